Background: an optimization exercise with open tools, aiming at small area and a short achievable clock period. Do not read the settings as production practice.
RTL that was checked went through simulation tests only; none was proved equivalent to the original.
Order is by start time. A run may have started before the one above it ended, and the first run may already hold edits.
The series may have gaps, and a smaller design here may also do less where the tests do not look.
For run 1, only the layout was checked, not whether the RTL still works.
Power figures rest on the tool's default switching activity, not on a simulated workload.

==> design/flow/design.v <==
module bus_trace_card #(
  parameter int DATAWIDTH    = 16,
  parameter int CTRLWIDTH    = 14,
  parameter int DEPTH        = 64,
  parameter int POST_TRIGGER = 16
) (
  input  logic                             clk,
  input  logic                             rst_n,
  input  logic [DATAWIDTH-1:0]             data,
  input  logic [DATAWIDTH-1:0]             addr,
  input  logic [CTRLWIDTH-1:0]             ctrl,
  input  logic                             rd_req,
  output logic                             rd_valid,
  output logic [2*DATAWIDTH+CTRLWIDTH-1:0] rd_data,
  input  logic                             arm,
  input  logic [DATAWIDTH-1:0]             trig_addr,
  input  logic [DATAWIDTH-1:0]             trig_mask,
  output logic [$clog2(DEPTH):0]           count,
  output logic                             armed,
  output logic                             triggered,
  output logic                             done
);
  localparam int AW = $clog2(DEPTH);
  localparam int CW = AW + 1;
  localparam int EW = 2*DATAWIDTH + CTRLWIDTH;
  localparam logic [1:0] S_IDLE  = 2'd0;
  localparam logic [1:0] S_ARMED = 2'd1;
  localparam logic [1:0] S_POST  = 2'd2;
  localparam logic [1:0] S_DONE  = 2'd3;
  localparam logic [AW-1:0] POST_LAST = AW'((POST_TRIGGER == 0) ? 0 : POST_TRIGGER - 1);
  localparam logic [CW-1:0] COUNT_MAX = CW'(DEPTH);
  logic [1:0]    state;
  logic [AW-1:0] wr_ptr;
  logic [AW-1:0] rd_ptr;
  logic [AW-1:0] post_cnt;
  logic [EW-1:0] mem [DEPTH];
  logic [EW-1:0] sample;
  logic          match;
  logic          capturing;
  logic          qualify;
  logic          wr_en;
  logic          enter_done;
  logic [CW-1:0] count_inc;
  assign sample    = {addr, data, ctrl};
  assign match     = ((addr ^ trig_addr) & trig_mask) == '0;
  assign capturing = (state == S_ARMED) || (state == S_POST);
  logic [EW-1:0] last_entry;
  logic          first_sample;
  assign qualify = capturing &&
                   (first_sample || (sample != last_entry) || ((state == S_ARMED) && match));
  always_ff @(posedge clk or negedge rst_n) begin
    if (!rst_n) begin
      last_entry   <= '0;
      first_sample <= 1'b1;
    end else if (arm) begin
      first_sample <= 1'b1;
    end else if (wr_en) begin
      last_entry   <= sample;
      first_sample <= 1'b0;
    end
  end
  assign wr_en     = qualify && !arm;
  assign count_inc = (count == COUNT_MAX) ? count : count + CW'(1);
  assign enter_done = wr_en &&
                      (((state == S_ARMED) && match && (POST_TRIGGER == 0)) ||
                       ((state == S_POST) && (post_cnt == POST_LAST)));
  always_ff @(posedge clk) begin
    if (wr_en) begin
      mem[wr_ptr] <= sample;
    end
  end
  always_ff @(posedge clk or negedge rst_n) begin
    if (!rst_n) begin
      state    <= S_IDLE;
      wr_ptr   <= '0;
      rd_ptr   <= '0;
      post_cnt <= '0;
      count    <= '0;
      rd_valid <= 1'b0;
      rd_data  <= '0;
    end else if (arm) begin
      state    <= S_ARMED;
      wr_ptr   <= '0;
      post_cnt <= '0;
      count    <= '0;
      rd_valid <= 1'b0;
    end else begin
      rd_valid <= 1'b0;
      if (wr_en) begin
        wr_ptr   <= wr_ptr + AW'(1);
        count    <= count_inc;
        post_cnt <= (state == S_POST) ? post_cnt + AW'(1) : '0;
      end
      if (enter_done) begin
        state  <= S_DONE;
        rd_ptr <= wr_ptr + AW'(1) - count_inc[AW-1:0];
      end else if (wr_en && (state == S_ARMED) && match) begin
        state <= S_POST;
      end
      if ((state == S_DONE) && rd_req && (count != '0)) begin
        rd_data  <= mem[rd_ptr];
        rd_valid <= 1'b1;
        rd_ptr   <= rd_ptr + AW'(1);
        count    <= count - CW'(1);
      end
    end
  end
  assign armed     = (state == S_ARMED);
  assign triggered = (state == S_POST) || (state == S_DONE);
  assign done      = (state == S_DONE);
endmodule
==> design/flow/run.sh <==
#!/bin/bash
# synth_recipe.tcl (not shown) runs the flow's synth.tcl, then flattens the netlist and writes it again
# the make line also repeats each setting of config.mk as NAME=value (left out here)
make -C /OpenROAD-flow-scripts/flow DESIGN_CONFIG=/design/flow/config.mk WORK_HOME=/design/flow/orfs CLKGATE_MAP_FILE= SYNTH_SCRIPT=/design/flow/synth_recipe.tcl finish
==> design/flow/config.mk <==
export PLATFORM = sky130hd
export DESIGN_NAME = bus_trace_card
export DESIGN_NICKNAME = bus_trace_card
export VERILOG_FILES = /design/flow/design.v
export SDC_FILE = /design/flow/constraint.sdc
export NUM_CORES = 4
export LEC_CHECK = 0
export CAP_MARGIN = 20
export CORE_MARGIN = 2
export CORE_UTILIZATION = 40
export SLEW_MARGIN = 20
==> design/flow/constraint.sdc <==
create_clock -name core_clock -period 5.0 [get_ports {clk}]
set_input_delay 1.0000 -clock core_clock [delete_from_list [all_inputs] [get_ports {clk}]]
set_output_delay 1.0000 -clock core_clock [all_outputs]
set_load 0.01 [all_outputs]
==> out/summary.json, run 1 <==
{
  "status": {"value": "finished clean"},
  "syn_avg_cell_area": {"value": 24.2, "unit": "sq um"},
  "critPathLaunchType": {"value": "input port"},
  "detailed_place_hpwl": {"value": 195000, "unit": "um"},
  "antenna_left": {"value": 0},
  "post_synth_top_flop": {"value": "sky130_fd_sc_hd__edfxtp_1"},
  "slew-limit-headroom": {"value": 0.235},
  "clock_latency": {"value": 0.89, "unit": "ns"},
  "ys_seq_area_frac": {"value": 0.775},
  "drive_gt1_frac": {"value": 0.332},
  "power-per-cell-area": {"value": 397, "unit": "nW/um^2"},
  "rows": {"value": 199},
  "period_minus_slack": {"value": 4.18, "unit": "ns"},
  "path_clk_slew": {"value": 0.06, "unit": "ns"},
  "finalNetCount": {"value": 5425},
  "post_cts_resized": {"value": 0},
  "worst_path_dominant_cell_family": {"value": "simple AND/OR/NAND/NOR gates"},
  "design.die.area": {"value": 299000, "unit": "sq um"},
  "synthCells": {"value": 4871},
  "grt_util_all_layers": {"value": 0.204},
  "drcViolationCount": {"value": 0},
  "overflow": {"value": 0},
  "path_cells": {"value": "clkdlybuf4s50_1, xor2_1, a22oi_1, nand4_1, a2111oi_4, buf_4, o21ai_4, or3_1, buf_4, nor2_4, buf_4"},
  "rsz0062_at_grt": {"value": "false"},
  "io_buffers": {"value": 138},
  "min-delay-path-class": {"value": "flip-flop to flip-flop"},
  "yosysUniqueCellTypes": {"value": 56},
  "cpMaxStageDelayCell": {"value": "sky130_fd_sc_hd__nor2_4"},
  "grt_met2_use": {"value": 0.322},
  "worst-endpoint-required": {"value": 5.53, "unit": "ns"},
  "postRouteWirelength": {"value": 308000, "unit": "um"},
  "synth-seq-cells": {"value": 3065},
  "synth_top_area_cell": {"value": "sky130_fd_sc_hd__edfxtp_1"},
  "grt_max_usage_layer": {"value": "met2"},
  "synth_nets": {"value": 4967},
  "timing.critical_path.mode_cell": {"value": "sky130_fd_sc_hd__buf_4"},
  "min_period_over_period": {"value": 0.836},
  "clock.fmax": {"value": 239, "unit": "MHz"},
  "grt_first_pass_wirelength": {"value": 433000, "unit": "um"},
  "finalSetupViolCount": {"value": 0},
  "highest_ir_drop_seen_on_vdd": {"value": 0.000296, "unit": "V"},
  "power_leakage": {"value": 42.6, "unit": "nW"},
  "drt-pass1-iter-count": {"value": 6},
  "die_width": {"value": 547, "unit": "um"},
  "wl_per_cell": {"value": 32.4, "unit": "um"},
  "worst_pin_slew": {"value": 1.15, "unit": "ns"},
  "grt_max_degree": {"value": 104},
  "synth_edf_count": {"value": 2944},
  "critPathKind": {"value": "input port to flip-flop"},
  "finalWeightedCongestion": {"value": 0.827},
  "crit_buf_inv": {"value": 4},
  "grtUsageMet3": {"value": 0.0384},
  "areaGrowthSynthToFinish": {"value": 16.0, "unit": "%"},
  "htree_levels": {"value": 5},
  "chipHeight": {"value": 547, "unit": "um"},
  "cts_tree": {"value": "done"},
  "coreArea": {"value": 294000, "unit": "sq um"},
  "yosys.area.top_type_share": {"value": 0.750},
  "hold_violations": {"value": 0},
  "finalCoreUtilization": {"value": 0.466},
  "floorplan.io_pins": {"value": 139},
  "initialDrtViolationCount": {"value": 6768},
  "route.vias.total": {"value": 55000},
  "clock_tree.root_cell": {"value": "sky130_fd_sc_hd__clkbuf_16"},
  "post_synth_instance_area": {"value": 118000, "unit": "sq um"},
  "antenna_violations_before_repair": {"value": 32},
  "longest_clk_path_bufs": {"value": 4},
  "cts_num_sinks": {"value": 3065},
  "slew_violations": {"value": 0},
  "initial_core_util": {"value": 0.402},
  "cap_viol_max_count": {"value": 0},
  "hold_ws": {"value": 0.508, "unit": "ns"},
  "endpoint_kind": {"value": "flip-flop"},
  "timing.critical_path.fanout_max": {"value": 25},
  "clock-skew-final": {"value": 0.0522, "unit": "ns"},
  "met1_use_gr": {"value": 0.291},
  "worst_path_largest_cell_delay": {"value": 0.84, "unit": "ns"},
  "synth.top_cells.by_area": {"value": "sky130_fd_sc_hd__edfxtp_1, sky130_fd_sc_hd__mux4_2, sky130_fd_sc_hd__dfrtp_1"},
  "grt_pass1_vias": {"value": 55100},
  "synthesis.yosys.warnings": {"value": 1},
  "mostFrequentLayoutCells": {"value": "sky130_fd_sc_hd__edfxtp_1, sky130_fd_sc_hd__mux4_2, sky130_fd_sc_hd__clkbuf_16"},
  "drt-vias-per-instance": {"value": 5.79},
  "cts_made_buffers": {"value": 316},
  "async_reset_ff_frac": {"value": 0.0395},
  "layout_commonest_cell": {"value": "sky130_fd_sc_hd__edfxtp_1"},
  "worstPathArrival": {"value": 4.71, "unit": "ns"}
}
## final timing paths
check / start / to / slack [ns] / cells after the start
setup / recovery: trig_addr[10] / mem[3][4] / 0.82 / 11
hold reg to reg: last_entry[23] / last_entry[23] / 0.51 / 1
max in group asynchronous: rst_n / rd_data[4] / 3.50 / 3
setup reg to reg: state[1] / mem[3][4] / 0.95 / 10
min in group asynchronous: rst_n / last_entry[28] / 0.55 / 2
hold / removal: last_entry[23] / last_entry[23] / 0.51 / 1
## worst reg2reg max path, cell delays in order, from the launching register on
cell and delay (ns):
sky130_fd_sc_hd__dfrtp_1 0.52, sky130_fd_sc_hd__inv_1 0.11, sky130_fd_sc_hd__ha_1 0.21, sky130_fd_sc_hd__nand4_1 0.15, sky130_fd_sc_hd__a2111oi_4 0.56, sky130_fd_sc_hd__buf_4 0.23
sky130_fd_sc_hd__o21ai_4 0.07, sky130_fd_sc_hd__or3_1 0.41, sky130_fd_sc_hd__buf_4 0.19, sky130_fd_sc_hd__nor2_4 0.84, sky130_fd_sc_hd__buf_4 0.42
## flip-flops by register name, indices dropped and copies added, names as in the netlist, 2 cells and up
signal and flops:
count 7, last_entry 46, mem 2944, post_cnt 6
rd_data 46, rd_ptr 6, state 2, wr_ptr 6
## layer usage
metal,part of all wire,vias to the layer above
met5,0.00039,-
li1,-,22000
met3,0.080,422
met1,0.41,30300
met2,0.48,2174
met4,0.029,18
## report_power, final
group,leakage (nW),internal [mW],total [mW],switching (mW)
Clock,4.82,13.1,22.7,9.58
Sequential,28.0,28.3,28.5,0.167
Combinational,9.72,1.24,3.16,1.93
Total,42.6,42.6,54.3,11.7
## cell families (layout without fill, tap and decap cells)
group,after synthesis,after routing,share of synthesized area
other,0,8,0
muxes,1062,1062,0.189
AOI/OAI and AO/OA,122,122,0.00820
adders and majority gates,14,14,0.00155
buffers and inverters,299,998,0.0103
xor gates and xnor gates,70,70,0.00520
and+or+nand+nor,239,239,0.0107
DFF,3065,3065,0.775
## repair_timing
item	CTS	global route
hold endpoints to repair	22	0
setup buffers	0	0
hold buffers	1	0
## cells in the mapped netlist, types with 3 or more instances
library cell / number
sky130_fd_sc_hd__nand3_1: 12
sky130_fd_sc_hd__o21ai_0: 9
sky130_fd_sc_hd__a22oi_1: 6
sky130_fd_sc_hd__o221ai_1: 3
sky130_fd_sc_hd__xnor2_1: 49
sky130_fd_sc_hd__or2_2: 5
sky130_fd_sc_hd__nand4_1: 13
sky130_fd_sc_hd__buf_1: 45
sky130_fd_sc_hd__clkbuf_1: 160
sky130_fd_sc_hd__mux2i_1: 50
sky130_fd_sc_hd__nor4_1: 39
sky130_fd_sc_hd__xor2_1: 21
sky130_fd_sc_hd__a21oi_1: 24
sky130_fd_sc_hd__nor3_1: 49
sky130_fd_sc_hd__mux2_2: 92
sky130_fd_sc_hd__inv_1: 20
sky130_fd_sc_hd__edfxtp_1: 2944
sky130_fd_sc_hd__a21o_1: 6
sky130_fd_sc_hd__mux4_2: 920
sky130_fd_sc_hd__dfrtp_1: 120
sky130_fd_sc_hd__ha_1: 13
sky130_fd_sc_hd__nor2_1: 48
sky130_fd_sc_hd__nand2b_1: 10
sky130_fd_sc_hd__a31oi_1: 7
sky130_fd_sc_hd__or3_1: 11
sky130_fd_sc_hd__buf_2: 73
sky130_fd_sc_hd__nand2_1: 24
sky130_fd_sc_hd__or3b_2: 3
sky130_fd_sc_hd__o21ai_1: 4
sky130_fd_sc_hd__a221o_1: 44
sky130_fd_sc_hd__and2_1: 4
sky130_fd_sc_hd__nand3b_1: 3
sky130_fd_sc_hd__o211ai_1: 3
sky130_fd_sc_hd__nor2b_1: 10
## stage by stage
stage / power (mW) / instances / TNS [ns] / instance area (sq um) / setup slack, ns
after floorplan: 30.5 / 4871 / -1013.27 / 118000 / -0.659
after global placement: 32.2 / 8927 / -35.79 / 127000 / -0.261
after detailed placement: 32.2 / 8929 / -4.55 / 127000 / -0.163
after CTS: 54.8 / 9489 / 0 / 137000 / 0.732
after global routing: 55.9 / 9490 / 0 / 137000 / 0.655
final: 54.3 / 9497 / 0 / 137000 / 0.821
## cell type report
type,instances,area (sq um)
Antenna cell,8,20.0
Clock buffer,395,8390
Clock inverter,164,1480
Fill cell,23700,157000
Inverter,21,78.8
Multi-Input combinational cell,1507,26000
Sequential cell,3065,91500
Tap cell,3919,4900
Timing Repair Buffer,418,4450
==> run 2, diff against run 1 <==
==> design/flow/design.v (replaced) <==
module bus_trace_card #(
  parameter int DATAWIDTH    = 16,
  parameter int CTRLWIDTH    = 14,
  parameter int DEPTH        = 64,
  parameter int POST_TRIGGER = 16
) (
  input  logic                             clk,
  input  logic                             rst_n,
  input  logic [DATAWIDTH-1:0]             data,
  input  logic [DATAWIDTH-1:0]             addr,
  input  logic [CTRLWIDTH-1:0]             ctrl,
  input  logic                             rd_req,
  output logic                             rd_valid,
  output logic [2*DATAWIDTH+CTRLWIDTH-1:0] rd_data,
  input  logic                             arm,
  input  logic [DATAWIDTH-1:0]             trig_addr,
  input  logic [DATAWIDTH-1:0]             trig_mask,
  output logic [$clog2(DEPTH):0]           count,
  output logic                             armed,
  output logic                             triggered,
  output logic                             done
);
  localparam int AW = $clog2(DEPTH);
  localparam int CW = AW + 1;
  localparam int EW = 2*DATAWIDTH + CTRLWIDTH;
  localparam int PW = (POST_TRIGGER > 1) ? $clog2(POST_TRIGGER) : 1;
  localparam logic [PW-1:0] POST_LAST = PW'((POST_TRIGGER == 0) ? 0 : POST_TRIGGER - 1);
  logic          post;         
  logic [AW-1:0] wr_ptr;       
  logic [AW-1:0] rd_ptr;       
  logic [PW-1:0] post_cnt;
  logic [EW-1:0] mem [DEPTH];
  logic [EW-1:0] sample;
  logic [EW-1:0] last_entry;
  logic          first_sample;
  logic          match;
  logic          qualify;
  logic          wr_en;
  logic          rd_en;
  logic          full;
  logic          wr_pend;      
  assign sample  = {addr, data, ctrl};
  assign match   = ((addr ^ trig_addr) & trig_mask) == '0;
  assign full    = count[AW];
  assign qualify = (armed || post) &&
                   (first_sample || (sample != last_entry) || (armed && match));
  assign wr_en   = qualify && !arm;
  assign rd_en   = done && rd_req && (count != '0) && !arm;
  always_ff @(posedge clk) begin
    last_entry <= sample;
  end
  always_ff @(posedge clk or negedge rst_n) begin
    if (!rst_n) begin
      first_sample <= 1'b1;
      wr_pend      <= 1'b0;
    end else begin
      first_sample <= arm;
      wr_pend      <= wr_en;
    end
  end
  for (genvar i = 0; i < DEPTH; i++) begin : g_row
    always_ff @(posedge clk) begin
      if (wr_pend && (wr_ptr == AW'(i + 1))) begin
        mem[i] <= last_entry;
      end
    end
  end
  logic [EW-1:0] rd_word;
  always_comb begin
    rd_word = '0;
    for (int i = 0; i < DEPTH; i++) begin
      if (rd_ptr == AW'(i)) rd_word = rd_word | mem[i];
    end
  end
  always_ff @(posedge clk or negedge rst_n) begin
    if (!rst_n) begin
      armed     <= 1'b0;
      post      <= 1'b0;
      triggered <= 1'b0;
      done      <= 1'b0;
      wr_ptr    <= '0;
      rd_ptr    <= '0;
      post_cnt  <= '0;
      count     <= '0;
      rd_valid  <= 1'b0;
      rd_data   <= '0;
    end else if (arm) begin
      armed     <= 1'b1;
      post      <= 1'b0;
      triggered <= 1'b0;
      done      <= 1'b0;
      wr_ptr    <= '0;
      rd_ptr    <= '0;
      post_cnt  <= '0;
      count     <= '0;
      rd_valid  <= 1'b0;
    end else begin
      rd_valid <= rd_en;
      if (wr_en) begin
        wr_ptr <= wr_ptr + AW'(1);
        if (full) rd_ptr <= rd_ptr + AW'(1);
        else      count  <= count + CW'(1);
        if (post) post_cnt <= post_cnt + PW'(1);
        if (armed && match) begin
          armed     <= 1'b0;
          triggered <= 1'b1;
          if (POST_TRIGGER == 0) done <= 1'b1;
          else                   post <= 1'b1;
        end
        if (post && (post_cnt == POST_LAST)) begin
          post <= 1'b0;
          done <= 1'b1;
        end
      end
      if (rd_en) begin
        rd_data <= rd_word;
        rd_ptr  <= rd_ptr + AW'(1);
        count   <= count - CW'(1);
      end
    end
  end
endmodule
==> run 2 against run 1 <==
Compared with the run above: still clean on timing, DRC and antenna; synthesized cell count up 25%; maximum frequency grew 3.2%; combinational power down 68%; clock skew up 0.022 ns; area after synthesis down 6.5%; power fell by 4.3%; worst setup slack better by 0.13 ns; via count increased by 35%; final cell count up 11%; global-route usage grew 14 points; highest routed layer unchanged.
==> out/summary.json, run 2 <==
{
  "status": {"value": "finished clean", "change": "unchanged"},
  "clock_latency": {"value": 0.97, "unit": "ns", "change": "was 0.89 ns"},
  "synth_nets": {"value": 6199, "change": "was 4,967"},
  "wl_per_cell": {"value": 46.3, "unit": "um", "change": "was 32.4 um"},
  "floorplan.io_pins": {"value": 139, "change": "unchanged"},
  "cts_made_buffers": {"value": 314, "change": "was 316"},
  "critPathLaunchType": {"value": "flip-flop", "change": "was input port"},
  "power_leakage": {"value": 41.7, "unit": "nW", "change": "was 42.6 nW"},
  "reg.largest.list": {"value": "mem (2944), last_entry (46), rd_data (46)", "change": "unchanged"},
  "areaGrowthSynthToFinish": {"value": 17.9, "unit": "%", "change": "was 16.0%"},
  "syn_avg_cell_area": {"value": 18.1, "unit": "sq um", "change": "was 24.2 sq um"},
  "synth_edf_count": {"value": 2944, "change": "unchanged"},
  "overflow": {"value": 0, "change": "unchanged"},
  "critPathKind": {"value": "flip-flop to flip-flop", "change": "was input port to flip-flop"},
  "synth.top_cells.by_area": {"value": "sky130_fd_sc_hd__edfxtp_1, sky130_fd_sc_hd__a22oi_1, sky130_fd_sc_hd__dfrtp_1", "change": "was sky130_fd_sc_hd__edfxtp_1, sky130_fd_sc_hd__mux4_2, sky130_fd_sc_hd__dfrtp_1"},
  "grt_max_degree": {"value": 67, "change": "was 104"},
  "cap_viol_max_count": {"value": 0, "change": "unchanged"},
  "timing.critical_path.fanout_max": {"value": 16, "change": "was 25"},
  "clock_tree.root_cell": {"value": "sky130_fd_sc_hd__clkbuf_16", "change": "unchanged"},
  "cell_depth_of_the_worst_flop_to_flop_path": {"value": 11, "change": "was 10"},
  "htree_levels": {"value": 5, "change": "unchanged"},
  "finalSetupViolCount": {"value": 0, "change": "unchanged"},
  "hold_ws": {"value": 0.510, "unit": "ns", "change": "was 0.508 ns"},
  "mostFrequentLayoutCells": {"value": "sky130_fd_sc_hd__edfxtp_1, sky130_fd_sc_hd__a22oi_1, sky130_fd_sc_hd__nand2_1", "change": "was sky130_fd_sc_hd__edfxtp_1, sky130_fd_sc_hd__mux4_2, sky130_fd_sc_hd__clkbuf_16"},
  "synth-seq-cells": {"value": 3066, "change": "was 3,065"},
  "post_dp_area": {"value": 120000, "unit": "sq um", "change": "was 127,000 sq um"},
  "die_width": {"value": 529, "unit": "um", "change": "was 547 um"},
  "ys_seq_area_frac": {"value": 0.828, "change": "was 0.775"},
  "power-per-cell-area": {"value": 400, "unit": "nW/um^2", "change": "was 397 nW/um^2"},
  "post_synth_most_frequent_cells": {"value": "sky130_fd_sc_hd__edfxtp_1, sky130_fd_sc_hd__a22oi_1, sky130_fd_sc_hd__nand2_1", "change": "was sky130_fd_sc_hd__edfxtp_1, sky130_fd_sc_hd__mux4_2, sky130_fd_sc_hd__clkbuf_1"},
  "clock-skew-final": {"value": 0.0745, "unit": "ns", "change": "was 0.0522 ns"},
  "period_minus_slack": {"value": 4.05, "unit": "ns", "change": "was 4.18 ns"},
  "antenna_left": {"value": 0, "change": "unchanged"},
  "multiInputGateArea": {"value": 18800, "unit": "sq um", "change": "was 26,000 sq um"},
  "fill_cells": {"value": 22700, "change": "was 23.7k"},
  "slew-limit-headroom": {"value": 0.104, "change": "was 0.235"},
  "drt-vias-per-instance": {"value": 7.06, "change": "was 5.79"},
  "synth_top_area_cell": {"value": "sky130_fd_sc_hd__edfxtp_1", "change": "unchanged"},
  "worst_hold_path_cell_count": {"value": 1, "change": "unchanged"},
  "intPower": {"value": 41.3, "unit": "mW", "change": "was 42.6 mW"},
  "post_cts_resized": {"value": 0, "change": "unchanged"},
  "yosysUniqueCellTypes": {"value": 61, "change": "was 56"},
  "worstPathArrival": {"value": 4.90, "unit": "ns", "change": "was 4.71 ns"},
  "sum_neg_setup_slack": {"value": 0, "unit": "ns", "change": "unchanged"},
  "layout_commonest_cell": {"value": "sky130_fd_sc_hd__edfxtp_1", "change": "unchanged"},
  "io_buffers": {"value": 138, "change": "unchanged"},
  "synthesis.yosys.warnings": {"value": 2, "change": "was 1"},
  "postRouteWirelength": {"value": 487000, "unit": "um", "change": "was 308,000 um"},
  "cts_num_sinks": {"value": 3066, "change": "was 3,065"},
  "synthCells": {"value": 6105, "change": "was 4,871"},
  "drt-pass1-iter-count": {"value": 7, "change": "was 6"},
  "rows": {"value": 192, "change": "was 199"},
  "post_synth_instance_area": {"value": 110000, "unit": "sq um", "change": "was 118,000 sq um"},
  "initial_core_util": {"value": 0.402, "change": "about the same"},
  "highest_ir_drop_seen_on_vdd": {"value": 0.000420, "unit": "V", "change": "was 0.000296 V"},
  "slew_violations": {"value": 0, "change": "unchanged"},
  "initialDrtViolationCount": {"value": 17100, "change": "was 6,768"},
  "design.die.area": {"value": 280000, "unit": "sq um", "change": "was 299,000 sq um"},
  "power.share.switching": {"value": 0.206, "change": "was 0.215"},
  "coreArea": {"value": 274000, "unit": "sq um", "change": "was 294,000 sq um"},
  "power.total": {"value": 52.0, "unit": "mW", "change": "was 54.3 mW"},
  "grt_pass1_vias": {"value": 66900, "change": "was 55.1k"},
  "final-seq-area": {"value": 91300, "unit": "sq um", "change": "was 91,500 sq um"},
  "power_frac_comb": {"value": 0.019, "change": "was 0.058"},
  "detailed_place_hpwl": {"value": 267000, "unit": "um", "change": "was 195,000 um"},
  "power.sequential.fraction": {"value": 0.545, "change": "was 0.524"},
  "endpoint_kind": {"value": "flip-flop", "change": "unchanged"},
  "worst-endpoint-required": {"value": 5.86, "unit": "ns", "change": "was 5.53 ns"},
  "grt_util_all_layers": {"value": 0.341, "change": "was 0.204"},
  "route.vias.total": {"value": 74200, "change": "was 55.0k"},
  "min-delay-path-class": {"value": "flip-flop to flip-flop", "change": "unchanged"},
  "switchingPower": {"value": 10.7, "unit": "mW", "change": "was 11.7 mW"},
  "largest_register_ffs": {"value": 2944, "change": "unchanged"},
  "async_reset_ff_frac": {"value": 0.0248, "change": "was 0.0395"},
  "most_flop_heavy_register": {"value": "mem", "change": "unchanged"},
  "finalNetCount": {"value": 6775, "change": "was 5,425"},
  "post-synth-top-count-cell": {"value": "sky130_fd_sc_hd__edfxtp_1", "change": "unchanged"},
  "drcViolationCount": {"value": 0, "change": "unchanged"},
  "worst_pin_slew": {"value": 1.34, "unit": "ns", "change": "was 1.15 ns"},
  "longest_clk_path_bufs": {"value": 4, "change": "unchanged"},
  "post_synth_top_flop": {"value": "sky130_fd_sc_hd__edfxtp_1", "change": "unchanged"},
  "rsz0062_at_grt": {"value": "false", "change": "unchanged"},
  "hold_violations": {"value": 0, "change": "unchanged"},
  "grt_first_pass_wirelength": {"value": 629000, "unit": "um", "change": "was 433,000 um"},
  "cts_tree": {"value": "done", "change": "unchanged"},
  "path_clk_slew": {"value": 0.06, "unit": "ns", "change": "about the same"},
  "drive_gt1_frac": {"value": 0.152, "change": "was 0.332"},
  "pwr-share-clk": {"value": 0.436, "change": "was 0.418"},
  "fin_area": {"value": 130000, "unit": "sq um", "change": "was 137,000 sq um"},
  "chipHeight": {"value": 529, "unit": "um", "change": "was 547 um"},
  "finalWeightedCongestion": {"value": 0.914, "change": "was 0.827"},
  "antenna_violations_before_repair": {"value": 26, "change": "was 32"},
  "yosys.area.top_type_share": {"value": 0.802, "change": "was 0.750"},
  "clock.fmax": {"value": 247, "unit": "MHz", "change": "was 239 MHz"},
  "min_period_over_period": {"value": 0.810, "change": "was 0.836"}
}
[run 2: cell count changes in the layout (fill, tap and decap cells not counted), sizes merged, moves of 45 or more]
cell / before / now
xnor2: 49 / 3
a22oi: 6 / 1429
dfxtp: 0 / 46
mux2i: 50 / 3
mux2: 92 / 33
nand2: 24 / 422
nor2: 48 / 176
nand4: 13 / 187
clkdlybuf4s50: 91 / 137
dfrtp: 120 / 75
mux4: 920 / 0
nor3: 49 / 114
buf: 326 / 417
[run 2: cell type report]
type                    count  share of cell area
inverters                  16            0.000481
clock buffers             407              0.0644
multi-input cells        2728               0.145
flip-flops and latches   3066               0.702
clock inverters           137             0.00941
well taps                3589              0.0346
repair buffers            555              0.0435
diodes                     21            0.000404
[run 2: metrics by stage]
step / worst slack, ns / utilization / cells
CTS: 1.23 / 0.474 / 10500
detailed placement: 0.532 / 0.439 / 9953
global placement: 0.359 / 0.438 / 9945
floorplan: 1.35 / - / 6105
finish: 0.952 / 0.475 / 10500
global route: 1.01 / 0.474 / 10500
[run 2: what timing repair did]
| item | 4_1_cts | 5_1_grt |
|---|---|---|
| hold buffers | 1 | 0 |
| endpoints found under the hold margin | 15 | 0 |
| setup buffers | 0 | 0 |
[run 2: power by group through the flow]
stage / clock network, mW / logic, mW / registers [mW]
after floorplan: 0 / 0.178 / 29.0
after global placement: 0 / 0.936 / 28.9
after detailed placement: 0 / 0.970 / 28.9
after CTS: 22.5 / 0.973 / 28.3
after global routing: 23.5 / 1.03 / 28.3
final: 22.7 / 1.01 / 28.3
[run 2: path summary, 6_finish.rpt]
path	slack, ns	end	startpoint
max in group asynchronous	3.20	post_cnt[2]	rst_n
hold reg to reg	0.51	rd_data[5]	rd_data[5]
setup reg to reg	0.95	rd_data[28]	rd_ptr[0]
hold / removal	0.51	rd_data[5]	rd_data[5]
min in group asynchronous	0.61	rd_data[45]	rst_n
setup / recovery	0.95	rd_data[28]	rd_ptr[0]
[run 2: metal layers]
metal | GRT usage | vias up | share of wire
met4 | 0.197 | 20 | 0.073
met1 | 0.446 | 37600 | 0.33
met2 | 0.485 | 8289 | 0.42
met5 | 0.00294 | - | 0.00049
met3 | 0.128 | 1866 | 0.18
li1 | - | 26400 | -
[run 2: kinds of logic after synthesis]
logic type / synth area share
buffers and inverters: 0.0108
multiplexers: 0.00364
AND/OR/NAND/NOR: 0.0455
adder cells (fa/ha/maj): 0.00136
AO/OA/AOI/OAI: 0.106
flip-flops: 0.828
XOR/XNOR: 0.00540
[run 2: critical path, cell delays in order (launching register included)]
cell,delay [ns]
sky130_fd_sc_hd__dfrtp_1,0.44
sky130_fd_sc_hd__inv_1,0.15
sky130_fd_sc_hd__ha_1,0.27
sky130_fd_sc_hd__nand3b_1,0.35
sky130_fd_sc_hd__nor2_4,1.07
sky130_fd_sc_hd__buf_4,0.60
sky130_fd_sc_hd__buf_4,0.37
sky130_fd_sc_hd__a22o_1,0.19
sky130_fd_sc_hd__a221oi_1,0.05
sky130_fd_sc_hd__nand3_1,0.13
sky130_fd_sc_hd__nor3_1,0.05
sky130_fd_sc_hd__a41oi_1,0.20
==> run 3, diff against run 2 <==
--- a/design/flow/design.v
+++ b/design/flow/design.v
@@ -29,3 +29,3 @@
   logic [AW-1:0] wr_ptr;       
-  logic [AW-1:0] rd_ptr;       
+  logic [DEPTH-1:0] rd_sel;    
   logic [PW-1:0] post_cnt;
@@ -60,5 +60,9 @@
   end
+  logic [DEPTH-1:0] wr_dec;    
+  always_comb begin
+    for (int i = 0; i < DEPTH; i++) wr_dec[i] = (wr_ptr == AW'(i));
+  end
   for (genvar i = 0; i < DEPTH; i++) begin : g_row
     always_ff @(posedge clk) begin
-      if (wr_pend && (wr_ptr == AW'(i + 1))) begin
+      if (wr_pend && wr_dec[i]) begin
         mem[i] <= last_entry;
@@ -71,4 +75,14 @@
     for (int i = 0; i < DEPTH; i++) begin
-      if (rd_ptr == AW'(i)) rd_word = rd_word | mem[i];
+      if (rd_sel[i]) rd_word = rd_word | mem[i];
     end
+  end
+  logic [DEPTH-1:0] done_sel;
+  logic             will_be_full;
+  assign will_be_full = count[AW] || (count[AW-1:0] == '1);
+  assign done_sel = !will_be_full ? DEPTH'(1) :
+                    wr_pend       ? {wr_dec[DEPTH-3:0], wr_dec[DEPTH-1:DEPTH-2]} :
+                                    {wr_dec[DEPTH-2:0], wr_dec[DEPTH-1]};
+  always_ff @(posedge clk) begin
+    if (!done)      rd_sel <= done_sel;
+    else if (rd_en) rd_sel <= {rd_sel[DEPTH-2:0], rd_sel[DEPTH-1]};
   end
@@ -81,3 +95,2 @@
       wr_ptr    <= '0;
-      rd_ptr    <= '0;
       post_cnt  <= '0;
@@ -92,3 +105,2 @@
       wr_ptr    <= '0;
-      rd_ptr    <= '0;
       post_cnt  <= '0;
@@ -98,6 +110,5 @@
       rd_valid <= rd_en;
+      if (wr_pend) wr_ptr <= wr_ptr + AW'(1);
       if (wr_en) begin
-        wr_ptr <= wr_ptr + AW'(1);
-        if (full) rd_ptr <= rd_ptr + AW'(1);
-        else      count  <= count + CW'(1);
+        if (!full) count <= count + CW'(1);
         if (post) post_cnt <= post_cnt + PW'(1);
@@ -116,3 +127,2 @@
         rd_data <= rd_word;
-        rd_ptr  <= rd_ptr + AW'(1);
         count   <= count - CW'(1);
==> design/flow/flow/run.sh (new file) <==
#!/bin/bash
# The standard ORFS layout (standard.sh, standard synthesis unchanged), with two changes:
# - the port buffers are buf_4 cells instead of the flow's default delay-cell choice;
# - the resizer may swap a cell for any equivalent cell, not only one of the same footprint,
#   so it can resize those port buffers.
# make's full output goes to layout.log in this folder; each ORFS step's log is under orfs/logs/.
set -euo pipefail
export BUFFER_PORTS_ARGS="-buffer_cell sky130_fd_sc_hd__buf_4"
bash standard.sh MATCH_CELL_FOOTPRINT=0 finish > layout.log 2>&1
==> design/flow/standard.sh (new file) <==
#!/bin/bash
# synth_recipe.tcl (not shown) runs the flow's synth.tcl, then flattens the netlist and writes it again
# the make line also repeats each setting of config.mk as NAME=value (left out here)
make -C /OpenROAD-flow-scripts/flow DESIGN_CONFIG=/design/flow/config.mk WORK_HOME=/design/flow/orfs CLKGATE_MAP_FILE= SYNTH_SCRIPT=/design/flow/synth_recipe.tcl "${@:-finish}"
--- a/design/flow/config.mk
+++ b/design/flow/config.mk
@@ -9,3 +9,5 @@
 export CORE_MARGIN = 2
-export CORE_UTILIZATION = 40
+export CORE_UTILIZATION = 55
+export PLACE_DENSITY = 0.66
+export SETUP_SLACK_MARGIN = 2.5
 export SLEW_MARGIN = 20
removed: design/flow/run.sh
==> run 3 against run 2 <==
Compared with the run above: synthesized cell count fell by 4.8%; sequential power is 2% higher; die area shrank 26%; final cell count down 10%.
==> out/summary.json, run 3 <==
{
  "status": {"value": "finished clean", "change": "unchanged"},
  "synth_edf_count": {"value": 3008, "change": "was 2,944"},
  "ys_seq_area_frac": {"value": 0.829, "change": "was 0.828"},
  "layout_commonest_cell": {"value": "sky130_fd_sc_hd__edfxtp_1", "change": "unchanged"},
  "antenna_violations_before_repair": {"value": 27, "change": "was 26"},
  "post_synth_most_frequent_cells": {"value": "sky130_fd_sc_hd__edfxtp_1, sky130_fd_sc_hd__a221oi_1, sky130_fd_sc_hd__a22o_1", "change": "was sky130_fd_sc_hd__edfxtp_1, sky130_fd_sc_hd__a22oi_1, sky130_fd_sc_hd__nand2_1"},
  "post_dp_area": {"value": 119000, "unit": "sq um", "change": "was 120,000 sq um"},
  "synth-seq-cells": {"value": 3124, "change": "was 3,066"},
  "timing.critical_path.fanout_max": {"value": 2, "change": "was 16"},
  "clock-skew-final": {"value": 0.0631, "unit": "ns", "change": "was 0.0745 ns"},
  "initial_core_util": {"value": 0.554, "change": "was 0.402"},
  "finalSetupViolCount": {"value": 0, "change": "unchanged"},
  "yosys.area.top_type_share": {"value": 0.805, "change": "was 0.802"},
  "cap_viol_max_count": {"value": 0, "change": "unchanged"},
  "yosysUniqueCellTypes": {"value": 60, "change": "was 61"},
  "grt_max_degree": {"value": 88, "change": "was 67"},
  "clock_tree.root_cell": {"value": "sky130_fd_sc_hd__clkbuf_16", "change": "unchanged"},
  "power_leakage": {"value": 43.3, "unit": "nW", "change": "was 41.7 nW"},
  "period_minus_slack": {"value": 2.73, "unit": "ns", "change": "was 4.05 ns"},
  "drt-vias-per-instance": {"value": 8.15, "change": "was 7.06"},
  "worst_path_largest_cell_delay": {"value": 0.60, "unit": "ns", "change": "was 1.07 ns"},
  "post_synth_top_flop": {"value": "sky130_fd_sc_hd__edfxtp_1", "change": "unchanged"},
  "finalWeightedCongestion": {"value": 0.948, "change": "was 0.914"},
  "rows": {"value": 165, "change": "was 192"},
  "clock_latency": {"value": 0.97, "unit": "ns", "change": "about the same"},
  "grt_pass1_vias": {"value": 68800, "change": "was 66.9k"},
  "grt_first_pass_wirelength": {"value": 625000, "unit": "um", "change": "was 629,000 um"},
  "route.vias.total": {"value": 76800, "change": "was 74.2k"},
  "power-per-cell-area": {"value": 399, "unit": "nW/um^2", "change": "was 400 nW/um^2"},
  "coreArea": {"value": 203000, "unit": "sq um", "change": "was 274,000 sq um"},
  "min_period_over_period": {"value": 0.547, "change": "was 0.810"},
  "fill_cells": {"value": 13100, "change": "was 22.7k"},
  "most_flop_heavy_register": {"value": "mem", "change": "unchanged"},
  "synth_nets": {"value": 5901, "change": "was 6,199"},
  "post_synth_instance_area": {"value": 112000, "unit": "sq um", "change": "was 110,000 sq um"},
  "worst_path_dominant_cell_family": {"value": "flip-flops", "change": "was simple AND/OR/NAND/NOR gates"},
  "slew-limit-headroom": {"value": 0.210, "change": "was 0.104"},
  "worst-endpoint-required": {"value": 4.00, "unit": "ns", "change": "was 5.86 ns"},
  "longest_clk_path_bufs": {"value": 4, "change": "unchanged"},
  "drcViolationCount": {"value": 0, "change": "unchanged"},
  "async_reset_ff_frac": {"value": 0.0224, "change": "was 0.0248"},
  "postRouteWirelength": {"value": 490000, "unit": "um", "change": "was 487,000 um"},
  "chipHeight": {"value": 456, "unit": "um", "change": "was 529 um"},
  "design.die.area": {"value": 208000, "unit": "sq um", "change": "was 280,000 sq um"},
  "worst_pin_slew": {"value": 1.18, "unit": "ns", "change": "was 1.34 ns"},
  "finalNetCount": {"value": 6584, "change": "was 6,775"},
  "grt_util_all_layers": {"value": 0.456, "change": "was 0.341"},
  "hold_violations": {"value": 0, "change": "unchanged"},
  "sum_neg_setup_slack": {"value": 0, "unit": "ns", "change": "unchanged"},
  "path_clk_slew": {"value": 0.06, "unit": "ns", "change": "about the same"},
  "worstPathArrival": {"value": 1.73, "unit": "ns", "change": "was 4.90 ns"},
  "cts_made_buffers": {"value": 321, "change": "was 314"},
  "post-synth-top-count-cell": {"value": "sky130_fd_sc_hd__edfxtp_1", "change": "unchanged"},
  "initialDrtViolationCount": {"value": 18000, "change": "was 17.1k"},
  "antenna_left": {"value": 0, "change": "unchanged"},
  "syn_avg_cell_area": {"value": 19.3, "unit": "sq um", "change": "was 18.1 sq um"},
  "synthesis.yosys.warnings": {"value": 2, "change": "unchanged"},
  "synth_top_area_cell": {"value": "sky130_fd_sc_hd__edfxtp_1", "change": "unchanged"},
  "drive_gt1_frac": {"value": 0.209, "change": "was 0.152"},
  "endpoint_kind": {"value": "primary output", "change": "was flip-flop"},
  "cts_num_sinks": {"value": 3124, "change": "was 3,066"},
  "io_buffers": {"value": 138, "change": "unchanged"},
  "critPathLaunchType": {"value": "flip-flop", "change": "unchanged"},
  "overflow": {"value": 0, "change": "unchanged"},
  "mostFrequentLayoutCells": {"value": "sky130_fd_sc_hd__edfxtp_1, sky130_fd_sc_hd__a22o_1, sky130_fd_sc_hd__a221oi_1", "change": "was sky130_fd_sc_hd__edfxtp_1, sky130_fd_sc_hd__a22oi_1, sky130_fd_sc_hd__nand2_1"},
  "clock.fmax": {"value": 366, "unit": "MHz", "change": "was 247 MHz"},
  "crit_buf_inv": {"value": 1, "change": "was 3"},
  "highest_ir_drop_seen_on_vdd": {"value": 0.000398, "unit": "V", "change": "was 0.000420 V"},
  "hold_ws": {"value": 0.143, "unit": "ns", "change": "was 0.510 ns"},
  "floorplan.io_pins": {"value": 139, "change": "unchanged"},
  "areaGrowthSynthToFinish": {"value": 19.0, "unit": "%", "change": "was 17.9%"},
  "wl_per_cell": {"value": 52.0, "unit": "um", "change": "was 46.3 um"},
  "detailed_place_hpwl": {"value": 240000, "unit": "um", "change": "was 267,000 um"},
  "path_cells": {"value": "buf_6", "change": "was inv_1, ha_1, nand3b_1, nor2_4, buf_4, buf_4, a22o_1, a221oi_1, nand3_1, nor3_1, a41oi_1"},
  "min-delay-path-class": {"value": "input port to flip-flop", "change": "was flip-flop to flip-flop"},
  "reg.largest.list": {"value": "mem (2944), rd_sel (64)", "change": "was mem (2944), last_entry (46), rd_data (46)"},
  "die_width": {"value": 456, "unit": "um", "change": "was 529 um"},
  "cts_tree": {"value": "done", "change": "unchanged"},
  "critPathKind": {"value": "flip-flop to primary output", "change": "was flip-flop to flip-flop"},
  "synthCells": {"value": 5811, "change": "was 6,105"},
  "largest_register_ffs": {"value": 2944, "change": "unchanged"},
  "synth.top_cells.by_area": {"value": "sky130_fd_sc_hd__edfxtp_1, sky130_fd_sc_hd__a221oi_1, sky130_fd_sc_hd__a22o_1", "change": "was sky130_fd_sc_hd__edfxtp_1, sky130_fd_sc_hd__a22oi_1, sky130_fd_sc_hd__dfrtp_1"},
  "rsz0062_at_grt": {"value": "true", "change": "was false"},
  "fin_area": {"value": 133000, "unit": "sq um", "change": "was 130,000 sq um"},
  "slew_violations": {"value": 0, "change": "unchanged"},
  "htree_levels": {"value": 5, "change": "unchanged"},
  "cpMaxStageDelayCell": {"value": "sky130_fd_sc_hd__dfrtp_2", "change": "was sky130_fd_sc_hd__nor2_4"},
  "drt-pass1-iter-count": {"value": 9, "change": "was 7"}
}
-- run 3: changes by cell type after synthesis, moves of 15 or more --
| cell | change |
|---|---|
| sky130_fd_sc_hd__nand3_1 | -32 |
| sky130_fd_sc_hd__a21oi_1 | +23 |
| sky130_fd_sc_hd__nor2_1 | -76 |
| sky130_fd_sc_hd__a22o_1 | +724 |
| sky130_fd_sc_hd__a221oi_1 | +730 |
| sky130_fd_sc_hd__nor4_1 | -15 |
| sky130_fd_sc_hd__mux2_2 | -28 |
| sky130_fd_sc_hd__a22oi_1 | -1423 |
| sky130_fd_sc_hd__nand2_1 | -286 |
| sky130_fd_sc_hd__buf_1 | +99 |
| sky130_fd_sc_hd__o21ai_0 | +60 |
| sky130_fd_sc_hd__edfxtp_1 | +64 |
| sky130_fd_sc_hd__nor3_1 | -108 |
| sky130_fd_sc_hd__o31ai_1 | +52 |
-- run 3: per-layer routing --
metal,vias up,share of wire,GRT usage
li1,26400,-,-
met1,37700,0.30,0.587
met2,9896,0.40,0.629
met3,2705,0.20,0.195
met4,36,0.097,0.305
met5,-,0.0010,0.00643
-- run 3: kinds of logic (layout without fill, tap and decap cells) --
family                     after synthesis  after routing  synth area share
xor gates and xnor gates                65             65           0.00507
muxes                                    4              4          0.000401
buffers and inverters                  386           1305            0.0130
adders and majority gates                8              8          0.000892
DFF                                   3124           3124             0.829
AOI/OAI and AO/OA                     1686           1687             0.127
other                                    0             24                 0
and+or+nand+nor                        538            538            0.0248
-- run 3: report_power, final --
group	internal, mW	switching, mW
registers	28.8	0.0491
logic	0.282	0.803
clock network	13.3	9.99
-- run 3: final timing paths --
kind | startpoint | to | slack (ns) | cells after the start
hold reg to reg | rd_data[16] | rd_data[16] | 0.50 | 2
max in group asynchronous | rst_n | rd_data[44] | 3.38 | 3
hold / removal | data[0] | last_entry[14] | 0.14 | 1
setup reg to reg | wr_ptr[0] | mem[15][19] | 2.38 | 6
min in group asynchronous | rst_n | rd_data[20] | 0.52 | 2
setup / recovery | rd_data[41] | rd_data[41] | 2.27 | 1
-- run 3: through the flow --
step / util / setup slack [ns] / total power, mW / std cells
floorplan: - / 2.04 / 29.7 / 5811
CTS: 0.652 / 2.35 / 52.9 / 9333
global placement: 0.589 / 1.19 / 30.2 / 8593
finish: 0.659 / 2.27 / 53.2 / 9427
detailed placement: 0.589 / 1.20 / 30.2 / 8595
global route: 0.659 / 2.29 / 54.0 / 9407
-- run 3: final cells by class --
type | count | area (sq um) | share of cell area
Timing Repair Buffer | 734 | 7940 | 0.0595
Tap cell | 2672 | 3340 | 0.0250
Clock buffer | 409 | 8700 | 0.0651
Sequential cell | 3124 | 93100 | 0.698
Antenna cell | 24 | 60.1 | 0.000450
Multi-Input combinational cell | 2302 | 19000 | 0.143
Inverter | 11 | 45.0 | 0.000337
Clock inverter | 151 | 1260 | 0.00942
-- run 3: what timing repair did --
action	4_1_cts	5_1_grt
setup buffers	168	49
cloned	9	21
pin swaps	50	34
setup endpoints to repair	2863	551
gates resized for setup	283	129
hold buffers	1	0
endpoints found under the hold margin	14	0
==> run 4, diff against run 3 <==
--- a/design/flow/config.mk
+++ b/design/flow/config.mk
@@ -10,2 +10,4 @@
 export CORE_UTILIZATION = 55
+export CTS_CLUSTER_DIAMETER = 60
+export CTS_CLUSTER_SIZE = 20
 export PLACE_DENSITY = 0.66
==> run 4 against run 3 <==
Compared with the run above: final cell count is 2.4% lower; die area did not move; wire length is 0.23% lower; clock-buffer cell count shrank 131; largest cell class unchanged; maximum frequency fell by 1.2%; still clean; area after synthesis is the same.
==> out/summary.json, run 4 <==
{
  "detailed_place_hpwl": {"value": 240000, "unit": "um", "change": "unchanged"},
  "synth-seq-cells": {"value": 3124, "change": "unchanged"},
  "grt_first_pass_wirelength": {"value": 617000, "unit": "um", "change": "was 625,000 um"},
  "reg.largest.list": {"value": "mem (2944), rd_sel (64)", "change": "unchanged"},
  "post_synth_instance_area": {"value": 112000, "unit": "sq um", "change": "unchanged"},
  "longest_clk_path_bufs": {"value": 3, "change": "was 4"},
  "synth_edf_count": {"value": 3008, "change": "unchanged"},
  "grt_pass1_vias": {"value": 66900, "change": "was 68.8k"},
  "io_buffers": {"value": 138, "change": "unchanged"},
  "finalCoreUtilization": {"value": 0.639, "change": "was 0.659"},
  "period_minus_slack": {"value": 2.77, "unit": "ns", "change": "was 2.73 ns"},
  "post_synth_most_frequent_cells": {"value": "sky130_fd_sc_hd__edfxtp_1, sky130_fd_sc_hd__a221oi_1, sky130_fd_sc_hd__a22o_1", "change": "unchanged"},
  "slew-limit-headroom": {"value": 0.260, "change": "was 0.210"},
  "drt-vias-per-instance": {"value": 8.28, "change": "was 8.15"},
  "setup.reg_to_reg.worst_slack": {"value": 2.23, "unit": "ns", "change": "was 2.38 ns"},
  "htree_levels": {"value": 4, "change": "was 5"},
  "rows": {"value": 165, "change": "unchanged"},
  "drt-pass1-iter-count": {"value": 10, "change": "was 9"},
  "initialDrtViolationCount": {"value": 19000, "change": "was 18.0k"},
  "critPathLaunchType": {"value": "flip-flop", "change": "unchanged"},
  "die_width": {"value": 456, "unit": "um", "change": "unchanged"},
  "count_of_placed_standard_cells_in_the_final_layout_fillers_left_out": {"value": 9202, "change": "was 9,427"},
  "switchingPower": {"value": 9.74, "unit": "mW", "change": "was 10.8 mW"},
  "yosysUniqueCellTypes": {"value": 60, "change": "unchanged"},
  "finalSetupViolCount": {"value": 0, "change": "unchanged"},
  "power_leakage": {"value": 41.1, "unit": "nW", "change": "was 43.3 nW"},
  "clock_latency": {"value": 0.91, "unit": "ns", "change": "was 0.97 ns"},
  "cp-startpoint": {"value": "rd_sel[54]", "change": "was rd_data[41]"},
  "grt_max_degree": {"value": 88, "change": "unchanged"},
  "grt_util_all_layers": {"value": 0.450, "change": "was 0.456"},
  "timing.critical_path.fanout_max": {"value": 39, "change": "was 2"},
  "sum_neg_setup_slack": {"value": 0, "unit": "ns", "change": "unchanged"},
  "hold_buffer_count_at_cts": {"value": 0, "change": "was 1"},
  "synth_top_area_cell": {"value": "sky130_fd_sc_hd__edfxtp_1", "change": "unchanged"},
  "areaGrowthSynthToFinish": {"value": 15.3, "unit": "%", "change": "was 19.0%"},
  "cap_viol_max_count": {"value": 0, "change": "unchanged"},
  "finalNetCount": {"value": 6430, "change": "was 6,584"},
  "initial_core_util": {"value": 0.554, "change": "unchanged"},
  "most_flop_heavy_register": {"value": "mem", "change": "unchanged"},
  "yosys.area.top_type_share": {"value": 0.805, "change": "unchanged"},
  "wl_per_cell": {"value": 53.1, "unit": "um", "change": "was 52.0 um"},
  "cts_tree": {"value": "done", "change": "unchanged"},
  "synth.top_cells.by_area": {"value": "sky130_fd_sc_hd__edfxtp_1, sky130_fd_sc_hd__a221oi_1, sky130_fd_sc_hd__a22o_1", "change": "unchanged"},
  "place_inst": {"value": 8595, "change": "unchanged"},
  "synthesis.yosys.warnings": {"value": 2, "change": "unchanged"},
  "path_clk_slew": {"value": 0.08, "unit": "ns", "change": "was 0.06 ns"},
  "overflow": {"value": 0, "change": "unchanged"},
  "antenna_left": {"value": 0, "change": "unchanged"},
  "worst_pin_slew": {"value": 1.10, "unit": "ns", "change": "was 1.18 ns"},
  "design.die.area": {"value": 208000, "unit": "sq um", "change": "unchanged"},
  "cts_num_sinks": {"value": 3124, "change": "unchanged"},
  "power.sequential.fraction": {"value": 0.617, "change": "was 0.541"},
  "finalWeightedCongestion": {"value": 0.948, "change": "unchanged"},
  "hold_ws": {"value": 0.0326, "unit": "ns", "change": "was 0.143 ns"},
  "cts_made_buffers": {"value": 188, "change": "was 321"},
  "async_reset_ff_frac": {"value": 0.0224, "change": "unchanged"},
  "intPower": {"value": 36.9, "unit": "mW", "change": "was 42.4 mW"},
  "clock.fmax": {"value": 362, "unit": "MHz", "change": "was 366 MHz"},
  "route.vias.total": {"value": 76200, "change": "was 76.8k"},
  "min-delay-path-class": {"value": "input port to async pin", "change": "was input port to flip-flop"},
  "largest_register_ffs": {"value": 2944, "change": "unchanged"},
  "mostFrequentLayoutCells": {"value": "sky130_fd_sc_hd__edfxtp_1, sky130_fd_sc_hd__a22o_1, sky130_fd_sc_hd__a221oi_1", "change": "unchanged"},
  "highest_ir_drop_seen_on_vdd": {"value": 0.000419, "unit": "V", "change": "was 0.000398 V"},
  "status": {"value": "finished clean", "change": "unchanged"},
  "floorplan.io_pins": {"value": 139, "change": "unchanged"},
  "post_dp_area": {"value": 119000, "unit": "sq um", "change": "unchanged"},
  "fin_area": {"value": 129000, "unit": "sq um", "change": "was 133,000 sq um"},
  "power-per-cell-area": {"value": 361, "unit": "nW/um^2", "change": "was 399 nW/um^2"},
  "drive_gt1_frac": {"value": 0.186, "change": "was 0.209"},
  "postRouteWirelength": {"value": 489000, "unit": "um", "change": "was 490,000 um"},
  "hold_violations": {"value": 0, "change": "unchanged"},
  "rsz0062_at_grt": {"value": "true", "change": "unchanged"},
  "pwr-share-clk": {"value": 0.360, "change": "was 0.438"},
  "worst-endpoint-required": {"value": 5.74, "unit": "ns", "change": "was 4.00 ns"},
  "layout_commonest_cell": {"value": "sky130_fd_sc_hd__edfxtp_1", "change": "unchanged"},
  "coreArea": {"value": 203000, "unit": "sq um", "change": "unchanged"},
  "syn_avg_cell_area": {"value": 19.3, "unit": "sq um", "change": "unchanged"},
  "chipHeight": {"value": 456, "unit": "um", "change": "unchanged"},
  "post-synth-top-count-cell": {"value": "sky130_fd_sc_hd__edfxtp_1", "change": "unchanged"},
  "worstPathArrival": {"value": 3.50, "unit": "ns", "change": "was 1.73 ns"},
  "min_period_over_period": {"value": 0.553, "change": "was 0.547"},
  "synthCells": {"value": 5811, "change": "unchanged"},
  "clock_tree.root_cell": {"value": "sky130_fd_sc_hd__clkbuf_16", "change": "unchanged"},
  "launch_point_of_the_worst_reg_to_reg_path": {"value": "rd_sel[54]", "change": "was wr_ptr[0]"},
  "clock-skew-final": {"value": 0.0679, "unit": "ns", "change": "was 0.0631 ns"},
  "ys_seq_area_frac": {"value": 0.829, "change": "unchanged"},
  "fill_cells": {"value": 13500, "change": "was 13.1k"},
  "synth_nets": {"value": 5901, "change": "unchanged"},
  "post_synth_top_flop": {"value": "sky130_fd_sc_hd__edfxtp_1", "change": "unchanged"},
  "power_frac_comb": {"value": 0.024, "change": "was 0.020"},
  "endpoint_kind": {"value": "flip-flop", "change": "was primary output"},
  "slew_violations": {"value": 0, "change": "unchanged"},
  "drcViolationCount": {"value": 0, "change": "unchanged"},
  "power.share.switching": {"value": 0.209, "change": "was 0.204"},
  "critPathKind": {"value": "flip-flop to flip-flop", "change": "was flip-flop to primary output"},
  "antenna_violations_before_repair": {"value": 28, "change": "was 27"}
}
## run 4: cell count changes in the layout (fill, tap and decap cells not counted), sizes merged
cell,change
buf,-27
bufinv,-9
clkbuf,-124
clkinv,-91
clkinvlp,-3
diode,+17
dlygate4sd3,-1
inv,+13
## run 4: worst max-delay path: stages, from the launching register on
cell and delay [ns]:
sky130_fd_sc_hd__edfxtp_1 0.58, sky130_fd_sc_hd__buf_12 0.27, sky130_fd_sc_hd__a22o_1 0.36, sky130_fd_sc_hd__a221oi_1 0.31, sky130_fd_sc_hd__nand4_1 0.29, sky130_fd_sc_hd__nor4_4 0.45
sky130_fd_sc_hd__o21ai_0 0.13
## run 4: per-stage QoR
step | power [mW] | setup WS (ns)
global route | 47.4 | 2.36
detailed placement | 30.2 | 1.20
CTS | 46.3 | 2.40
floorplan | 29.7 | 2.04
finish | 46.7 | 2.23
global placement | 30.2 | 1.19
## run 4: final timing paths
kind | to | depth (start not counted)
worst max-delay path | rd_data[13] | 6
worst min-delay path | rd_data[20] | 1
worst max register to register | rd_data[13] | 6
worst min register to register | rd_data[16] | 2
max in group asynchronous | wr_ptr[3] | 2
min in group core_clock | last_entry[16] | 1
## run 4: power groups by stage
stage          registers (mW)  logic, mW  clock network, mW
5_1_grt                  28.8       1.11               17.5
2_1_floorplan            29.5      0.200                  0
3_5_place_dp             29.4      0.863                  0
4_1_cts                  28.8      0.936               16.5
3_3_place_gp             29.4      0.844                  0
6_report                 28.8       1.11               16.8
## run 4: final cells by class
class                      count  area (sq um)  area share
sequential                  3124         93100       0.720
multi-input combinational   2302         19000       0.147
timing repair buffer         713          7690      0.0594
clock buffer                 278          5170      0.0399
tap                         2672          3340      0.0259
clock inverter                61           828     0.00640
antenna                       41           103    0.000793
inverter                      11          41.3    0.000319
## run 4: cells by family (layout without fill, tap and decap cells)
group | after synthesis | count (layout) | synth area share
fa+ha+maj | 8 | 8 | 0.000892
compound gates | 1686 | 1687 | 0.127
buf+inv | 386 | 1063 | 0.0130
other cells | 0 | 41 | 0
mux | 4 | 4 | 0.000401
flops | 3124 | 3124 | 0.829
simple gates | 538 | 538 | 0.0248
xor+xnor | 65 | 65 | 0.00507
## run 4: timing repair
| item | in CTS | in global routing |
|---|---|---|
| gates cloned | 8 | 32 |
| setup buffers | 139 | 48 |
| pin swaps | 47 | 31 |
| endpoints found under the setup margin | 2898 | 614 |
| gates resized for setup | 258 | 107 |
## run 4: metal layers
metal,up-vias,GRT usage,share of wire
met5,-,0.00689,0.0012
met4,26,0.286,0.095
met3,2662,0.183,0.21
met2,9855,0.627,0.40
met1,37600,0.588,0.30
li1,26000,-,-
==> run 5, diff against run 4 <==
--- a/design/flow/design.v
+++ b/design/flow/design.v
@@ -28,2 +28,5 @@
   logic          post;         
+  logic          armed_q;
+  logic          done_q;
+  logic [CW-1:0] count_q;
   logic [AW-1:0] wr_ptr;       
@@ -43,7 +46,7 @@
   assign match   = ((addr ^ trig_addr) & trig_mask) == '0;
-  assign full    = count[AW];
-  assign qualify = (armed || post) &&
-                   (first_sample || (sample != last_entry) || (armed && match));
+  assign full    = count_q[AW];
+  assign qualify = (armed_q || post) &&
+                   (first_sample || (sample != last_entry) || (armed_q && match));
   assign wr_en   = qualify && !arm;
-  assign rd_en   = done && rd_req && (count != '0) && !arm;
+  assign rd_en   = done_q && rd_req && (count_q != '0) && !arm;
   always_ff @(posedge clk) begin
@@ -80,3 +83,3 @@
   logic             will_be_full;
-  assign will_be_full = count[AW] || (count[AW-1:0] == '1);
+  assign will_be_full = count_q[AW] || (count_q[AW-1:0] == '1);
   assign done_sel = !will_be_full ? DEPTH'(1) :
@@ -85,3 +88,3 @@
   always_ff @(posedge clk) begin
-    if (!done)      rd_sel <= done_sel;
+    if (!done_q)    rd_sel <= done_sel;
     else if (rd_en) rd_sel <= {rd_sel[DEPTH-2:0], rd_sel[DEPTH-1]};
@@ -91,2 +94,3 @@
       armed     <= 1'b0;
+      armed_q   <= 1'b0;
       post      <= 1'b0;
@@ -94,2 +98,3 @@
       done      <= 1'b0;
+      done_q    <= 1'b0;
       wr_ptr    <= '0;
@@ -97,2 +102,3 @@
       count     <= '0;
+      count_q   <= '0;
       rd_valid  <= 1'b0;
@@ -101,2 +107,3 @@
       armed     <= 1'b1;
+      armed_q   <= 1'b1;
       post      <= 1'b0;
@@ -104,2 +111,3 @@
       done      <= 1'b0;
+      done_q    <= 1'b0;
       wr_ptr    <= '0;
@@ -107,2 +115,3 @@
       count     <= '0;
+      count_q   <= '0;
       rd_valid  <= 1'b0;
@@ -112,13 +121,22 @@
       if (wr_en) begin
-        if (!full) count <= count + CW'(1);
+        if (!full) begin
+          count   <= count_q + CW'(1);
+          count_q <= count_q + CW'(1);
+        end
         if (post) post_cnt <= post_cnt + PW'(1);
-        if (armed && match) begin
+        if (armed_q && match) begin
           armed     <= 1'b0;
+          armed_q   <= 1'b0;
           triggered <= 1'b1;
-          if (POST_TRIGGER == 0) done <= 1'b1;
-          else                   post <= 1'b1;
+          if (POST_TRIGGER == 0) begin
+            done   <= 1'b1;
+            done_q <= 1'b1;
+          end else begin
+            post   <= 1'b1;
+          end
         end
         if (post && (post_cnt == POST_LAST)) begin
-          post <= 1'b0;
-          done <= 1'b1;
+          post   <= 1'b0;
+          done   <= 1'b1;
+          done_q <= 1'b1;
         end
@@ -127,3 +145,4 @@
         rd_data <= rd_word;
-        count   <= count - CW'(1);
+        count   <= count_q - CW'(1);
+        count_q <= count_q - CW'(1);
       end
==> run 5 against run 4 <==
Compared with the run above: core utilization decreased by 0.11 points; sequential power about the same; via count decreased by 0.92%; clock skew decreased by 0.025 ns; wire length decreased by 2.1%; worst setup slack got worse by 0.53 ns; synthesized cell count increased by 0.55%; power increased by 0.15%; first-iteration DRC count decreased by 7.6%; die area increased by 0.13%; maximum frequency decreased by 16%; sequential cell count increased by 7; critical path type unchanged; highest routed layer unchanged.
==> out/summary.json, run 5 <==
{
  "grt_first_pass_wirelength": {"value": 619000, "unit": "um", "change": "was 617,000 um"},
  "grt_pass1_vias": {"value": 67700, "change": "was 66.9k"},
  "clock.fmax": {"value": 304, "unit": "MHz", "change": "was 362 MHz"},
  "cts_made_buffers": {"value": 189, "change": "was 188"},
  "synth_edf_count": {"value": 3008, "change": "unchanged"},
  "overflow": {"value": 0, "change": "unchanged"},
  "hold_violations": {"value": 0, "change": "unchanged"},
  "slew-limit-headroom": {"value": 0.188, "change": "was 0.260"},
  "antenna_left": {"value": 0, "change": "unchanged"},
  "finalWeightedCongestion": {"value": 0.884, "change": "was 0.948"},
  "chipHeight": {"value": 456, "unit": "um", "change": "about the same"},
  "htree_levels": {"value": 4, "change": "unchanged"},
  "min-delay-path-class": {"value": "input port to async pin", "change": "unchanged"},
  "synthCells": {"value": 5843, "change": "was 5,811"},
  "cts_tree": {"value": "done", "change": "unchanged"},
  "rows": {"value": 165, "change": "unchanged"},
  "clock-skew-final": {"value": 0.0431, "unit": "ns", "change": "was 0.0679 ns"},
  "syn_avg_cell_area": {"value": 19.2, "unit": "sq um", "change": "was 19.3 sq um"},
  "slew_violations": {"value": 0, "change": "unchanged"},
  "antenna_violations_before_repair": {"value": 24, "change": "was 28"},
  "power_leakage": {"value": 41.1, "unit": "nW", "change": "about the same"},
  "drcViolationCount": {"value": 0, "change": "unchanged"},
  "power.total": {"value": 46.7, "unit": "mW", "change": "about the same"},
  "synth-seq-cells": {"value": 3131, "change": "was 3,124"},
  "initial_core_util": {"value": 0.555, "change": "was 0.554"},
  "coreArea": {"value": 203000, "unit": "sq um", "change": "unchanged"},
  "finalSetupViolCount": {"value": 0, "change": "unchanged"},
  "synth_nets": {"value": 5934, "change": "was 5,901"},
  "layout_commonest_cell": {"value": "sky130_fd_sc_hd__edfxtp_1", "change": "unchanged"},
  "wl_per_cell": {"value": 52.0, "unit": "um", "change": "was 53.1 um"},
  "worst_slack": {"value": 1.71, "unit": "ns", "change": "was 2.23 ns"},
  "ys_seq_area_frac": {"value": 0.829, "change": "about the same"},
  "clock_tree.root_cell": {"value": "sky130_fd_sc_hd__clkbuf_16", "change": "unchanged"},
  "cts_num_sinks": {"value": 3131, "change": "was 3,124"},
  "synth.top_cells.by_area": {"value": "sky130_fd_sc_hd__edfxtp_1, sky130_fd_sc_hd__a22o_1, sky130_fd_sc_hd__a221oi_1", "change": "was sky130_fd_sc_hd__edfxtp_1, sky130_fd_sc_hd__a221oi_1, sky130_fd_sc_hd__a22o_1"},
  "rsz0062_at_grt": {"value": "true", "change": "unchanged"},
  "postRouteWirelength": {"value": 479000, "unit": "um", "change": "was 489,000 um"},
  "yosysUniqueCellTypes": {"value": 51, "change": "was 60"},
  "finalNetCount": {"value": 6437, "change": "was 6,430"},
  "critPathLaunchType": {"value": "flip-flop", "change": "unchanged"},
  "design.die.area": {"value": 208000, "unit": "sq um", "change": "about the same"},
  "grt_max_degree": {"value": 67, "change": "was 88"},
  "post_synth_instance_area": {"value": 112000, "unit": "sq um", "change": "about the same"},
  "synth_top_area_cell": {"value": "sky130_fd_sc_hd__edfxtp_1", "change": "unchanged"},
  "status": {"value": "finished clean", "change": "unchanged"},
  "post_synth_most_frequent_cells": {"value": "sky130_fd_sc_hd__edfxtp_1, sky130_fd_sc_hd__a22o_1, sky130_fd_sc_hd__a221oi_1", "change": "was sky130_fd_sc_hd__edfxtp_1, sky130_fd_sc_hd__a221oi_1, sky130_fd_sc_hd__a22o_1"},
  "grt_util_all_layers": {"value": 0.451, "change": "was 0.450"},
  "fill_cells": {"value": 13600, "change": "was 13.5k"},
  "initialDrtViolationCount": {"value": 17600, "change": "was 19.0k"},
  "floorplan.io_pins": {"value": 139, "change": "unchanged"},
  "drt-pass1-iter-count": {"value": 9, "change": "was 10"},
  "yosys.area.top_type_share": {"value": 0.804, "change": "was 0.805"},
  "worst-endpoint-required": {"value": 5.75, "unit": "ns", "change": "was 5.74 ns"},
  "route.vias.total": {"value": 75500, "change": "was 76.2k"},
  "largest_register_ffs": {"value": 2944, "change": "unchanged"},
  "critPathKind": {"value": "flip-flop to flip-flop", "change": "unchanged"},
  "mostFrequentLayoutCells": {"value": "sky130_fd_sc_hd__edfxtp_1, sky130_fd_sc_hd__a22o_1, sky130_fd_sc_hd__a221oi_1", "change": "unchanged"},
  "drt-vias-per-instance": {"value": 8.20, "change": "was 8.28"},
  "async_reset_ff_frac": {"value": 0.0246, "change": "was 0.0224"},
  "cap_viol_max_count": {"value": 0, "change": "unchanged"},
  "timing.critical_path.fanout_max": {"value": 5, "change": "was 39"},
  "longest_clk_path_bufs": {"value": 3, "change": "unchanged"},
  "drive_gt1_frac": {"value": 0.186, "change": "about the same"},
  "sum_neg_setup_slack": {"value": 0, "unit": "ns", "change": "unchanged"},
  "die_width": {"value": 456, "unit": "um", "change": "about the same"},
  "areaGrowthSynthToFinish": {"value": 14.9, "unit": "%", "change": "was 15.3%"},
  "most_flop_heavy_register": {"value": "mem", "change": "unchanged"},
  "post_synth_top_flop": {"value": "sky130_fd_sc_hd__edfxtp_1", "change": "unchanged"},
  "endpoint_kind": {"value": "flip-flop", "change": "unchanged"},
  "preCtsSetupSlack": {"value": 0.862, "unit": "ns", "change": "was 1.20 ns"},
  "post-synth-top-count-cell": {"value": "sky130_fd_sc_hd__edfxtp_1", "change": "unchanged"},
  "highest_ir_drop_seen_on_vdd": {"value": 0.000386, "unit": "V", "change": "was 0.000419 V"},
  "clock_latency": {"value": 0.90, "unit": "ns", "change": "was 0.91 ns"},
  "reg.largest.list": {"value": "mem (2944), rd_sel (64)", "change": "unchanged"},
  "detailed_place_hpwl": {"value": 245000, "unit": "um", "change": "was 240,000 um"},
  "period_minus_slack": {"value": 3.29, "unit": "ns", "change": "was 2.77 ns"},
  "io_buffers": {"value": 138, "change": "unchanged"},
  "min_period_over_period": {"value": 0.658, "change": "was 0.553"},
  "power-per-cell-area": {"value": 362, "unit": "nW/um^2", "change": "was 361 nW/um^2"},
  "worst_pin_slew": {"value": 1.22, "unit": "ns", "change": "was 1.10 ns"},
  "synthesis.yosys.warnings": {"value": 2, "change": "unchanged"},
  "worstPathArrival": {"value": 4.04, "unit": "ns", "change": "was 3.50 ns"},
  "path_clk_slew": {"value": 0.08, "unit": "ns", "change": "about the same"}
}
run 5: changes by cell type in the layout (fill, tap and decap cells not counted), moves of 16 or more:
cell	previous run	this run
sky130_fd_sc_hd__a21oi_1	54	7
sky130_fd_sc_hd__nand2_1	129	36
sky130_fd_sc_hd__o21ai_0	69	33
sky130_fd_sc_hd__nand3_1	9	56
sky130_fd_sc_hd__o22ai_1	0	61
sky130_fd_sc_hd__a22oi_1	6	331
sky130_fd_sc_hd__a221oi_1	716	555
sky130_fd_sc_hd__a22o_1	737	637
sky130_fd_sc_hd__diode_2	41	25
sky130_fd_sc_hd__o31ai_1	53	1
sky130_fd_sc_hd__nor3_1	4	21
sky130_fd_sc_hd__buf_6	79	63
run 5: final timing paths:
check | from | to | slack [ns] | depth (start not counted)
max in group asynchronous | rst_n | wr_pend | 3.60 | 2
max reg2reg | last_entry[14] | post_cnt[2] | 1.71 | 10
max | last_entry[14] | post_cnt[2] | 1.71 | 10
min reg2reg | rd_data[15] | rd_data[15] | 0.48 | 2
min in group core_clock | ctrl[13] | last_entry[13] | 0.22 | 1
min | rst_n | rd_data[12] | 0.22 | 1
run 5: what timing repair did:
item,CTS,global route
hold buffers,0,0
pin swaps,54,34
resized for setup,214,102
endpoints found under the setup margin,2497,781
hold endpoints to repair,0,0
gates cloned,12,6
setup buffers,139,20
run 5: cells by family (layout without fill, tap and decap cells):
group           Yosys count  after routing  share of synthesized area
flops                  3131           3131                      0.829
compound gates         1692           1692                      0.125
simple gates            530            532                     0.0252
buf+inv                 405           1066                     0.0136
xor+xnor                 66             66                    0.00515
mux                      10             10                    0.00102
fa+ha+maj                 9              9                    0.00100
other cells               0             25                          0
run 5: layer usage:
layer | vias up | GRT usage | part of all wire
met3 | 2338 | 0.193 | 0.20
li1 | 26000 | - | -
met5 | - | 0.00964 | 0.00070
met4 | 34 | 0.298 | 0.091
met1 | 37700 | 0.580 | 0.30
met2 | 9349 | 0.623 | 0.41
run 5: per-stage QoR:
| step | cells | area (sq um) | utilization | hold slack [ns] |
|---|---|---|---|---|
| after detailed placement | 8650 | 120000 | 0.592 | 0.472 |
| final | 9203 | 129000 | 0.637 | 0.220 |
| after global placement | 8635 | 120000 | 0.590 | 0.469 |
| after CTS | 9152 | 128000 | 0.633 | 0.183 |
| after global routing | 9181 | 129000 | 0.637 | 0.208 |
| after floorplan | 5843 | 113000 | - | 0.476 |
run 5: power breakdown:
group	total, mW	internal, mW	switching, mW
Clock	16.9	8.11	8.75
Combinational	1.02	0.247	0.768
Sequential	28.9	28.8	0.0765
run 5: area by class of cell:
type / count / area (sq um) / area share
flip-flops and latches: 3131 / 93300 / 0.722
multi-input cells: 2309 / 19000 / 0.147
repair buffers: 702 / 7310 / 0.0566
clock buffers: 292 / 5300 / 0.0411
well taps: 2672 / 3340 / 0.0259
clock inverters: 59 / 761 / 0.00589
diodes: 25 / 62.6 / 0.000485
inverters: 13 / 51.3 / 0.000397
run 5: worst max-delay path: stages (launching register included):
cell and delay [ns]:
sky130_fd_sc_hd__dfxtp_2 0.33, sky130_fd_sc_hd__xor2_1 0.15, sky130_fd_sc_hd__buf_6 0.18, sky130_fd_sc_hd__nor4_4 0.31
sky130_fd_sc_hd__nand4_1 0.56, sky130_fd_sc_hd__buf_6 0.36, sky130_fd_sc_hd__or4_4 0.54, sky130_fd_sc_hd__buf_6 0.15
sky130_fd_sc_hd__o21ai_4 0.24, sky130_fd_sc_hd__nor2_4 0.06, sky130_fd_sc_hd__mux2_2 0.27

-- port drivers added, routing unchanged --
The flow's constraints put no driver on any port. The routed layouts listed below were extracted and timed again, unchanged, in two steps. Step 1 assumes that a clkbuf_16 drives the clock port and a buf_2 every other input. Step 2, shift: input delay + t, output delay - t, t = (earliest + latest rising clock arrival at the registers) / 2. This alone moves slack from input paths to output paths. Slacks: ideal ports / drivers / drivers and shift; pairs: ideal ports / drivers.
run | shift t [ns] | setup slack, ns | hold WS [ns] | worst data-port slew with drivers (ns)
run 1 | 0.963 | 0.821 / 0.860 / -0.103 | 0.508 / 0.435 / 0.508 | 0.27
run 2 | 1.030 | 0.952 / 0.952 / 0.513 | 0.510 / 0.443 / 0.510 | 0.10
run 3 | 1.044 | 2.267 / 2.169 / 1.687 | 0.143 / 0.076 / 0.504 | 0.08
run 4 | 0.978 | 2.234 / 2.234 / 1.657 | 0.033 / -0.035 / 0.491 | 0.07
run 5 | 0.973 | 1.708 / 1.708 / 0.854 | 0.220 / 0.154 / 0.482 | 0.05
Met with ideal ports but missed after step 2: setup timing in run 1. For run 1, which loses most, drivers alone change the setup slack by +0.039 ns; drivers and shift together by -0.924 ns.
